Context: an optimization exercise on an open-source flow, tuned for small area. The choices shown serve that exercise and are no tape-out recipe.
Only simulation tests tie the RTL to the original design; equivalence was not proved.
Runs are listed by start time; runs that overlapped did not see each other's results, and the first one shown may already differ from the original design.
Not every run is shown, and edits may drop behaviour that the tests do not exercise.
No activity file was given, so power comes from the tool's default toggle rates.

==> design.v <==
module reg_trace_rules #(
  parameter int         pMATCH_RULES  = 8,
  parameter int         pBUFFER_SIZE  = 64,
  parameter int         pBYTECNT_SIZE = 7,
  parameter int         pCOUNT_WIDTH  = 16,
  parameter logic [1:0] pSELECT       = 2'b01
) (
  input  logic                                 usb_clk,
  input  logic                                 reset_i,
  input  logic [7:0]                           reg_address,
  input  logic [pBYTECNT_SIZE-1:0]             reg_bytecnt,
  input  logic [7:0]                           write_data,
  input  logic                                 reg_read,
  input  logic                                 reg_write,
  input  logic                                 reg_addrvalid,
  output logic [7:0]                           read_data,
  output logic                                 selected,
  input  logic                                 I_commit_ok,
  input  logic [pMATCH_RULES-1:0]              I_match_hit,
  output logic [pMATCH_RULES*pBUFFER_SIZE-1:0] O_trace_pattern,
  output logic [pMATCH_RULES*pBUFFER_SIZE-1:0] O_trace_mask,
  output logic [pMATCH_RULES-1:0]              O_pattern_enable,
  output logic [pMATCH_RULES-1:0]              O_pattern_trig_enable,
  output logic                                 O_match_hold,
  output logic                                 O_update
);
  localparam int PB = pBUFFER_SIZE / 8;
  localparam int CB = pCOUNT_WIDTH / 8;
  localparam int IW = (pMATCH_RULES > 1) ? $clog2(pMATCH_RULES) : 1;
  localparam logic [pCOUNT_WIDTH-1:0] SAT_M1 = {{(pCOUNT_WIDTH-1){1'b1}}, 1'b0};
  typedef enum logic [1:0] {S_IDLE, S_WAIT, S_COPY} state_t;
  logic [pBUFFER_SIZE-1:0] sh_pat [pMATCH_RULES];
  logic [pBUFFER_SIZE-1:0] sh_mask [pMATCH_RULES];
  logic [pBUFFER_SIZE-1:0] act_pat [pMATCH_RULES];
  logic [pBUFFER_SIZE-1:0] act_mask [pMATCH_RULES];
  logic [pCOUNT_WIDTH-1:0] cnt [pMATCH_RULES];
  logic [pMATCH_RULES-1:0] sh_en, sh_ten, act_en, act_ten, hit_clr;
  logic [3:0]              rule_sel;
  logic                    commit_pending, sat, write_drop, update_q;
  logic [7:0]              rd_q, rd_d;
  state_t                  state_q, state_d;
  logic [IW-1:0]           idx_q, idx_d;
  logic                    copy_en, copy_last, clr_pending;
  logic [5:0]               reg_a;
  logic [pBYTECNT_SIZE-1:0] bc;
  logic                     wr, byte0, copying;
  assign reg_a        = reg_address[5:0];
  assign bc           = reg_bytecnt;
  assign selected = reg_addrvalid & (reg_address[7:6] == pSELECT);
  assign wr           = selected & reg_write;
  assign byte0        = (bc == '0);
  assign copying      = (state_q == S_COPY);
  assign read_data = rd_q;
  assign O_match_hold = copying;
  assign O_update     = update_q;
  assign O_pattern_enable      = act_en;
  assign O_pattern_trig_enable = act_ten;
  for (genvar g = 0; g < pMATCH_RULES; g++) begin : g_flat
    assign O_trace_pattern[g*pBUFFER_SIZE +: pBUFFER_SIZE] = act_pat[g];
    assign O_trace_mask[g*pBUFFER_SIZE +: pBUFFER_SIZE]    = act_mask[g];
  end
  always_ff @(posedge usb_clk) begin
    if (reset_i) begin
      state_q <= S_IDLE;
      idx_q   <= '0;
    end else begin
      state_q <= state_d;
      idx_q   <= idx_d;
    end
  end
  always_comb begin
    state_d     = state_q;
    idx_d       = idx_q;
    copy_en     = 1'b0;
    copy_last   = 1'b0;
    clr_pending = 1'b0;
    case (state_q)
      S_IDLE: if (commit_pending) state_d = S_WAIT;
      S_WAIT: if (I_commit_ok) begin
        state_d     = S_COPY;
        idx_d       = '0;
        clr_pending = 1'b1;
      end
      S_COPY: if (I_commit_ok) begin
        copy_en = 1'b1;
        if (idx_q == IW'(pMATCH_RULES - 1)) begin
          copy_last = 1'b1;
          state_d   = S_IDLE;
        end else begin
          idx_d = idx_q + 1'b1;
        end
      end
      default: state_d = S_IDLE;
    endcase
  end
  always_comb begin
    for (int r = 0; r < pMATCH_RULES; r++)
      hit_clr[r] = wr && (reg_a == 6'h08) && (bc == pBYTECNT_SIZE'(r / 8)) && write_data[r % 8];
  end
  always_comb begin
    rd_d = '0;
    case (reg_a)
      6'h00: if (byte0) rd_d = {4'b0, rule_sel};
      6'h01, 6'h02, 6'h07: begin
        for (int r = 0; r < pMATCH_RULES; r++) begin
          for (int b = 0; b < PB; b++)
            if (rule_sel == 4'(r) && bc == pBYTECNT_SIZE'(b) && reg_a != 6'h07)
              rd_d = (reg_a == 6'h01) ? sh_pat[r][b*8 +: 8] : sh_mask[r][b*8 +: 8];
          for (int b = 0; b < CB; b++)
            if (rule_sel == 4'(r) && bc == pBYTECNT_SIZE'(b) && reg_a == 6'h07)
              rd_d = cnt[r][b*8 +: 8];
        end
      end
      6'h03, 6'h04: begin
        for (int i = 0; i < pMATCH_RULES; i++)
          if (bc == pBYTECNT_SIZE'(i / 8))
            rd_d[i % 8] = (reg_a == 6'h03) ? sh_en[i] : sh_ten[i];
      end
      6'h06: if (byte0) rd_d = {4'b0, write_drop, sat, copying, commit_pending};
      6'h0A: if (byte0) rd_d = 8'(pMATCH_RULES);
      6'h0B: if (byte0) rd_d = 8'h02;
      default: rd_d = '0;
    endcase
  end
  always_ff @(posedge usb_clk) begin
    if (reset_i) begin
      for (int r = 0; r < pMATCH_RULES; r++) begin
        sh_pat[r]   <= '0;
        sh_mask[r]  <= '1;
        act_pat[r]  <= '0;
        act_mask[r] <= '1;
        cnt[r]      <= '0;
      end
      sh_en          <= '0;
      sh_ten         <= '0;
      act_en         <= '0;
      act_ten        <= '0;
      rule_sel       <= '0;
      commit_pending <= 1'b0;
      sat            <= 1'b0;
      write_drop     <= 1'b0;
      update_q       <= 1'b0;
      rd_q           <= '0;
    end else begin
      update_q       <= copy_last;
      rd_q           <= (selected && reg_read) ? rd_d : 8'h00;
      commit_pending <= (commit_pending & ~clr_pending) | (wr && reg_a == 6'h05);
      for (int r = 0; r < pMATCH_RULES; r++) begin
        if (copy_en && idx_q == IW'(r)) begin
          act_pat[r]  <= sh_pat[r];
          act_mask[r] <= sh_mask[r];
        end
      end
      if (copy_last) begin
        act_en  <= sh_en;
        act_ten <= sh_ten;
      end
      if (wr && reg_a == 6'h00 && byte0) rule_sel <= write_data[3:0];
      if (wr && copying && reg_a >= 6'h01 && reg_a <= 6'h04) write_drop <= 1'b1;
      if (wr && reg_a == 6'h09) begin
        sat        <= 1'b0;
        write_drop <= 1'b0;
      end
      for (int r = 0; r < pMATCH_RULES; r++)
        for (int b = 0; b < PB; b++)
          if (wr && !copying && rule_sel == 4'(r) && bc == pBYTECNT_SIZE'(b)) begin
            if (reg_a == 6'h01) sh_pat[r][b*8 +: 8]  <= write_data;
            if (reg_a == 6'h02) sh_mask[r][b*8 +: 8] <= write_data;
          end
      for (int i = 0; i < pMATCH_RULES; i++)
        if (wr && !copying && bc == pBYTECNT_SIZE'(i / 8)) begin
          if (reg_a == 6'h03) sh_en[i]  <= write_data[i % 8];
          if (reg_a == 6'h04) sh_ten[i] <= write_data[i % 8];
        end
      for (int r = 0; r < pMATCH_RULES; r++) begin
        if (hit_clr[r]) begin
          cnt[r] <= '0;
        end else if (I_match_hit[r] && cnt[r] != '1) begin
          cnt[r] <= cnt[r] + 1'b1;
          if (cnt[r] == SAT_M1) sat <= 1'b1;
        end
      end
    end
  end
endmodule
==> run.sh <==
#!/bin/bash
# synth_recipe.tcl (not shown) runs the flow's synth.tcl, then flattens the netlist and writes it again
# the make line also repeats each setting of config.mk as NAME=value (left out here)
make -C /OpenROAD-flow-scripts/flow DESIGN_CONFIG=/design/flow/config.mk WORK_HOME=/design/flow/orfs CLKGATE_MAP_FILE= SYNTH_SCRIPT=/design/flow/synth_recipe.tcl finish
==> config.mk <==
export PLATFORM = sky130hd
export DESIGN_NAME = reg_trace_rules
export DESIGN_NICKNAME = reg_trace_rules
export VERILOG_FILES = /design/flow/design.v
export SDC_FILE = /design/flow/constraint.sdc
export NUM_CORES = 4
export LEC_CHECK = 0
export CAP_MARGIN = 20
export CORE_MARGIN = 2
export CORE_UTILIZATION = 45
export SLEW_MARGIN = 20
==> constraint.sdc <==
create_clock -name core_clock -period 10.0 [get_ports {usb_clk}]
set_input_delay 2.0000 -clock core_clock [delete_from_list [all_inputs] [get_ports {usb_clk}]]
set_output_delay 2.0000 -clock core_clock [all_outputs]
set_load 0.01 [all_outputs]
==> results of run 1 <==
[per-stage QoR]
step / std cells / total power (uW) / hold WS [ns] / utilization [%]
finish: 15500 / 18300 / 0.454 / 55.1
detailed placement: 15100 / 9570 / 0.446 / 51.3
global route: 15500 / 18700 / 0.468 / 55.1
CTS: 15500 / 18300 / 0.455 / 55.1
global placement: 15100 / 9570 / 0.439 / 51.3
floorplan: 12000 / 9380 / 0.428 / -
[cell usage after synthesis (all sizes together) (34+ instances only)]
| cell | number | area, um2 |
|---|---|---|
| nand2 | 3802 | 14300 |
| nand3b | 661 | 4960 |
| nand4 | 50 | 313 |
| dfxtp | 2229 | 44600 |
| mux2 | 34 | 390 |
| clkbuf | 777 | 2920 |
| mux2i | 195 | 1950 |
| and3 | 231 | 1450 |
| o211ai | 36 | 270 |
| buf | 157 | 851 |
| a31oi | 65 | 407 |
| a21oi | 1250 | 6260 |
| nor3 | 124 | 666 |
| xor2 | 78 | 683 |
| a211o | 382 | 3350 |
| nor2 | 462 | 1760 |
| nor2b | 74 | 463 |
| o21ai | 173 | 866 |
| o22ai | 51 | 319 |
| a2111oi | 38 | 343 |
| nand3 | 648 | 3240 |
| a211oi | 36 | 275 |
[cell families (layout without fill, tap and decap cells)]
group	count (synthesis)	count (layout)
XOR/XNOR	103	103
multiplexers	229	229
AND/OR/NAND/NOR	6169	6169
AO/OA/AOI/OAI	2246	2246
adder cells (fa/ha/maj)	22	22
flip-flops	2229	2229
buffers and inverters	958	1714
other	0	28
[report_power, final]
group / internal [uW] / switching [uW]
Clock: 5130 / 3820
Combinational: 108 / 386
Sequential: 8880 / 15.2
Total: 14100 / 4220
[registers in the layout, indices dropped and copies added, names as in the netlist]
register and cells:
state_q 2, update_q 1, act_pat 512, idx_q 3, act_mask 512, rule_sel 4
sh_mask 512, rd_q 8, cnt 128, sh_ten 8, write_drop 1, sh_pat 512
commit_pending 1, act_ten 8, sh_en 8, sat 1, act_en 8
[area by class of cell]
type,instances,area (um2),area share (%)
Multi-Input combinational cell,8769,45800,40.1
Clock buffer,333,6640,5.81
Sequential cell,2229,44600,39.0
Antenna cell,28,70.1,0.0613
Inverter,24,100,0.0876
Clock inverter,93,1170,1.02
Tap cell,2788,3490,3.05
Timing Repair Buffer,1264,12400,10.8
[layer usage]
layer / wire [um] / share of wire (%) / global-route usage, % / up-vias
met5: 126 / 0.028 / 0 / -
met4: 30800 / 6.7 / 24.6 / 18
met3: 46400 / 10 / 8.13 / 1203
met2: 197000 / 43 / 61.3 / 6080
met1: 183000 / 40 / 54.5 / 46700
li1: - / - / - / 42000
[worst max-delay path by stage]
stage / to / slack [ns] / startpoint / cells past startpoint
after global routing: rd_q[6] / 2.59 / reg_address[0] / 10
after floorplan: rd_q[3] / 5.14 / reg_address[1] / 13
after CTS: rd_q[0] / 2.73 / reg_address[0] / 12
final: rd_q[4] / 2.59 / reg_address[0] / 12
after detailed placement: rd_q[0] / 1.82 / reg_address[0] / 12
after global placement: rd_q[4] / 1.81 / reg_address[0] / 12
[critical path: stages]
cell,delay (ns)
clkdlybuf4s50_1,1.14
nand3_1,0.29
nor2_4,0.64
buf_4,0.60
nor3_1,0.30
a211oi_1,0.39
o211ai_1,0.26
nor3_1,0.99
o211ai_1,0.45
a21oi_1,0.61
nor2_1,0.13
o31a_1,0.31
==> impl_metrics.ini, run 1 <==
[run_status]
status = finished clean

[cells_and_area]
layout-drive-gt1-share_pct = 5.41
layout_common_cells = nand2_1 (3792), dfxtp_1 (2229), a21oi_1 (1250)
area_growth_pct = 21.7
fillers = 19300
nNetsFinal = 12600
layout_commonest_cell = nand2_1
fin_area_um2 = 114000

[clock_tree]
clk_path_buf_depth = 3
cts_sinks = 2229
htreeDepth = 4
cts_resized = 0
hold_buffers = 0
cts_buffers = 227
post_cts_buffers = 0
clk_latency_ns = 0.93
cts-root-buf = clkbuf_16
clk_pin_slew_worst_paths_ns = 0.07
cts_tree = done

[critical_path]
cp-end-kind = flop
worstPathMaxFanout = 39
rrSetupSlack_ns = 3.86
start_kind = input pin
worstSetupPathType = in -> reg
cp.required_ns = 10.81
cp.arrival_ns = 8.22
worst_r2r_path_depth = 10
r2r-start = rule_sel[0]
r2r_end = rd_q[6]

[drt]
drc = 0
via_per_inst = 6.18
first_pass_iters = 6
wire_per_inst_um = 29.4
dr.first_iter.drc_count = 13900
routed_wl_mm = 457
ant_nets = 0
vias = 96000

[synth]
yosysWarnings = 6
syn_avg_cell_area_um2 = 7.86
ys_seq_area_share_pct = 47.5
synth_edf_count = 0
synthFlopType = dfxtp_1
syn_area_um2 = 94000
synth_xor_area_share_pct = 0.960
synth-compound-area-share_pct = 14.9
synth-async-reset-ratio_pct = 0
synthSimpleGateAreaFrac_pct = 29.8
synth_comb_area_leader = simple AND/OR/NAND/NOR gates
ys_types = 93
synth_mux_area_share_pct = 2.49
synthAdderAreaFrac_pct = 0.293
syn_inst = 12000
ys_seq_elements = 2229

[timing]
clock.fmax_mhz = 135
drv_slew = 0
hold_viol = 0
post-route-min-period_ns = 7.41
fin_ws_ns = 2.59
skew_ns = 0.0481
worst_slew_pin_slew_ns = 1.25
setup_viol = 0
rsz0062_at_grt = no
slew_headroom_pct = 16.8
min_period_over_period_pct = 74.1
fin_tns_setup_ns = 0

[min_path]
whs_endpoint = act_pat[4][51]
hold_path_depth = 2
hp-start = act_pat[4][51]
hold_class = reg -> reg

[die]
core_area_um2 = 207000
placementRows = 167
dieHeight_um = 461
die_area_um2 = 212000
io-pin-count = 1088
start_util_pct = 45.3
die_w_um = 461

[power]
power_density_nw_per_um2 = 160
p_leak_uw = 0.0448
vdd_drop_max_v = 0.000207

[global_routing]
gr-total-overflow = 0
grt_pass1_vias = 87600
antenna_found_initial = 36
grt_pass1_wl_mm = 639
grt_start_max_net_pins = 267
grt_usage_pct = 41.0

[placement]
dp_slack_ns = 1.82
hpwl_mm = 328
portBuffers = 1087
gp_congestion = 1.01
dpl_cell_area_um2 = 106000

[run]
max_cap_viol_count = 0
==> inputs of run 2 (changes only) <==
==> design.v (replaced) <==
module reg_trace_rules #(
  parameter int         pMATCH_RULES  = 8,
  parameter int         pBUFFER_SIZE  = 64,
  parameter int         pBYTECNT_SIZE = 7,
  parameter int         pCOUNT_WIDTH  = 16,
  parameter logic [1:0] pSELECT       = 2'b01
) (
  input  logic                                 usb_clk,
  input  logic                                 reset_i,
  input  logic [7:0]                           reg_address,
  input  logic [pBYTECNT_SIZE-1:0]             reg_bytecnt,
  input  logic [7:0]                           write_data,
  input  logic                                 reg_read,
  input  logic                                 reg_write,
  input  logic                                 reg_addrvalid,
  output logic [7:0]                           read_data,
  output logic                                 selected,
  input  logic                                 I_commit_ok,
  input  logic [pMATCH_RULES-1:0]              I_match_hit,
  output logic [pMATCH_RULES*pBUFFER_SIZE-1:0] O_trace_pattern,
  output logic [pMATCH_RULES*pBUFFER_SIZE-1:0] O_trace_mask,
  output logic [pMATCH_RULES-1:0]              O_pattern_enable,
  output logic [pMATCH_RULES-1:0]              O_pattern_trig_enable,
  output logic                                 O_match_hold,
  output logic                                 O_update
);
  localparam int R  = 8;    
  localparam int PB = 8;    
  localparam int CW = 16;   
  logic [5:0] reg_a;
  logic       wr, byte0, bclo, rst;
  assign rst      = reset_i;
  assign reg_a    = reg_address[5:0];
  assign selected = reg_addrvalid & (reg_address[7:6] == pSELECT);
  assign wr       = selected & reg_write;
  assign bclo     = (reg_bytecnt[6:3] == 4'd0);    
  assign byte0    = bclo & (reg_bytecnt[2:0] == 3'd0);
  logic       st_wait, st_copy;    
  logic [2:0] idx_q;
  logic       commit_pending, update_q;
  logic       copy_en, copy_last, clr_pending, go_copy;
  assign go_copy     = st_wait & I_commit_ok;
  assign clr_pending = go_copy;
  assign copy_en     = st_copy & I_commit_ok;
  assign copy_last   = copy_en & (idx_q == 3'd7);
  always_ff @(posedge usb_clk) begin
    if (rst) begin
      st_wait <= 1'b0;
      st_copy <= 1'b0;
    end else begin
      st_wait <= st_wait ? ~I_commit_ok : (~st_copy & commit_pending);
      st_copy <= st_copy ? ~copy_last : go_copy;
    end
  end
  always_ff @(posedge usb_clk) begin
    if (go_copy)      idx_q <= 3'd0;
    else if (copy_en) idx_q <= idx_q + 3'd1;
  end
  logic       wr_ok;      
  logic [3:0] rule_sel;
  assign wr_ok = wr & ~st_copy;
  logic [R-1:0]  rsel;       
  logic [PB-1:0] bsel;       
  always_comb begin
    for (int r = 0; r < R; r++) rsel[r] = (rule_sel == 4'(r));
    for (int b = 0; b < PB; b++) bsel[b] = bclo & (reg_bytecnt[2:0] == 3'(b));
  end
  logic wr_pat, wr_msk;
  assign wr_pat = wr_ok & (reg_a == 6'h01);
  assign wr_msk = wr_ok & (reg_a == 6'h02);
  logic [pBUFFER_SIZE-1:0] sh_pat [R];
  logic [pBUFFER_SIZE-1:0] sh_mask [R];
  logic [pBUFFER_SIZE-1:0] act_pat [R];
  logic [pBUFFER_SIZE-1:0] act_mask [R];
  logic wp_nr, wm_nr;    
  assign wp_nr = wr_pat & ~rst;
  assign wm_nr = wr_msk & ~rst;
  for (genvar r = 0; r < R; r++) begin : g_sh
    for (genvar b = 0; b < PB; b++) begin : g_b
      logic ldp, hdp, wm, sam, sbm;
      assign ldp = wp_nr & rsel[r] & bsel[b];
      assign hdp = ~(rst | ldp);
      assign wm  = wm_nr & rsel[r] & bsel[b];
      assign sam = ~wm;
      assign sbm = rst | wm;
      reg_trace_rules_ao #(8) u_p (.clk(usb_clk), .ld(ldp), .hd(hdp), .d(write_data),
                                   .q(sh_pat[r][b*8 +: 8]));
      reg_trace_rules_oa #(8) u_m (.clk(usb_clk), .sa(sam), .sb(sbm), .d(write_data),
                                   .q(sh_mask[r][b*8 +: 8]));
    end
  end
  logic [R-1:0] sh_en, sh_ten, act_en, act_ten;
  logic         w_en, w_ten;
  assign w_en  = wr_ok & byte0 & (reg_a == 6'h03);
  assign w_ten = wr_ok & byte0 & (reg_a == 6'h04);
  reg_trace_rules_ao #(R) u_sh_en  (.clk(usb_clk), .ld(~rst & w_en),  .hd(~rst & ~w_en),
                                    .d(write_data), .q(sh_en));
  reg_trace_rules_ao #(R) u_sh_ten (.clk(usb_clk), .ld(~rst & w_ten), .hd(~rst & ~w_ten),
                                    .d(write_data), .q(sh_ten));
  for (genvar r = 0; r < R; r++) begin : g_act
    logic ce, ld, hd, sa, sb;
    assign ce = copy_en & (idx_q == 3'(r));
    assign ld = ce & ~rst;      
    assign hd = ~ce & ~rst;     
    assign sa = rst | ~ce;      
    assign sb = rst | ce;
    reg_trace_rules_ao #(pBUFFER_SIZE) u_ap (.clk(usb_clk), .ld(ld), .hd(hd), .d(sh_pat[r]),
                                             .q(act_pat[r]));
    reg_trace_rules_oa #(pBUFFER_SIZE) u_am (.clk(usb_clk), .sa(sa), .sb(sb), .d(sh_mask[r]),
                                             .q(act_mask[r]));
    assign O_trace_pattern[r*pBUFFER_SIZE +: pBUFFER_SIZE] = act_pat[r];
    assign O_trace_mask[r*pBUFFER_SIZE +: pBUFFER_SIZE]    = act_mask[r];
  end
  logic ld_e, hd_e;
  assign ld_e = copy_last & ~rst;
  assign hd_e = ~copy_last & ~rst;
  reg_trace_rules_ao #(R) u_act_en  (.clk(usb_clk), .ld(ld_e), .hd(hd_e), .d(sh_en),  .q(act_en));
  reg_trace_rules_ao #(R) u_act_ten (.clk(usb_clk), .ld(ld_e), .hd(hd_e), .d(sh_ten), .q(act_ten));
  assign O_pattern_enable      = act_en;
  assign O_pattern_trig_enable = act_ten;
  assign O_match_hold          = st_copy;
  assign O_update              = update_q;
  logic sat, write_drop;
  logic [CW-1:0] cnt [R];
  logic [R-1:0]  sat_set;
  always_ff @(posedge usb_clk) begin
    if (rst) begin
      rule_sel       <= '0;
      commit_pending <= 1'b0;
      sat            <= 1'b0;
      write_drop     <= 1'b0;
      update_q       <= 1'b0;
    end else begin
      update_q       <= copy_last;
      commit_pending <= (commit_pending & ~clr_pending) | (wr && reg_a == 6'h05);
      if (wr && reg_a == 6'h00 && byte0) rule_sel <= write_data[3:0];
      if (wr && reg_a == 6'h09) write_drop <= 1'b0;
      else if (wr && st_copy && reg_a >= 6'h01 && reg_a <= 6'h04) write_drop <= 1'b1;
      if (|sat_set) sat <= 1'b1;
      else if (wr && reg_a == 6'h09) sat <= 1'b0;
    end
  end
  logic hclr_wr;
  assign hclr_wr = wr & (reg_a == 6'h08) & byte0;
  for (genvar r = 0; r < R; r++) begin : g_cnt
    logic clr, inc;
    assign clr        = rst | (hclr_wr & write_data[r]);
    assign inc        = I_match_hit[r] & ~(&cnt[r]);
    assign sat_set[r] = ~clr & I_match_hit[r] & (cnt[r] == 16'hFFFE);
    always_ff @(posedge usb_clk) begin
      if (clr)      cnt[r] <= '0;
      else if (inc) cnt[r] <= cnt[r] + 16'd1;
    end
  end
  logic [7:0] rd_q, rd_d;
  logic       rd;
  assign rd = selected & reg_read;
  always_comb begin
    rd_d = '0;
    case (reg_a)
      6'h00: if (byte0) rd_d = {4'b0, rule_sel};
      6'h01: for (int r = 0; r < R; r++) for (int b = 0; b < PB; b++)
               rd_d = rd_d | ({8{rsel[r] & bsel[b]}} & sh_pat[r][b*8 +: 8]);
      6'h02: for (int r = 0; r < R; r++) for (int b = 0; b < PB; b++)
               rd_d = rd_d | ({8{rsel[r] & bsel[b]}} & sh_mask[r][b*8 +: 8]);
      6'h07: for (int r = 0; r < R; r++) for (int b = 0; b < 2; b++)
               rd_d = rd_d | ({8{rsel[r] & bsel[b]}} & cnt[r][b*8 +: 8]);
      6'h03: if (byte0) rd_d = sh_en;
      6'h04: if (byte0) rd_d = sh_ten;
      6'h06: if (byte0) rd_d = {4'b0, write_drop, sat, st_copy, commit_pending};
      6'h0A: if (byte0) rd_d = 8'd8;
      6'h0B: if (byte0) rd_d = 8'h02;
      default: rd_d = '0;
    endcase
  end
  always_ff @(posedge usb_clk) begin
    if (rst)     rd_q <= '0;
    else if (rd) rd_q <= rd_d;
    else         rd_q <= '0;
  end
  assign read_data = rd_q;
endmodule
module reg_trace_rules_ao #(
  parameter int W = 8
) (
  input  logic         clk,
  input  logic         ld,
  input  logic         hd,
  input  logic [W-1:0] d,
  output logic [W-1:0] q
);
  always_ff @(posedge clk) q <= ({W{ld}} & d) | ({W{hd}} & q);
endmodule
module reg_trace_rules_oa #(
  parameter int W = 8
) (
  input  logic         clk,
  input  logic         sa,
  input  logic         sb,
  input  logic [W-1:0] d,
  output logic [W-1:0] q
);
  always_ff @(posedge clk) q <= ({W{sa}} | d) & ({W{sb}} | q);
endmodule
--- a/config.mk
+++ b/config.mk
@@ -10,2 +10,3 @@
 export CORE_UTILIZATION = 45
 export SLEW_MARGIN = 20
+export SYNTH_HIERARCHICAL = 1
==> impl_metrics.ini, run 2 <==
[synth]
synthTopCellsByCount = dfxtp_1 (2229), a22o_1 (1124), o22a_1 (1025)
synth_most_common_cell = dfxtp_1
ys_seq_elements = 2229
syn_avg_cell_area_um2 = 11.5
synthFlopType = dfxtp_1
ys_seq_area_share_pct = 54.3
yosysTopAreaCellShare_pct = 54.3
ys_types = 86
syn_inst = 7142
yosysWarnings = 17
synth_top_cell_by_area = dfxtp_1
ys_top_cells_by_area = dfxtp_1 (54%), a22o_1 (12%), o22a_1 (11%)
synth-async-reset-ratio_pct = 0
syn_area_um2 = 82100
synth_edf_count = 0

[critical_path]
cp.arrival_ns = 6.96
rrSetupSlack_ns = 4.79
start_kind = input pin
cp-end-kind = flop
cp.required_ns = 10.79
worstPathMaxFanout = 33
r2r_end = rd_q[2]
worst_r2r_path_depth = 11
worstSetupPathType = in -> reg
r2r-start = rule_sel[0]

[global_routing]
grt_pass1_vias = 68700
antenna_found_initial = 81
grt_pass1_wl_mm = 644
gr-total-overflow = 0
grt_start_max_net_pins = 97
grt_usage_pct = 51.0

[timing]
skew_ns = 0.0522
post-route-min-period_ns = 6.17
worst_slew_pin_slew_ns = 1.43
drv_slew = 0
rsz0062_at_grt = no
fin_ws_ns = 3.83
clock.fmax_mhz = 162
hold_viol = 0
setup_viol = 0
fin_tns_setup_ns = 0
slew_headroom_pct = 4.59
min_period_over_period_pct = 61.7

[clock_tree]
clk_path_buf_depth = 3
htreeDepth = 4
cts_sinks = 2229
clk_pin_slew_worst_paths_ns = 0.06
post_cts_buffers = 0
clk_latency_ns = 0.92
cts_resized = 0
cts_buffers = 222
cts-root-buf = clkbuf_16
hold_buffers = 0
cts_tree = done

[cells_and_area]
area_growth_pct = 22.1
nNetsFinal = 8000
layout_commonest_cell = dfxtp_1
layout-drive-gt1-share_pct = 9.40
fillers = 15800
layout_common_cells = dfxtp_1 (2229), a22o_1 (1124), clkdlybuf4s50_1 (1075)

[die]
core_area_um2 = 181000
io-pin-count = 1088
placementRows = 156
die_area_um2 = 186000
die_w_um = 431
dieHeight_um = 431
start_util_pct = 45.4

[run]
max_cap_viol_count = 0

[run_status]
status = finished clean

[min_path]
hold_path_depth = 1
whs_endpoint = g_act[6].u_ap.q[27]
hp-start = g_act[6].u_ap.q[27]
hold_class = reg -> reg

[placement]
dp_slack_ns = 3.05
hpwl_mm = 371
gp_congestion = 1.20
portBuffers = 1087

[drt]
ant_nets = 0
routed_wl_mm = 493
vias = 77200
first_pass_iters = 12
drc = 0
dr.first_iter.drc_count = 12600
wire_per_inst_um = 46.8
via_per_inst = 7.32

[power]
power_density_nw_per_um2 = 183
p_leak_uw = 0.0354
vdd_drop_max_v = 0.000139
## run 2: routing by layer
metal	GRT usage, %	up-vias	part of all wire, %
met5	4.01	-	0.21
li1	-	29700	-
met1	57.5	38400	35
met3	20.1	2174	13
met2	72.8	6837	41
met4	48.0	52	12
## run 2: layout make-up
class	count	area [um2]	area share (%)
antenna	59	148	0.147
clock buffer	310	6400	6.38
clock inverter	91	1380	1.37
inverter	64	249	0.248
multi-input combinational	4137	32100	32.0
sequential	2229	44600	44.5
tap	2370	2970	2.96
timing repair buffer	1287	12400	12.3
## run 2: worst max-delay path, stage by stage
cell and delay (ns):
clkdlybuf4s50_1 0.66, nor4_1 0.75, and2_1 0.86, nand2_4 0.53, buf_4 0.47, nor3_1 0.93, nor2_1 0.38, a22o_1 0.30
## run 2: cells by family (layout without fill, tap and decap cells)
group	Yosys count	after routing	share of synthesized area (%)
other cells	0	59	0
flops	2229	2229	54.3
compound gates	2757	2757	28.4
simple gates	1236	1236	8.40
mux	37	37	0.468
buf+inv	776	1752	7.15
fa+ha+maj	22	22	0.335
xor+xnor	85	85	0.907
## run 2: report_power, final
group          internal [uW]  switching (uW)
logic                   81.5             435
registers               8880            16.3
clock network           5170            3740
total                  14100            4190
## run 2: worst max-delay path by stage
stage | from | endpoint | slack (ns) | depth (start not counted)
after global placement | reg_address[2] | g_sh[5].g_b[4].u_p.q[6] | 2.98 | 8
after floorplan | reg_addrvalid | selected | 5.78 | 2
after detailed placement | reg_address[2] | g_sh[5].g_b[4].u_p.q[3] | 3.05 | 8
after global routing | reg_address[2] | g_sh[0].g_b[1].u_p.q[5] | 3.79 | 8
final | reg_address[2] | g_sh[0].g_b[1].u_p.q[5] | 3.83 | 8
after CTS | reg_address[2] | g_sh[5].g_b[4].u_p.q[6] | 3.97 | 8
## run 2: through the flow
stage / instances / hold WS [ns] / utilization (%) / instance area, um2 / power, uW
after floorplan: 7142 / 0.454 / - / 82100 / 9360
after global placement: 10100 / 0.453 / 51.0 / 92200 / 9580
after detailed placement: 10100 / 0.452 / 51.0 / 92200 / 9580
after CTS: 10500 / 0.471 / 55.3 / 100000 / 18300
after global routing: 10500 / 0.475 / 55.3 / 100000 / 18700
final: 10500 / 0.468 / 55.4 / 100000 / 18300
==> inputs of run 3 (changes only) <==
==> design.v (replaced) <==
module reg_trace_rules #(
  parameter int         pMATCH_RULES  = 8,
  parameter int         pBUFFER_SIZE  = 64,
  parameter int         pBYTECNT_SIZE = 7,
  parameter int         pCOUNT_WIDTH  = 16,
  parameter logic [1:0] pSELECT       = 2'b01
) (
  input  logic                                 usb_clk,
  input  logic                                 reset_i,
  input  logic [7:0]                           reg_address,
  input  logic [pBYTECNT_SIZE-1:0]             reg_bytecnt,
  input  logic [7:0]                           write_data,
  input  logic                                 reg_read,
  input  logic                                 reg_write,
  input  logic                                 reg_addrvalid,
  output logic [7:0]                           read_data,
  output logic                                 selected,
  input  logic                                 I_commit_ok,
  input  logic [pMATCH_RULES-1:0]              I_match_hit,
  output logic [pMATCH_RULES*pBUFFER_SIZE-1:0] O_trace_pattern,
  output logic [pMATCH_RULES*pBUFFER_SIZE-1:0] O_trace_mask,
  output logic [pMATCH_RULES-1:0]              O_pattern_enable,
  output logic [pMATCH_RULES-1:0]              O_pattern_trig_enable,
  output logic                                 O_match_hold,
  output logic                                 O_update
);
  localparam int R  = 8;    
  localparam int PB = 8;    
  localparam int CW = 16;   
  logic [5:0] reg_a;
  logic       rst, wr, bclo, byte0;
  assign rst      = reset_i;
  assign reg_a    = reg_address[5:0];
  assign selected = reg_addrvalid & (reg_address[7:6] == pSELECT);
  assign wr       = selected & reg_write;
  assign bclo     = (reg_bytecnt[6:3] == 4'd0);    
  assign byte0    = bclo & (reg_bytecnt[2:0] == 3'd0);
  logic [R-1:0]  rsel;    
  logic [PB-1:0] bsel;    
  logic [3:0]    rule_sel;
  always_comb begin
    for (int r = 0; r < R; r++)  rsel[r] = (rule_sel == 4'(r));
    for (int b = 0; b < PB; b++) bsel[b] = bclo & (reg_bytecnt[2:0] == 3'(b));
  end
  logic       st_wait, st_copy, commit_pending, update_q;
  logic [2:0] idx_q;
  logic       go_copy, copy_en, copy_last;
  assign go_copy   = st_wait & I_commit_ok;
  assign copy_en   = st_copy & I_commit_ok;
  assign copy_last = copy_en & (idx_q == 3'd7);
  always_ff @(posedge usb_clk) begin
    if (rst) begin
      st_wait <= 1'b0;
      st_copy <= 1'b0;
    end else begin
      st_wait <= st_wait ? ~I_commit_ok : (~st_copy & commit_pending);
      st_copy <= st_copy ? ~copy_last : go_copy;
    end
  end
  always_ff @(posedge usb_clk) begin
    if (go_copy)      idx_q <= 3'd0;
    else if (copy_en) idx_q <= idx_q + 3'd1;
  end
  logic [pBUFFER_SIZE-1:0] sh_pat [R];
  logic [pBUFFER_SIZE-1:0] sh_mask [R];
  logic [pBUFFER_SIZE-1:0] act_pat [R];
  logic [pBUFFER_SIZE-1:0] act_mask [R];
  logic [R-1:0]            sh_en, sh_ten, act_en, act_ten;
  logic wr_ok, wp_nr, wm_nr;    
  assign wr_ok = wr & ~st_copy;
  assign wp_nr = wr_ok & (reg_a == 6'h01) & ~rst;
  assign wm_nr = wr_ok & (reg_a == 6'h02) & ~rst;
  for (genvar r = 0; r < R; r++) begin : g_sh
    for (genvar b = 0; b < PB; b++) begin : g_b
      logic ldp, hdp, wm, sam, sbm;
      assign ldp = wp_nr & rsel[r] & bsel[b];    
      assign hdp = ~(rst | ldp);                 
      assign wm  = wm_nr & rsel[r] & bsel[b];
      assign sam = ~wm;                          
      assign sbm = rst | wm;
      reg_trace_rules_ao #(8) u_p (.clk(usb_clk), .ld(ldp), .hd(hdp), .d(write_data),
                                   .q(sh_pat[r][b*8 +: 8]));
      reg_trace_rules_oa #(8) u_m (.clk(usb_clk), .sa(sam), .sb(sbm), .d(write_data),
                                   .q(sh_mask[r][b*8 +: 8]));
    end
  end
  logic w_en, w_ten;
  assign w_en  = wr_ok & byte0 & (reg_a == 6'h03) & ~rst;
  assign w_ten = wr_ok & byte0 & (reg_a == 6'h04) & ~rst;
  reg_trace_rules_ao #(R) u_sh_en  (.clk(usb_clk), .ld(w_en),  .hd(~(rst | w_en)),
                                    .d(write_data), .q(sh_en));
  reg_trace_rules_ao #(R) u_sh_ten (.clk(usb_clk), .ld(w_ten), .hd(~(rst | w_ten)),
                                    .d(write_data), .q(sh_ten));
  for (genvar r = 0; r < R; r++) begin : g_act
    logic ce, ld, hd, sa, sb;
    assign ce = copy_en & (idx_q == 3'(r));
    assign ld = ce & ~rst;      
    assign hd = ~(ce | rst);
    assign sa = rst | ~ce;      
    assign sb = rst | ce;
    reg_trace_rules_ao #(pBUFFER_SIZE) u_ap (.clk(usb_clk), .ld(ld), .hd(hd), .d(sh_pat[r]),
                                             .q(act_pat[r]));
    reg_trace_rules_oa #(pBUFFER_SIZE) u_am (.clk(usb_clk), .sa(sa), .sb(sb), .d(sh_mask[r]),
                                             .q(act_mask[r]));
    assign O_trace_pattern[r*pBUFFER_SIZE +: pBUFFER_SIZE] = act_pat[r];
    assign O_trace_mask[r*pBUFFER_SIZE +: pBUFFER_SIZE]    = act_mask[r];
  end
  logic ld_e;
  assign ld_e = copy_last & ~rst;
  reg_trace_rules_ao #(R) u_act_en  (.clk(usb_clk), .ld(ld_e), .hd(~(copy_last | rst)),
                                     .d(sh_en),  .q(act_en));
  reg_trace_rules_ao #(R) u_act_ten (.clk(usb_clk), .ld(ld_e), .hd(~(copy_last | rst)),
                                     .d(sh_ten), .q(act_ten));
  assign O_pattern_enable      = act_en;
  assign O_pattern_trig_enable = act_ten;
  assign O_match_hold          = st_copy;
  assign O_update              = update_q;
  logic         sat, write_drop;
  logic [R-1:0] sat_set;
  always_ff @(posedge usb_clk) begin
    if (rst) begin
      rule_sel       <= '0;
      commit_pending <= 1'b0;
      sat            <= 1'b0;
      write_drop     <= 1'b0;
      update_q       <= 1'b0;
    end else begin
      update_q       <= copy_last;
      commit_pending <= (commit_pending & ~go_copy) | (wr && reg_a == 6'h05);
      if (wr && reg_a == 6'h00 && byte0) rule_sel <= write_data[3:0];
      if (wr && reg_a == 6'h09) write_drop <= 1'b0;
      else if (wr && st_copy && reg_a >= 6'h01 && reg_a <= 6'h04) write_drop <= 1'b1;
      if (|sat_set) sat <= 1'b1;
      else if (wr && reg_a == 6'h09) sat <= 1'b0;
    end
  end
  logic [CW-1:0] cnt [R];
  logic          hclr_wr;
  assign hclr_wr = wr & (reg_a == 6'h08) & byte0;
  for (genvar r = 0; r < R; r++) begin : g_cnt
    reg_trace_rules_cnt u_c (.clk(usb_clk), .clr(rst | (hclr_wr & write_data[r])),
                             .hit(I_match_hit[r]), .q(cnt[r]), .sat_set(sat_set[r]));
  end
  logic rdv, rd_pat, rd_msk, rd_cnt, s_rs, s_en, s_ten, s_st, s_num, s_ver;
  assign rdv    = selected & reg_read & ~rst;
  assign rd_pat = rdv & (reg_a == 6'h01);
  assign rd_msk = rdv & (reg_a == 6'h02);
  assign rd_cnt = rdv & (reg_a == 6'h07);
  assign s_rs   = rdv & byte0 & (reg_a == 6'h00);
  assign s_en   = rdv & byte0 & (reg_a == 6'h03);
  assign s_ten  = rdv & byte0 & (reg_a == 6'h04);
  assign s_st   = rdv & byte0 & (reg_a == 6'h06);
  assign s_num  = rdv & byte0 & (reg_a == 6'h0A);
  assign s_ver  = rdv & byte0 & (reg_a == 6'h0B);
  localparam int NP = 2 * R * PB + 2 * R + 2;    
  logic [NP-1:0] rsl;                            
  logic [PB-1:0] bp, bm;
  logic [1:0]    bk;
  always_comb begin
    for (int b = 0; b < PB; b++) begin
      bp[b] = rd_pat & bsel[b];
      bm[b] = rd_msk & bsel[b];
    end
    for (int b = 0; b < 2; b++) bk[b] = rd_cnt & bsel[b];
    for (int r = 0; r < R; r++) begin
      for (int b = 0; b < PB; b++) begin
        rsl[r*PB + b]          = rsel[r] & bp[b];
        rsl[R*PB + r*PB + b]   = rsel[r] & bm[b];
      end
      for (int b = 0; b < 2; b++) rsl[2*R*PB + r*2 + b] = rsel[r] & bk[b];
    end
    rsl[NP-2] = s_en;
    rsl[NP-1] = s_ten;
  end
  logic [3:0] status;
  assign status = {write_drop, sat, st_copy, commit_pending};
  logic [7:0] rd_d, rd_q;
  for (genvar l = 0; l < 8; l++) begin : g_lane
    logic [NP-1:0] dat;
    always_comb begin
      for (int r = 0; r < R; r++) begin
        for (int b = 0; b < PB; b++) begin
          dat[r*PB + b]        = sh_pat[r][b*8 + l];
          dat[R*PB + r*PB + b] = sh_mask[r][b*8 + l];
        end
        for (int b = 0; b < 2; b++) dat[2*R*PB + r*2 + b] = cnt[r][b*8 + l];
      end
      dat[NP-2] = sh_en[l];
      dat[NP-1] = sh_ten[l];
    end
    if (l < 4) begin : g_lo
      reg_trace_rules_orsel #(NP + 3) u_or (
        .s({rsl, s_rs, s_st, (l == 1) ? s_ver : s_num}),
        .d({dat, rule_sel[l], status[l], (l == 1 || l == 3) ? 1'b1 : 1'b0}),
        .y(rd_d[l]));
    end else begin : g_hi
      reg_trace_rules_orsel #(NP) u_or (.s(rsl), .d(dat), .y(rd_d[l]));
    end
  end
  always_ff @(posedge usb_clk) rd_q <= rd_d;
  assign read_data = rd_q;
endmodule
module reg_trace_rules_ao #(
  parameter int W = 8
) (
  input  logic         clk,
  input  logic         ld,
  input  logic         hd,
  input  logic [W-1:0] d,
  output logic [W-1:0] q
);
  always_ff @(posedge clk) q <= ({W{ld}} & d) | ({W{hd}} & q);
endmodule
module reg_trace_rules_oa #(
  parameter int W = 8
) (
  input  logic         clk,
  input  logic         sa,
  input  logic         sb,
  input  logic [W-1:0] d,
  output logic [W-1:0] q
);
  always_ff @(posedge clk) q <= ({W{sa}} | d) & ({W{sb}} | q);
endmodule
module reg_trace_rules_cnt (
  input  logic        clk,
  input  logic        clr,
  input  logic        hit,
  output logic [15:0] q,
  output logic        sat_set
);
  logic [16:0] c;    
  assign c[0] = hit & ~(&q);
  for (genvar i = 0; i < 16; i++) begin : g
    assign c[i+1] = c[i] & q[i];
    always_ff @(posedge clk) q[i] <= ~clr & (q[i] ^ c[i]);
  end
  assign sat_set = ~clr & hit & (q == 16'hFFFE);
endmodule
module reg_trace_rules_orsel #(
  parameter int N = 3
) (
  input  logic [N-1:0] s,
  input  logic [N-1:0] d,
  output logic         y
);
  localparam int G = N / 3;
  localparam int X = N - 3 * G;
  logic [G-1:0] gn;
  for (genvar g = 0; g < G; g++) begin : g_g
    reg_trace_rules_aoi222 u (.a0(s[3*g]), .b0(d[3*g]), .a1(s[3*g+1]), .b1(d[3*g+1]),
                              .a2(s[3*g+2]), .b2(d[3*g+2]), .y(gn[g]));
  end
  if (X == 0) begin : g_x0
    assign y = ~&gn;
  end else if (X == 1) begin : g_x1
    assign y = ~&gn | (s[N-1] & d[N-1]);
  end else begin : g_x2
    assign y = ~&gn | (s[N-1] & d[N-1]) | (s[N-2] & d[N-2]);
  end
endmodule
module reg_trace_rules_aoi222 (
  input  logic a0, b0, a1, b1, a2, b2,
  output logic y
);
  assign y = ~((a0 & b0) | (a1 & b1) | (a2 & b2));
endmodule
==> flow/run.sh (new file) <==
#!/bin/bash
# Layout flow: the standard layout (standard.sh, unchanged synthesis, floorplan, power grid
# and tap cells), with two settings changed through ORFS's own variables:
#  - the port buffers that global placement inserts on every input and output use buf_1
#    (the outputs drive a fixed 0.01 pF load);
#  - clock tree synthesis uses clkbuf_4/clkbuf_8 with larger sink clusters and no dummy loads.
# Every tool's output goes to ORFS's per-step logs under orfs/logs and to standard.log here.
set -euo pipefail
cd "$(dirname "$0")/.."
export BUFFER_PORTS_ARGS="-buffer_cell sky130_fd_sc_hd__buf_1"
export CTS_ARGS="-sink_clustering_enable -repair_clock_nets -dont_use_dummy_load -buf_list {sky130_fd_sc_hd__clkbuf_4 sky130_fd_sc_hd__clkbuf_8} -sink_clustering_size 18 -sink_clustering_max_diameter 50"
bash standard.sh finish > standard.log 2>&1
==> standard.sh (new file) <==
#!/bin/bash
# synth_recipe.tcl (not shown) runs the flow's synth.tcl, then flattens the netlist and writes it again
# the make line also repeats each setting of config.mk as NAME=value (left out here)
make -C /OpenROAD-flow-scripts/flow DESIGN_CONFIG=/design/flow/config.mk WORK_HOME=/design/flow/orfs CLKGATE_MAP_FILE= SYNTH_SCRIPT=/design/flow/synth_recipe.tcl "${@:-finish}"
--- a/config.mk
+++ b/config.mk
@@ -8,5 +8,5 @@
 export CAP_MARGIN = 20
 export CORE_MARGIN = 2
-export CORE_UTILIZATION = 45
+export CORE_UTILIZATION = 65
 export SLEW_MARGIN = 20
 export SYNTH_HIERARCHICAL = 1
removed: run.sh
==> impl_metrics.ini, run 3 <==
[run]
max_cap_viol_count = 0

[clock_tree]
cts_buffers = 169
cts_resized = 0
htreeDepth = 4
hold_buffers = 0
post_cts_buffers = 0
cts-root-buf = clkbuf_8
cts_sinks = 2229
clk_pin_slew_worst_paths_ns = 0.10
cts_tree = done
clk_path_buf_depth = 3
clk_latency_ns = 0.95

[drt]
via_per_inst = 7.48
routed_wl_mm = 315
dr.first_iter.drc_count = 13000
first_pass_iters = 13
drc = 0
ant_nets = 0
wire_per_inst_um = 36.0
vias = 65400

[critical_path]
cp.arrival_ns = 6.62
critical-path-top-delay-family = simple AND/OR/NAND/NOR gates
crit_path_max_incr_delay_ns = 1.04
worstSetupPathType = in -> reg
cp_cell_sequence = buf_1, or4_1, nor3_4, buf_4, nand2_1, nor2_1, a222oi_1, nand4_1, nor4_2, nand4_1
rrSetupSlack_ns = 5.58
worstPathMaxFanout = 19
path_buf_inv = 2
path_depth = 10
crit_path_frequent_cell = nand4_1
worst_r2r_path_depth = 9
crit_end = rd_q[2]
r2r_end = rd_q[2]
slowest_stage = nor4_2
start_kind = input pin
startpoint = reg_bytecnt[3]
cp-end-kind = flop
cp.required_ns = 10.70
r2r-start = rule_sel[2]

[synth]
yosysWarnings = 17
syn_inst = 6354
syn_avg_cell_area_um2 = 12.3
syn_area_um2 = 78500
yosysTopAreaCellShare_pct = 56.9
synth_most_common_cell = dfxtp_1
ys_seq_elements = 2229
synth-async-reset-ratio_pct = 0
synth_edf_count = 0
synth_top_cell_by_area = dfxtp_1
ys_top_cells_by_area = dfxtp_1 (57%), a22o_1 (12%), o22a_1 (11%)
ys_types = 53
synthFlopType = dfxtp_1
synthTopCellsByCount = dfxtp_1 (2229), a22o_1 (1032), o22a_1 (1024)
ys_seq_area_share_pct = 56.9

[timing]
fin_ws_ns = 4.08
hold_viol = 0
fin_tns_setup_ns = 0
slew_headroom_pct = 18.4
post-route-min-period_ns = 5.92
drv_slew = 0
min_period_over_period_pct = 59.2
worst_slew_pin_slew_ns = 1.22
hold_slack_ns = 0.475
clock.fmax_mhz = 169
setup_viol = 0
rsz0062_at_grt = no
skew_ns = 0.103

[global_routing]
gr-total-overflow = 0
grt_pass1_vias = 58300
grt_pass1_wl_mm = 434
antenna_found_initial = 35
grt_start_max_net_pins = 163
grt_usage_pct = 48.4

[power]
power_density_nw_per_um2 = 163
finalPower_uw = 13500
vdd_drop_max_v = 0.000136
p_leak_uw = 0.0292

[cells_and_area]
layout_commonest_cell = dfxtp_1
utilization_pct = 69.2
nNetsFinal = 7278
area_growth_pct = 5.61
layout_common_cells = dfxtp_1 (2229), buf_1 (1078), a22o_1 (1032)
layout-drive-gt1-share_pct = 5.06

[run_status]
status = finished clean

[placement]
dp_slack_ns = 3.30
portBuffers = 1087
gp_congestion = 1.09
hpwl_mm = 229

[die]
die_w_um = 351
die_area_um2 = 124000
core_area_um2 = 120000
io-pin-count = 1088
start_util_pct = 65.5
dieHeight_um = 351
placementRows = 127

[min_path]
hold_class = reg -> reg
==> run 3: cell count changes after synthesis, moves of 104 or more <==
cell / before / now
a222oi_1: 21 / 388
a22oi_1: 257 / 0
nand2_1: 267 / 102
nand4_1: 285 / 125
nor2b_1: 4 / 129
ha_1: 22 / 126
==> run 3: report_power, final <==
part           switching [uW]  internal, uW
logic                     323          59.6
clock network            2770          1510
registers                7.68          8880
==> run 3: how the worst min path moves through the flow <==
stage / from / end / slack, ns / cells past startpoint
global placement: g_act[3].u_ap.q[50] / g_act[3].u_ap.q[50] / 0.45 / 1
floorplan: commit_pending / commit_pending / 0.45 / 2
CTS: g_act[5].u_ap.q[22] / g_act[5].u_ap.q[22] / 0.47 / 1
finish: g_act[6].u_ap.q[4] / g_act[6].u_ap.q[4] / 0.48 / 1
detailed placement: g_act[0].u_ap.q[19] / g_act[0].u_ap.q[19] / 0.45 / 1
global route: g_act[5].u_ap.q[19] / g_act[5].u_ap.q[19] / 0.49 / 1
==> run 3: per-stage QoR <==
step           std cells  cell area (um2)
6_report            8744            82900
3_5_place_dp        8556            80500
2_1_floorplan       6356            78500
4_1_cts             8725            82800
3_3_place_gp        8555            80400
5_1_grt             8733            82800
==> run 3: worst reg2reg max path, stage by stage (launching register included) <==
cell and delay [ns]:
dfxtp_1 0.45, nor2b_1 0.09, nand2_1 0.49, buf_4 0.40, nor2_1 0.21, a222oi_1 0.57
buf_4 0.28, nand4_1 0.53, nor4_2 1.04, nand4_1 0.17
==> run 3: cells by family after synthesis <==
family                   synth area share [%]
other                                 0.00957
buffers and inverters                    6.27
multiplexers                           0.0510
XOR/XNOR                                0.100
AO/OA/AOI/OAI                            29.6
adder cells (fa/ha/maj)                  2.01
AND/OR/NAND/NOR                          5.07
flip-flops                               56.9
==> run 3: area by class of cell <==
class	instances	area [um2]
multi-input cells	3530	29000
repair buffers	1162	4710
diodes	19	47.5
inverters	23	95.1
fillers	8901	36900
clock buffers	169	2330
flip-flops and latches	2229	44600
well taps	1612	2020
==> run 3: metal layers <==
layer  part of all wire, %  wire length, um  GRT usage, %  vias up
met2                    42           133000          71.1     5314
met1                    35           110000          60.0    31900
met5                 0.089              280             0        -
met3                    14            43300          15.9     1292
met4                   8.8            27600          34.3       42
li1                      -                -             -    26800
==> run 3: Yosys stat by module (local to each module, per instance), a selection <==
module / cells inside / flops+latches
reg_trace_rules: 722 / 21
reg_trace_rules_aoi222: 1 / 0
reg_trace_rules_cnt: 57 / 16
==> inputs of run 4 (changes only) <==
--- a/design.v
+++ b/design.v
@@ -59,6 +59,6 @@
   end
   always_ff @(posedge usb_clk) begin
-    if (go_copy)      idx_q <= 3'd0;
-    else if (copy_en) idx_q <= idx_q + 3'd1;
+    if (rst || go_copy) idx_q <= 3'd0;
+    else if (copy_en)   idx_q <= idx_q + 3'd1;
   end
   logic [pBUFFER_SIZE-1:0] sh_pat [R];
==> impl_metrics.ini, run 4 <==
[timing]
min_period_over_period_pct = 63.7
clock.fmax_mhz = 157
slew_headroom_pct = 12.4
rsz0062_at_grt = no
skew_ns = 0.0793
hold_viol = 0
worst_slew_pin_slew_ns = 1.31
drv_slew = 0
hold_slack_ns = 0.472
post-route-min-period_ns = 6.37
fin_tns_setup_ns = 0
setup_viol = 0

[cells_and_area]
layout_commonest_cell = dfxtp_1
nNetsFinal = 7350
area_growth_pct = 5.55
layout-drive-gt1-share_pct = 4.87
layout_common_cells = dfxtp_1 (2229), buf_1 (1078), a22o_1 (1032)

[drt]
via_per_inst = 7.61
ant_nets = 0
first_pass_iters = 14
routed_wl_mm = 327
drc = 0
dr.first_iter.drc_count = 14000
vias = 67100
wire_per_inst_um = 37.1

[global_routing]
antenna_found_initial = 33
grt_pass1_wl_mm = 454
gr-total-overflow = 0
grt_pass1_vias = 59800
grt_usage_pct = 50.2
grt_start_max_net_pins = 81

[critical_path]
worstPathMaxFanout = 59
worstSetupPathType = in -> reg
crit_path_frequent_cell = nand4_1
start_kind = input pin
crit_path_max_incr_delay_ns = 1.06
cp-end-kind = flop
slowest_stage = nor4_1
cp.required_ns = 10.70
cp_cell_sequence = clkbuf_4, and4bb_2, nand4_1, or2_2, nor2_1, a222oi_1, nand4_1, nor4_1, nand4_1
cp.arrival_ns = 7.07

[clock_tree]
clk_pin_slew_worst_paths_ns = 0.08
cts_resized = 0
cts-root-buf = clkbuf_8
clk_latency_ns = 0.92
clk_path_buf_depth = 3
htreeDepth = 4
cts_tree = done
hold_buffers = 0
post_cts_buffers = 0
cts_sinks = 2229
cts_buffers = 169

[synth]
synthFlopType = dfxtp_1
synth_edf_count = 0
synth_most_common_cell = dfxtp_1
ys_seq_elements = 2229
syn_inst = 6434
ys_types = 51
yosysTopAreaCellShare_pct = 56.7
ys_seq_area_share_pct = 56.7
ys_top_cells_by_area = dfxtp_1 (57%), a22o_1 (11%), o22a_1 (11%)
synth_top_cell_by_area = dfxtp_1
synth-async-reset-ratio_pct = 0
syn_area_um2 = 78700
syn_avg_cell_area_um2 = 12.2
yosysWarnings = 17
synthTopCellsByCount = dfxtp_1 (2229), a22o_1 (1032), o22a_1 (1024)

[power]
p_sw_uw = 3100
p_int_uw = 10500
vdd_drop_max_v = 0.000154
power_frac_clock_pct = 31.6
power_density_nw_per_um2 = 163
p_comb_share_pct = 2.9
power_frac_seq_pct = 65.6
netSwitchingFraction_pct = 22.9
p_leak_uw = 0.0292

[die]
dieHeight_um = 352
core_area_um2 = 120000
io-pin-count = 1088
start_util_pct = 65.5
die_area_um2 = 124000
die_w_um = 352
placementRows = 127

[placement]
hpwl_mm = 245
gp_congestion = 1.10
portBuffers = 1087

[run_status]
status = finished clean

[min_path]
hold_class = reg -> reg

[run]
max_cap_viol_count = 0
## run 4: cell count changes in the layout (fill, tap and decap cells not counted), sizes merged, moves of 9 or more
cell and delta:
nand3 +46, nor3 +18, nor2 +19, nand2b +10, a31oi +9, nand2 -30
## run 4: modules after synthesis (local to each module, per instance), a selection
module,flip-flops and latches,copies in the design,cells inside,cell area (um2)
reg_trace_rules_aoi222,0,388,1,10.0
reg_trace_rules,21,1,802,4250
reg_trace_rules_cnt,16,8,57,673
## run 4: critical path: cells and delay by family
kind                   cells  cell delay [ns]
and+or+nand+nor            7             3.39
AOI/OAI and AO/OA          1             1.02
buffers and inverters      1             0.62
## run 4: layout make-up
class / instances / area [um2]
tap: 1612 / 2020
multi-input combinational: 3602 / 29300
antenna: 15 / 37.5
fill: 9155 / 37000
inverter: 22 / 86.3
clock buffer: 169 / 2330
timing repair buffer: 1163 / 4680
sequential: 2229 / 44600
## run 4: metal layers
layer	GRT usage (%)	share of wire (%)
met1	61.9	35
met2	71.9	41
met3	18.1	15
met4	37.6	9.4
met5	0	0.054
## run 4: kinds of logic (layout without fill, tap and decap cells)
group           count (synthesis)  in the layout  share of synthesized area [%]
flops                        2229           2229                           56.7
simple gates                  820            820                           5.37
xor+xnor                        9              9                          0.100
other cells                     2             19                        0.00954
buf+inv                       605           1354                           6.25
fa+ha+maj                     126            126                           2.00
compound gates               2639           2639                           29.5
mux                             4              4                         0.0508
## run 4: final timing paths
kind         cells past startpoint  slack, ns             endpoint                 from
max reg2reg                      9       4.85              rd_q[0]          rule_sel[3]
min reg2reg                      1       0.47  g_act[7].u_ap.q[30]  g_act[7].u_ap.q[30]
max                              9       3.63              rd_q[3]              reset_i
min                              1       0.47  g_act[7].u_ap.q[30]  g_act[7].u_ap.q[30]
## run 4: power by group through the flow
stage	Clock [uW]	Combinational, uW	Sequential [uW]
floorplan	0	220	9090
global placement	0	357	9090
finish	4280	389	8880
CTS	4230	363	8880
detailed placement	0	361	9090
global route	4550	389	8890
## run 4: through the flow
| stage | power, uW | area, um2 | util [%] | setup slack [ns] | std cells |
|---|---|---|---|---|---|
| after floorplan | 9310 | 78800 | - | 4.99 | 6436 |
| after global placement | 9450 | 80700 | 67.1 | 3.30 | 8621 |
| after detailed placement | 9450 | 80700 | 67.2 | 3.29 | 8622 |
| after CTS | 13500 | 83000 | 69.1 | 4.23 | 8791 |
| after global routing | 13800 | 83100 | 69.2 | 3.81 | 8804 |
| final | 13500 | 83100 | 69.2 | 3.63 | 8812 |
==> inputs of run 5 (changes only) <==
--- a/design.v
+++ b/design.v
@@ -71,12 +71,16 @@
   assign wp_nr = wr_ok & (reg_a == 6'h01) & ~rst;
   assign wm_nr = wr_ok & (reg_a == 6'h02) & ~rst;
+  logic [R-1:0]  nrp, rm;    
+  logic [PB-1:0] nbs;        
+  logic          nrst;
+  assign nrst = ~rst;
+  assign nrp  = ~({R{wp_nr}} & rsel);
+  assign rm   = {R{wm_nr}} & rsel;
+  assign nbs  = ~bsel;
   for (genvar r = 0; r < R; r++) begin : g_sh
     for (genvar b = 0; b < PB; b++) begin : g_b
-      logic ldp, hdp, wm, sam, sbm;
-      assign ldp = wp_nr & rsel[r] & bsel[b];    
-      assign hdp = ~(rst | ldp);                 
-      assign wm  = wm_nr & rsel[r] & bsel[b];
-      assign sam = ~wm;                          
-      assign sbm = rst | wm;
+      logic ldp, hdp, sam, sbm;
+      reg_trace_rules_rowp u_cp (.nrp(nrp[r]), .nbs(nbs[b]), .rst(rst), .ld(ldp), .hd(hdp));
+      reg_trace_rules_rowm u_cm (.rm(rm[r]), .bs(bsel[b]), .nrst(nrst), .sa(sam), .sb(sbm));
       reg_trace_rules_ao #(8) u_p (.clk(usb_clk), .ld(ldp), .hd(hdp), .d(write_data),
                                    .q(sh_pat[r][b*8 +: 8]));
@@ -266,2 +270,28 @@
   assign y = ~((a0 & b0) | (a1 & b1) | (a2 & b2));
 endmodule
+module reg_trace_rules_rowp (
+  input  logic nrp, nbs, rst,
+  output logic ld, hd
+);
+  reg_trace_rules_nor2 u_l (.a(nrp), .b(nbs), .y(ld));
+  reg_trace_rules_nor2 u_h (.a(rst), .b(ld),  .y(hd));
+endmodule
+module reg_trace_rules_rowm (
+  input  logic rm, bs, nrst,
+  output logic sa, sb
+);
+  reg_trace_rules_nand2 u_a (.a(rm),   .b(bs), .y(sa));
+  reg_trace_rules_nand2 u_b (.a(nrst), .b(sa), .y(sb));
+endmodule
+module reg_trace_rules_nor2 (
+  input  logic a, b,
+  output logic y
+);
+  assign y = ~(a | b);
+endmodule
+module reg_trace_rules_nand2 (
+  input  logic a, b,
+  output logic y
+);
+  assign y = ~(a & b);
+endmodule
==> impl_metrics.ini, run 5 <==
[run_status]
status = finished clean

[clock_tree]
cts_sinks = 2229
post_cts_buffers = 0
clk_pin_slew_worst_paths_ns = 0.11
clk_latency_ns = 0.92
clk_path_buf_depth = 3
cts_tree = done
cts_resized = 0
cts_buffers = 168
hold_buffers = 0
cts-root-buf = clkbuf_8
htreeDepth = 4

[global_routing]
grt.busiest_layer = met2
grt_usage_pct = 48.3
gr-total-overflow = 0
grt_pass1_wl_mm = 428
grt_start_max_net_pins = 108
grt.met3_usage_pct = 16.2
antenna_found_initial = 20
grt_util_met2_pct = 70.1
use_met1_pct = 58.7
grt_pass1_vias = 57700

[synth]
synth_top_cell_by_area = dfxtp_1
synthFlopType = dfxtp_1
syn_area_um2 = 77700
synth-async-reset-ratio_pct = 0
ys_seq_elements = 2229
syn_avg_cell_area_um2 = 12.4
ys_types = 47
ys_top_cells_by_area = dfxtp_1 (57%), a22o_1 (12%), o22a_1 (12%)
yosysTopAreaCellShare_pct = 57.4
ys_seq_area_share_pct = 57.4
synth_most_common_cell = dfxtp_1
syn_inst = 6284
synthTopCellsByCount = dfxtp_1 (2229), a22o_1 (1032), o22a_1 (1024)
yosysWarnings = 17
synth_edf_count = 0

[min_path]
whs_endpoint = g_act[4].u_ap.q[46]
hp-start = g_sh[4].g_b[5].u_p.q[6]
hold_class = reg -> reg
hold_path_depth = 1

[cells_and_area]
fillers = 8896
area_growth_pct = 5.97
fin_area_um2 = 82300
utilization_pct = 69.6
layout_commonest_cell = dfxtp_1
layout_common_cells = dfxtp_1 (2229), buf_1 (1078), a22o_1 (1032)
layout-drive-gt1-share_pct = 4.92
fin_cells = 8656
nNetsFinal = 7273

[timing]
post-route-min-period_ns = 6.94
hold_slack_ns = 0.470
min_period_over_period_pct = 69.4
fin_tns_setup_ns = 0
setup_viol = 0
drv_slew = 0
slew_headroom_pct = 14.6
clock.fmax_mhz = 144
skew_ns = 0.0747
worst_slew_pin_slew_ns = 1.27
rsz0062_at_grt = no
hold_viol = 0

[placement]
gp_congestion = 1.06
hpwl_mm = 225
dp.cells = 8476
dpl_cell_area_um2 = 80000
portBuffers = 1087

[critical_path]
worstPathMaxFanout = 10
r2r_end = g_cnt[0].u_c.q[14]
worst_r2r_path_depth = 19
cp-end-kind = flop
start_kind = input pin
rrSetupSlack_ns = 5.62
cp.required_ns = 10.71
r2r-start = g_cnt[0].u_c.q[15]
worstSetupPathType = in -> reg
cp.arrival_ns = 7.66

[die]
placementRows = 126
dieHeight_um = 350
die_area_um2 = 122000
io-pin-count = 1088
start_util_pct = 65.7
die_w_um = 350
core_area_um2 = 118000

[drt]
via_per_inst = 7.45
vias = 64500
drc = 0
wire_per_inst_um = 35.7
ant_nets = 0
dr.first_iter.drc_count = 10800
routed_wl_mm = 309
first_pass_iters = 11

[power]
vdd_drop_max_v = 0.000150
p_leak_uw = 0.0291
power_density_nw_per_um2 = 164

[run]
max_cap_viol_count = 0
run 5: changes by cell type in the layout (fill, tap and decap cells not counted), sizes merged, moves of 8 or more:
cell and change:
a21o -65, a21oi -51, a31o -8, a31oi -9
nand2 +89, nand2b -21, nand3 -30, nor2 +42
nor3 -26
run 5: area by class of cell:
| type | instances | area (um2) | share of cell area [%] |
|---|---|---|---|
| Tap cell | 1536 | 1920 | 2.33 |
| Antenna cell | 12 | 30.0 | 0.0365 |
| Sequential cell | 2229 | 44600 | 54.2 |
| Timing Repair Buffer | 1169 | 4770 | 5.79 |
| Multi-Input combinational cell | 3512 | 28600 | 34.7 |
| Clock buffer | 168 | 2310 | 2.81 |
| Inverter | 30 | 120 | 0.146 |
run 5: logic make-up (layout without fill, tap and decap cells):
family          Yosys count  count (layout)  synth area share, %
compound gates         2509            2509                 28.9
xor+xnor                  9               9                0.101
fa+ha+maj               126             126                 2.03
buf+inv                 545            1367                 6.03
flops                  2229            2229                 57.4
mux                       4               4               0.0515
other cells               2              16              0.00967
simple gates            860             860                 5.48
run 5: routing by layer:
| metal | vias up | share of wire, % |
|---|---|---|
| met5 | - | 0.038 |
| met4 | 18 | 9.8 |
| met3 | 1233 | 14 |
| met2 | 5157 | 42 |
| met1 | 31400 | 35 |
| li1 | 26700 | - |
run 5: power breakdown:
group	switching, uW	internal [uW]
logic	316	53.2
clock network	2740	1500
registers	6.96	8880
run 5: per-stage QoR:
step                      power [uW]  setup WS [ns]
after floorplan                 9290           4.99
after global placement          9430           2.92
after detailed placement        9440           3.04
after CTS                      13500           3.96
after global routing           13800           3.12
final                          13500           3.06
run 5: worst max-delay path, stage by stage:
cell and delay [ns]:
buf_1 0.27, nor2b_1 0.25, nand2_1 0.77, clkinv_1 1.24, nand2_1 0.89, nor2_1 0.31
a222oi_1 0.86, nand4_1 0.28, nor4_1 0.62, nand4_1 0.14
run 5: modules after synthesis (local to each module, per instance), excerpt:
module	copies in the design	flops+latches	cells	area (um2)
reg_trace_rules_aoi222	388	0	1	10.0
reg_trace_rules_nor2	128	0	1	3.75
reg_trace_rules	1	21	396	2240
reg_trace_rules_nand2	128	0	1	3.75
reg_trace_rules_cnt	8	16	57	673
run 5: how the worst max path moves through the flow:
| stage | depth (start not counted) | end | startpoint | slack (ns) |
|---|---|---|---|---|
| after floorplan | 17 | g_cnt[1].u_c.q[14] | I_match_hit[1] | 4.99 |
| after global placement | 10 | rd_q[7] | reg_bytecnt[1] | 2.92 |
| after detailed placement | 10 | rd_q[7] | reg_bytecnt[1] | 3.04 |
| after CTS | 10 | rd_q[7] | reg_bytecnt[1] | 3.96 |
| after global routing | 10 | rd_q[7] | reg_bytecnt[1] | 3.12 |
| final | 10 | rd_q[7] | reg_bytecnt[1] | 3.06 |
==> inputs of run 6 (changes only) <==
==> flow/run.sh (replaced) <==
#!/bin/bash
# Layout flow: the standard layout (standard.sh, unchanged synthesis, floorplan, power grid
# and tap cells), with two settings changed through ORFS's own variables:
#  - the port buffers that global placement inserts on every input and output use buf_1
#    (the outputs drive a fixed 0.01 pF load);
#  - clock tree synthesis uses clkbuf_4/clkbuf_8 (clkbuf_4 above the leaves) with larger sink clusters and no dummy loads.
# Every tool's output goes to ORFS's per-step logs under orfs/logs and to standard.log here.
set -euo pipefail
cd "$(dirname "$0")/.."
export BUFFER_PORTS_ARGS="-buffer_cell sky130_fd_sc_hd__buf_1"
export CTS_ARGS="-sink_clustering_enable -repair_clock_nets -dont_use_dummy_load -buf_list {sky130_fd_sc_hd__clkbuf_4 sky130_fd_sc_hd__clkbuf_8} -tree_buf sky130_fd_sc_hd__clkbuf_4 -sink_clustering_size 18 -sink_clustering_max_diameter 50"
bash standard.sh finish > standard.log 2>&1
==> impl_metrics.ini, run 6 <==
[run_status]
status = finished clean

[timing]
rsz0062_at_grt = no
drv_slew = 0
skew_ns = 0.0968
post-route-min-period_ns = 6.98
hold_viol = 0
worst_slew_pin_slew_ns = 1.29
slew_headroom_pct = 13.4
setup_viol = 0
fin_tns_setup_ns = 0
min_period_over_period_pct = 69.8
clock.fmax_mhz = 143

[clock_tree]
hold_buffers = 0
cts_tree = done
cts_resized = 0
clk_path_buf_depth = 3
htreeDepth = 4
cts-root-buf = clkbuf_8
cts_sinks = 2229
post_cts_buffers = 0
clk_latency_ns = 0.99
cts_buffers = 168
clk_pin_slew_worst_paths_ns = 0.11

[power]
vdd_drop_max_v = 0.000134
power_density_nw_per_um2 = 163
p_leak_uw = 0.0291
finalPower_uw = 13400

[global_routing]
gr-total-overflow = 0
grt_pass1_wl_mm = 427
antenna_found_initial = 21
grt_usage_pct = 48.2
grt_pass1_vias = 57800
grt_start_max_net_pins = 108

[die]
placementRows = 126
dieHeight_um = 350
start_util_pct = 65.7
die_w_um = 350
io-pin-count = 1088
core_area_um2 = 118000
die_area_um2 = 122000

[cells_and_area]
layout-drive-gt1-share_pct = 4.92
layout_commonest_cell = dfxtp_1
layout_common_cells = dfxtp_1 (2229), buf_1 (1078), a22o_1 (1032)
nNetsFinal = 7273
area_growth_pct = 5.84
utilization_pct = 69.5

[placement]
hpwl_mm = 225
gp_congestion = 1.06
portBuffers = 1087

[critical_path]
start_kind = input pin
cp.required_ns = 10.76
worstSetupPathType = in -> reg
cp.arrival_ns = 7.74
worstPathMaxFanout = 10
cp-end-kind = flop

[synth]
synth_most_common_cell = dfxtp_1
synthFlopType = dfxtp_1
synth_edf_count = 0
ys_seq_elements = 2229
synth-async-reset-ratio_pct = 0
ys_seq_area_share_pct = 57.4
synth_top_cell_by_area = dfxtp_1
synthTopCellsByCount = dfxtp_1 (2229), a22o_1 (1032), o22a_1 (1024)
syn_avg_cell_area_um2 = 12.4
ys_types = 47
yosysWarnings = 17
syn_inst = 6284
syn_area_um2 = 77700
yosysTopAreaCellShare_pct = 57.4
ys_top_cells_by_area = dfxtp_1 (57%), a22o_1 (12%), o22a_1 (12%)

[min_path]
hold_class = reg -> reg

[drt]
via_per_inst = 7.44
first_pass_iters = 15
dr.first_iter.drc_count = 10600
ant_nets = 0
vias = 64400
drc = 0
routed_wl_mm = 309
wire_per_inst_um = 35.7

[run]
max_cap_viol_count = 0
## run 6: cell counts after synthesis
No cell type changed its count.
## run 6: worst max-delay path, cell delays in order
cell and delay (ns):
buf_1 0.29, nor2b_1 0.26, nand2_1 0.76, clkinv_1 1.26, nand2_1 0.93, nor2_1 0.32, a222oi_1 0.89, nand4_1 0.27
nor4_1 0.59, nand4_1 0.15
## run 6: layout make-up
class,instances,area (um2)
sequential,2229,44600
fill,8905,36000
multi-input combinational,3512,28600
timing repair buffer,1169,4770
clock buffer,168,2210
tap,1536,1920
inverter,30,120
antenna,12,30.0
## run 6: modules after synthesis (local to each module, per instance), excerpt
module / flops+latches / times used / cell area [um2]
reg_trace_rules: 21 / 1 / 2240
reg_trace_rules_aoi222: 0 / 388 / 10.0
reg_trace_rules_cnt: 16 / 8 / 673
reg_trace_rules_nand2: 0 / 128 / 3.75
reg_trace_rules_nor2: 0 / 128 / 3.75
## run 6: logic make-up after synthesis
group / share of synthesized area [%]
AO/OA/AOI/OAI: 28.9
flip-flops: 57.4
AND/OR/NAND/NOR: 5.48
buffers and inverters: 6.03
adder cells (fa/ha/maj): 2.03
XOR/XNOR: 0.101
multiplexers: 0.0515
other: 0.00967
## run 6: layer usage
metal  wire length (um)  up-vias  global-route usage [%]
met5                 82        -                       0
met4              30200       14                    38.3
met3              42200     1200                    15.9
met2             129000     5143                    70.0
met1             107000    31400                    58.8
li1                   -    26600                       -
## run 6: where the power goes
group	switching (uW)	leakage [uW]	internal (uW)
Sequential	7.00	0.0180	8880
Combinational	316	0.00990	53.2
Clock	2740	0.00117	1420
Total	3060	0.0291	10300
## run 6: worst paths after layout
check | start | end | slack (ns) | cells after the start
worst min register to register | g_sh[4].g_b[2].u_m.q[5] | g_act[4].u_am.q[21] | 0.46 | 1
worst max register to register | g_cnt[0].u_c.q[15] | g_cnt[0].u_c.q[14] | 5.66 | 19
worst max-delay path | reg_bytecnt[1] | rd_q[7] | 3.02 | 10
worst min-delay path | g_sh[4].g_b[2].u_m.q[5] | g_act[4].u_am.q[21] | 0.46 | 1
## run 6: stage by stage
step | instance area (um2) | instances | hold WS (ns) | worst slack [ns]
after floorplan | 77700 | 6286 | 0.456 | 4.99
after global placement | 79900 | 8474 | 0.451 | 2.92
after detailed placement | 80000 | 8476 | 0.451 | 3.04
after CTS | 82200 | 8644 | 0.463 | 4.01
after global routing | 82200 | 8649 | 0.466 | 3.18
final | 82200 | 8656 | 0.463 | 3.02
==> inputs of run 7 (changes only) <==
--- a/config.mk
+++ b/config.mk
@@ -8,5 +8,5 @@
 export CAP_MARGIN = 20
 export CORE_MARGIN = 2
-export CORE_UTILIZATION = 65
+export CORE_UTILIZATION = 72
 export SLEW_MARGIN = 20
 export SYNTH_HIERARCHICAL = 1
==> impl_metrics.ini, run 7 <==
[die]
placementRows = 120
die_area_um2 = 111000
start_util_pct = 72.6
die_w_um = 332
core_area_um2 = 107000
dieHeight_um = 332
io-pin-count = 1088

[synth]
ys_seq_elements = 2229
ys_seq_area_share_pct = 57.4
syn_inst = 6284
syn_avg_cell_area_um2 = 12.4
synth_top_cell_by_area = dfxtp_1
synth-async-reset-ratio_pct = 0
synthFlopType = dfxtp_1
synth_edf_count = 0
syn_area_um2 = 77700
yosysTopAreaCellShare_pct = 57.4
synthTopCellsByCount = dfxtp_1 (2229), a22o_1 (1032), o22a_1 (1024)
yosysWarnings = 17
ys_types = 47
ys_top_cells_by_area = dfxtp_1 (57%), a22o_1 (12%), o22a_1 (12%)
synth_most_common_cell = dfxtp_1

[global_routing]
antenna_found_initial = 29
grt_pass1_wl_mm = 429
gr-total-overflow = 0
grt_start_max_net_pins = 83
grt_usage_pct = 53.2
grt_pass1_vias = 58600

[power]
power_density_nw_per_um2 = 163
p_leak_uw = 0.0289
vdd_drop_max_v = 0.000136

[cells_and_area]
layout_commonest_cell = dfxtp_1
ff_latch_area_um2 = 44600
layout_common_cells = dfxtp_1 (2229), buf_1 (1078), a22o_1 (1032)
area_growth_pct = 5.34
utilization_pct = 76.4
nNetsFinal = 7255
fillers = 7400
layout-drive-gt1-share_pct = 4.60
multi_input_area_um2 = 28500

[critical_path]
cp.arrival_ns = 7.27
startpoint = reg_bytecnt[5]
r2r-start = g_cnt[0].u_c.q[12]
cp-end-kind = flop
cp.required_ns = 10.84
worstPathMaxFanout = 9
crit_end = rd_q[2]
r2r_end = g_cnt[0].u_c.q[15]
start_kind = input pin
worst_r2r_path_depth = 20
worstSetupPathType = in -> reg
rrSetupSlack_ns = 5.50

[placement]
portBuffers = 1087
hpwl_mm = 222
gp_congestion = 1.06

[timing]
slew_headroom_pct = 7.12
skew_ns = 0.0929
clock.fmax_mhz = 155
min_period_over_period_pct = 64.4
fin_tns_setup_ns = 0
rsz0062_at_grt = no
post-route-min-period_ns = 6.44
hold_viol = 0
drv_slew = 0
setup_viol = 0
worst_slew_pin_slew_ns = 1.39

[clock_tree]
post_cts_buffers = 0
clk_pin_slew_worst_paths_ns = 0.10
htreeDepth = 4
cts_tree = done
cts_sinks = 2229
hold_buffers = 0
cts_resized = 0
clk_latency_ns = 0.99
cts_buffers = 162
cts-root-buf = clkbuf_8
clk_path_buf_depth = 3

[drt]
dr.first_iter.drc_count = 12400
wire_per_inst_um = 36.2
via_per_inst = 7.72
vias = 65700
routed_wl_mm = 308
ant_nets = 0
first_pass_iters = 13
drc = 0

[run]
max_cap_viol_count = 0

[run_status]
status = finished clean

[min_path]
hold_path_depth = 1
hold_class = reg -> reg
[run 7: cell counts after synthesis]
Identical to the previous run, type by type.
[run 7: final cells by class]
type                            instances  share of cell area (%)
Antenna cell                           22                  0.0673
Multi-Input combinational cell       3512                    34.8
Inverter                               30                   0.150
Sequential cell                      2229                    54.5
Tap cell                             1403                    2.14
Timing Repair Buffer                 1157                    5.67
Clock buffer                          162                    2.60
[run 7: worst min-delay path by stage]
stage                             from                   to  slack [ns]
4_1_cts        g_sh[0].g_b[2].u_p.q[5]  g_act[0].u_ap.q[21]        0.47
3_5_place_dp       g_act[0].u_ap.q[36]  g_act[0].u_ap.q[36]        0.45
2_1_floorplan              rule_sel[0]          rule_sel[0]        0.46
6_report           g_act[7].u_ap.q[39]  g_act[7].u_ap.q[39]        0.48
5_1_grt            g_act[2].u_ap.q[22]  g_act[2].u_ap.q[22]        0.49
3_3_place_gp       g_act[2].u_ap.q[22]  g_act[2].u_ap.q[22]        0.45
[run 7: metal layers]
layer	up-vias	share of wire [%]	track usage, %	wire [um]
met2	6069	40	74.5	124000
met4	22	11	45.3	33200
li1	26600	-	-	-
met3	1475	16	20.5	48400
met5	-	0.048	0	149
met1	31500	33	64.3	102000
[run 7: worst max-delay path, cell delays in order]
cell and delay [ns]:
buf_1 0.12, or4_1 0.26, nor2_1 0.11, nand2_1 0.90
inv_1 0.91, nand2_1 0.63, nor2_1 0.25, a222oi_1 0.67
nand4_1 0.28, nor4_1 0.95, nand4_1 0.16
[run 7: stage by stage]
step,cells,setup WS [ns],power [uW],cell area (um2),hold slack [ns]
after detailed placement,8327,3.10,9430,79600,0.451
after CTS,8489,4.16,13200,81700,0.473
after global placement,8327,3.02,9420,79600,0.451
final,8515,3.56,13300,81800,0.475
after global routing,8508,3.79,13600,81800,0.485
after floorplan,6286,4.99,9290,77700,0.456
[run 7: cell families (layout without fill, tap and decap cells)]
kind of cell	count (synthesis)	count (layout)	synth area share, %
AO/OA/AOI/OAI	2509	2509	28.9
XOR/XNOR	9	9	0.101
adder cells (fa/ha/maj)	126	126	2.03
buffers and inverters	545	1349	6.03
flip-flops	2229	2229	57.4
multiplexers	4	4	0.0515
other	2	26	0.00967
AND/OR/NAND/NOR	860	860	5.48
[run 7: power breakdown]
part | switching (uW) | internal (uW) | leakage (uW)
sequential | 7.47 | 8880 | 0.0180
clock | 2710 | 1370 | 0.00112
combinational | 310 | 51.5 | 0.00982
total | 3030 | 10300 | 0.0289
[run 7: modules after synthesis, one instance, submodules excluded, a selection]
| module | times used | area, um2 |
|---|---|---|
| reg_trace_rules_nor2 | 128 | 3.75 |
| reg_trace_rules | 1 | 2240 |
| reg_trace_rules_nand2 | 128 | 3.75 |
| reg_trace_rules_aoi222 | 388 | 10.0 |
| reg_trace_rules_cnt | 8 | 673 |
==> inputs of run 8 (changes only) <==
--- a/config.mk
+++ b/config.mk
@@ -8,5 +8,5 @@
 export CAP_MARGIN = 20
 export CORE_MARGIN = 2
-export CORE_UTILIZATION = 72
+export CORE_UTILIZATION = 76
 export SLEW_MARGIN = 20
 export SYNTH_HIERARCHICAL = 1
==> impl_metrics.ini, run 8 <==
[critical_path]
cp.arrival_ns = 6.77
cp.required_ns = 10.88
worstPathMaxFanout = 9
cp-end-kind = flop
worst_r2r_path_depth = 8
worstSetupPathType = in -> reg
start_kind = input pin

[drt]
wl_met3_mm = 50.7
vias = 66800
first_pass_iters = 13
via_per_inst = 7.89
met2_length_mm = 122
drc = 0
dr.first_iter.drc_count = 14100
wl_met1_mm = 99.0
ant_nets = 0
routed_wl_mm = 307
routed.top_layer = met5
wire_per_inst_um = 36.3

[power]
power_frac_clock_pct = 30.3
netSwitchingFraction_pct = 22.7
vdd_drop_max_v = 0.000143
power_density_nw_per_um2 = 162
p_sw_uw = 3020
p_int_uw = 10300
p_leak_uw = 0.0289
finalPower_uw = 13300
power_frac_seq_pct = 66.9
p_comb_share_pct = 2.7

[clock_tree]
post_cts_buffers = 0
cts_resized = 0
clk_pin_slew_worst_paths_ns = 0.11
clk_latency_ns = 1.01
htreeDepth = 4
clk_path_buf_depth = 3
cts_tree = done
hold_buffers = 0
cts-root-buf = clkbuf_8
cts_sinks = 2229
cts_buffers = 157

[global_routing]
grt_start_max_net_pins = 81
gr-total-overflow = 0
grt_pass1_wl_mm = 423
grt_usage_pct = 55.8
grt_pass1_vias = 58400
antenna_found_initial = 21

[cells_and_area]
layout_commonest_cell = dfxtp_1
fin_area_um2 = 81700
layout_common_cells = dfxtp_1 (2229), buf_1 (1078), a22o_1 (1032)
nNetsFinal = 7246
area_growth_pct = 5.18
layout-drive-gt1-share_pct = 4.46

[synth]
synth-async-reset-ratio_pct = 0
synthTopCellsByCount = dfxtp_1 (2229), a22o_1 (1032), o22a_1 (1024)
ys_types = 47
yosysTopAreaCellShare_pct = 57.4
yosysWarnings = 17
synth_most_common_cell = dfxtp_1
synth_edf_count = 0
syn_area_um2 = 77700
ys_seq_area_share_pct = 57.4
ys_top_cells_by_area = dfxtp_1 (57%), a22o_1 (12%), o22a_1 (12%)
synthFlopType = dfxtp_1
ys_seq_elements = 2229
synth_top_cell_by_area = dfxtp_1
syn_avg_cell_area_um2 = 12.4
syn_inst = 6284

[timing]
clock.fmax_mhz = 170
skew_ns = 0.121
drv_slew = 0
setup_viol = 0
hold_slack_ns = 0.457
hold_viol = 0
slew_headroom_pct = 5.83
rsz0062_at_grt = no
post-route-min-period_ns = 5.89
fin_ws_ns = 4.11
worst_slew_pin_slew_ns = 1.41
fin_tns_setup_ns = 0
min_period_over_period_pct = 58.9

[min_path]
hold_class = reg -> reg
hold_path_depth = 1

[placement]
gp_congestion = 1.07
portBuffers = 1087
hpwl_mm = 219
dpl_cell_area_um2 = 79500
dp_slack_ns = 3.64

[run]
max_cap_viol_count = 0

[die]
placementRows = 117
die_area_um2 = 105000
start_util_pct = 76.5
die_w_um = 324
dieHeight_um = 324
core_area_um2 = 102000
io-pin-count = 1088

[run_status]
status = finished clean
run 8: cell counts after synthesis:
Identical to the previous run, type by type.
run 8: cell type report:
class                   instances  area (um2)
multi-input cells            3512       28500
inverters                      30         121
clock buffers                 157        2060
repair buffers               1153        4640
diodes                         19        47.5
fillers                      6263       19900
well taps                    1368        1710
flip-flops and latches       2229       44600
run 8: kinds of logic (layout without fill, tap and decap cells):
family          after synthesis  in the layout  synth area share, %
compound gates             2509           2509                 28.9
xor+xnor                      9              9                0.101
fa+ha+maj                   126            126                 2.03
buf+inv                     545           1340                 6.03
flops                      2229           2229                 57.4
mux                           4              4               0.0515
other cells                   2             23              0.00967
simple gates                860            860                 5.48
run 8: layer usage:
layer / vias up / GRT usage, %
met2: 6644 / 76.9
met5: - / 0.880
met1: 31900 / 67.6
li1: 26600 / -
met4: 12 / 48.4
met3: 1675 / 21.8
run 8: worst paths after layout:
check	endpoint	slack, ns	startpoint
max	rd_q[6]	4.11	reg_bytecnt[4]
min	g_act[0].u_ap.q[9]	0.46	g_sh[0].g_b[1].u_p.q[1]
max reg2reg	rd_q[2]	5.26	rule_sel[2]
min reg2reg	g_act[0].u_ap.q[9]	0.46	g_sh[0].g_b[1].u_p.q[1]
run 8: power groups by stage:
stage	combinational [uW]	sequential, uW	clock (uW)
global route	363	8890	4270
global placement	328	9090	0
detailed placement	335	9090	0
finish	365	8880	4020
CTS	336	8880	3950
floorplan	205	9090	0
run 8: modules after synthesis, one instance, submodules excluded, excerpt:
module | copies in the design | cells | cell area, um2 | flops+latches
reg_trace_rules_nor2 | 128 | 1 | 3.75 | 0
reg_trace_rules_cnt | 8 | 57 | 673 | 16
reg_trace_rules | 1 | 396 | 2240 | 21
reg_trace_rules_aoi222 | 388 | 1 | 10.0 | 0
reg_trace_rules_nand2 | 128 | 1 | 3.75 | 0
run 8: stage by stage:
stage          utilization, %  std cells
2_1_floorplan               -       6286
3_3_place_gp             78.3       8289
3_5_place_dp             78.3       8289
4_1_cts                  80.3       8446
5_1_grt                  80.4       8457
6_report                 80.4       8468
run 8: critical path: stages:
cell and delay, ns:
buf_1 0.10, or4_1 0.66, nor2_1 0.22, nand2_1 0.67, inv_1 1.09, nand2_1 0.54, nor2_1 0.60, a222oi_1 0.25
nand4_1 0.40, nor4_1 0.11, nand4_1 0.11

-- static timing again, ports no longer ideal --
The results above use ideal ports. As a check the final layouts listed here were re-extracted and re-timed, cells and wires unchanged. Step 1 assumes that a clkbuf_16 drives the clock port and a buf_2 every other input. Step 2, shift: input delay + t, output delay - t, t = (earliest + latest rising clock arrival at the registers) / 2. This alone moves slack from input paths to output paths. Slacks: ideal ports / drivers / drivers and shift; pairs: ideal ports / drivers.
run	t, ns	setup slack, ns	slew at the worst register clock pin (ns)
run 1	1.008	2.588 / 2.660 / 1.652	0.08 / 0.08
run 2	1.000	3.832 / 3.895 / 2.894	0.08 / 0.08
run 3	0.976	4.079 / 4.141 / 3.166	0.11 / 0.11
run 4	0.965	3.625 / 3.692 / 2.727	0.11 / 0.11
run 5	0.974	3.056 / 3.109 / 2.135	0.11 / 0.11
run 6	1.034	3.020 / 3.071 / 2.037	0.12 / 0.12
run 7	1.046	3.565 / 3.632 / 2.586	0.11 / 0.11
run 8	1.042	4.106 / 4.175 / 3.133	0.11 / 0.11
After both steps setup and hold are still met in every run listed. For run 6, which loses most, drivers alone change the setup slack by +0.051 ns; drivers and shift together by -0.983 ns.
